This is an optimization exercise on Yosys and OpenROAD, whose aim is small area, not a production implementation.
RTL that was checked went through simulation tests only; none was proved equivalent to the original.
The runs stand in the order in which they began. Some may have run side by side, so a run need not build on the results above it, and the first need not be the original design.
Not every run is shown, and edits may drop behaviour that the tests do not exercise.
For run 4, only the layout was checked, not whether the RTL still works.
Power figures rest on the tool's default switching activity, not on a simulated workload.

**design.v**
```verilog
module regfile_writeback (
  input  logic        clk,
  input  logic        reset,
  input  logic [31:0] wb_data,
  input  logic        wb_en,
  input  logic [3:0]  wb_addr,
  input  logic [4:0]  opcode,
  input  logic        stall,
  input  logic [3:0]  rn_addr,
  input  logic [3:0]  rm_addr,
  output logic [31:0] rn_data,
  output logic [31:0] rm_data,
  output logic [31:0] pc,
  output logic        branch_taken
);
  localparam logic [4:0] OP_BRANCH = 5'b10001;
  logic [31:0] regs_q [15];
  logic [31:0] tgt_q;         
  logic        pend_q;        
  logic [31:0] pc_q;
  logic        bt_q;
  logic        cap;
  logic        is_pc;
  logic [31:0] wdata;
  logic [14:0] we;
  always_comb begin
    cap   = wb_en && !stall;
    is_pc = (opcode == OP_BRANCH) || (wb_addr == 4'd15);
    wdata = reset ? 32'd0 : wb_data;
    for (int i = 0; i < 15; i++)
      we[i] = reset || (cap && !is_pc && (wb_addr == 4'(i)));
  end
  always_ff @(posedge clk) begin
    for (int i = 0; i < 15; i++)
      if (we[i]) regs_q[i] <= wdata;
  end
  always_ff @(posedge clk) begin
    tgt_q  <= wb_data;
    pend_q <= !reset && cap && is_pc;
    bt_q   <= !reset && pend_q;
    if (reset)
      pc_q <= 32'd0;
    else if (pend_q)
      pc_q <= tgt_q;
    else if (!stall)
      pc_q <= pc_q + 32'd4;
  end
  logic [31:0] pc_read;
  always_comb begin
    pc_read = pc_q + 32'd8;
    rn_data = (rn_addr == 4'd15) ? pc_read : regs_q[rn_addr];
    rm_data = (rm_addr == 4'd15) ? pc_read : regs_q[rm_addr];
    pc           = pc_q;
    branch_taken = bt_q;
  end
endmodule
```
**run.sh**
```bash
#!/bin/bash
# synth_recipe.tcl (not shown) runs the flow's synth.tcl, then flattens the netlist and writes it again
# the make line also repeats each setting of config.mk as NAME=value (left out here)
make -C /OpenROAD-flow-scripts/flow DESIGN_CONFIG=/design/flow/config.mk WORK_HOME=/design/flow/orfs CLKGATE_MAP_FILE= SYNTH_SCRIPT=/design/flow/synth_recipe.tcl finish
```
**config.mk**
```make
export PLATFORM = sky130hd
export DESIGN_NAME = regfile_writeback
export DESIGN_NICKNAME = regfile_writeback
export VERILOG_FILES = /design/flow/design.v
export SDC_FILE = /design/flow/constraint.sdc
export NUM_CORES = 4
export LEC_CHECK = 0
export CAP_MARGIN = 20
export CORE_MARGIN = 2
export CORE_UTILIZATION = 40
export SETUP_SLACK_MARGIN = 0.2
export SLEW_MARGIN = 20
```
**constraint.sdc**
```tcl
create_clock -name core_clock -period 6.0 [get_ports {clk}]
set_input_delay 1.2000 -clock core_clock [delete_from_list [all_inputs] [get_ports {clk}]]
set_output_delay 1.2000 -clock core_clock [all_outputs]
set_load 0.01 [all_outputs]
```
==> flow_summary.ini, run 1 <==
[sta]
fin_skew_ns = 0.01472
hold_viol = 0
worstMarginPinSlew_ns = 1.114
setup_violations = 0
fmax_mhz = 184.9
rsz0062_at_grt = false
tns_ns = 0
slew_viol_final = 0
period_share = 0.9015
slew_headroom = 0.2556
min_period_ns = 5.409

[synthesis]
synth_edf_count = 480
async_flop_share = 0
synth_warnings = 2
synth_fp_nets = 1933
synthFlopType = edfxtp_1
ys_ff_latch = 546
synthCells = 1878
synth_cell_types = 78
syn_avg_cell_area_um2 = 13.00
synth_area_um2 = 24410
yosysSeqAreaShare = 0.6447

[route]
dr.pass1.iters = 13
wirelength_mm = 101.9
postRouteAntennaNets = 0
dr_total_vias = 20060
drc = 0
viasPerCell = 7.008
drt_iter0_markers = 4638
avgRoutedWirePerCell_um = 35.58

[die]
die_area_um2 = 63010
io_pins = 150
die_w_um = 251.0
rows = 90
start_util = 0.4044
core-area_um2 = 60360
die_h_um = 251.0

[run]
cap_violations = 0

[worst_setup_path]
critPathArrivalTime_ns = 4.21
critPathKind = flop to output port
cp_max_fo = 9
cp-end-kind = output port
r2r-start = pc_q[4]$_SDFFE_PP0N_
crit_start = pc_q[4]$_SDFFE_PP0N_
cp.required_ns = 4.80
start_kind = flop

[cts]
cts_max_level = 2
cts.sinks = 546
hold_buffers = 0
clkTransAtPathRegs_ns = 0.06
ctsResizeCount = 0
cts_setup_buffers = 0
clk_path_buf_depth = 3
clkLatencyLatePin_ns = 0.63
clockRootBuffer = clkbuf_16
cts_buffers = 58
cts_tree = built

[placement]
post-dp-hpwl_mm = 60.80
numPortBuffers = 149
gp_congestion = 0.9356

[cells_and_area]
num-nets-final = 2089
area_delta_synth_final_pct = 19.81
layout_common_cells = edfxtp_1, a22oi_1, clkdlybuf4s50_1
drive_gt1_frac = 0.1270
final_common_cell = edfxtp_1

[global_route]
grt_pass1_wl_mm = 141.5
grt_max_degree = 47
antenna_found_initial = 1
grt.total_usage = 0.3144
grt_pass1_vias = 19390
grt_overflow = 0

[worst_hold_path]
hp-start = tgt_q[12]$_DFF_P_
min_path_type = flop to flop

[power]
cellLeakagePower_nw = 9.756
power_mw = 9.133
cellPowerDensity_nw_per_um2 = 312.3
ir_worst_vdd_v = 0.0002160

[run_status]
status = complete, no violations
power breakdown:
| group | internal [mW] | switching (mW) | leakage [nW] | total [mW] |
|---|---|---|---|---|
| Sequential | 4.48 | 0.187 | 5.18 | 4.66 |
| Clock | 1.93 | 1.50 | 0.862 | 3.43 |
| Combinational | 0.388 | 0.651 | 3.71 | 1.04 |
| Total | 6.80 | 2.34 | 9.76 | 9.13 |
path summary, 6_finish.rpt:
path	end	slack, ns	cells after the start
worst max-delay path	rm_data[29]	0.59	7
worst max register to register	pc_q[31]$_SDFFE_PP0N_	3.37	6
worst min-delay path	pc_q[12]$_SDFFE_PP0N_	0.45	2
worst min register to register	pc_q[12]$_SDFFE_PP0N_	0.45	2
Yosys cell counts, types with 5 or more instances:
cell type,count,area share
xor2_1,29,0.010
and4b_1,12,0.0049
a222oi_1,54,0.022
a211oi_1,24,0.0074
a22oi_1,270,0.083
mux2_2,8,0.0037
buf_1,18,0.0028
o22ai_1,55,0.014
o21ai_1,5,0.0010
mux2i_1,12,0.0049
nand3_1,83,0.017
nor3b_1,5,0.0015
inv_1,12,0.0018
nand4_1,55,0.014
nor3_1,28,0.0057
a22o_1,10,0.0036
nor4_1,6,0.0015
a21oi_1,70,0.014
dfxtp_1,66,0.054
a221oi_1,12,0.0043
nand2_1,80,0.012
and3_1,15,0.0038
nand2b_1,7,0.0018
edfxtp_1,480,0.59
xnor2_1,22,0.0079
buf_2,68,0.014
nor4bb_1,13,0.0053
nor2_1,84,0.013
o21ai_0,55,0.011
a31oi_1,5,0.0013
nor2b_1,49,0.013
nor4b_4,7,0.0068
clkbuf_1,66,0.010
a32oi_1,5,0.0018
logic make-up after synthesis:
logic type | synth area share
AOI/OAI and AO/OA | 0.1790
DFF | 0.6447
xor gates and xnor gates | 0.01830
adders and majority gates | 0.001025
and+or+nand+nor | 0.1146
muxes | 0.01138
buffers and inverters | 0.03091
registers in the layout, indices dropped and copies added (netlist names):
name    count
bt_q        1
pc_q       32
pend_q      1
tgt_q      32
regs_q    480
through the flow:
step	cells	worst slack (ns)	hold WS [ns]	util	area, um2
final	2863	0.5911	0.4522	0.4845	29240
after global routing	2861	0.5513	0.4858	0.4844	29240
after CTS	2860	0.6478	0.4502	0.4843	29230
after detailed placement	2755	0.6142	0.4417	0.4549	27450
after global placement	2754	0.6866	0.4309	0.4542	27420
after floorplan	1878	0.4145	0.4263	-	24410
worst max-delay path: stages, from the launching register on:
cell             delay, ns
dfxtp_1               0.55
ha_1                  0.31
nand3_1               0.33
nor3_2                0.65
nand3_1               0.25
xor2_1                0.71
o21ai_0               0.24
clkdlybuf4s50_1       0.53
final cells by class:
| type | instances | area, um2 |
|---|---|---|
| Antenna cell | 2 | 5.005 |
| Timing Repair Buffer | 254 | 2442 |
| Fill cell | 5197 | 31120 |
| Clock inverter | 31 | 232.7 |
| Multi-Input combinational cell | 1160 | 8253 |
| Tap cell | 782 | 978.4 |
| Clock buffer | 74 | 1543 |
| Sequential cell | 546 | 15740 |
| Inverter | 14 | 52.55 |
per-layer routing:
layer / vias up / track usage / routed length, um
met3: 413 / 0.07238 / 14080
met1: 9717 / 0.4145 / 35970
li1: 7997 / - / -
met2: 1937 / 0.4606 / 43780
met4: 0 / 0.2182 / 8044
met5: - / 0 / 0
==> run 2, diff against run 1 <==
--- a/design.v
+++ b/design.v
@@ -35,4 +35,11 @@
       if (we[i]) regs_q[i] <= wdata;
   end
+  logic [28:0] pc_hi_inc;
+  logic [31:0] pc_inc4, pc_read;
+  always_comb begin
+    pc_hi_inc = pc_q[31:3] + 29'd1;
+    pc_read   = {pc_hi_inc, pc_q[2:0]};
+    pc_inc4   = pc_q[2] ? {pc_hi_inc, 1'b0, pc_q[1:0]} : {pc_q[31:3], 1'b1, pc_q[1:0]};
+  end
   always_ff @(posedge clk) begin
     tgt_q  <= wb_data;
@@ -44,9 +51,7 @@
       pc_q <= tgt_q;
     else if (!stall)
-      pc_q <= pc_q + 32'd4;
+      pc_q <= pc_inc4;
   end
-  logic [31:0] pc_read;
   always_comb begin
-    pc_read = pc_q + 32'd8;
     rn_data = (rn_addr == 4'd15) ? pc_read : regs_q[rn_addr];
     rm_data = (rm_addr == 4'd15) ? pc_read : regs_q[rm_addr];
--- a/config.mk
+++ b/config.mk
@@ -9,4 +9,5 @@
 export CORE_MARGIN = 2
 export CORE_UTILIZATION = 40
-export SETUP_SLACK_MARGIN = 0.2
+export CTS_BUF_LIST = sky130_fd_sc_hd__clkbuf_4 sky130_fd_sc_hd__clkbuf_8
+export SETUP_SLACK_MARGIN = 0
 export SLEW_MARGIN = 20
==> flow_summary.ini, run 2 <==
[sta]
min_period_ns = 5.777
slew_headroom = 0.2414
hold_viol = 0
worstMarginPinSlew_ns = 1.136
fmax_mhz = 173.1
period_share = 0.9628
slew_viol_final = 0
tns_ns = 0
layout_setup_ws_ns = 0.2235
hold-worst-slack_ns = 0.4525
fin_skew_ns = 0.01167
rsz0062_at_grt = false
setup_violations = 0

[global_route]
grt.total_usage = 0.3141
grt_max_degree = 42
grt_overflow = 0
grt_pass1_wl_mm = 140.5
grt_pass1_vias = 19570
antenna_found_initial = 3

[cts]
clockRootBuffer = clkbuf_8
cts.sinks = 546
clk_path_buf_depth = 3
cts_setup_buffers = 0
clkTransAtPathRegs_ns = 0.06
hold_buffers = 0
cts_tree = built
cts_buffers = 92
cts_max_level = 3
clkLatencyLatePin_ns = 0.67
ctsResizeCount = 0

[worst_setup_path]
cp_top_family = simple AND/OR/NAND/NOR gates
critPathSlowestCell = dfxtp_1
worstPathCellList = ha_1 -> nand3_1 -> nor4_2 -> xnor2_1 -> o21ai_0 -> clkdlybuf4s50_1
r2r-end = pc_q[19]$_SDFFE_PP0P_
critPathKind = flop to output port
cp-end-kind = output port
cp.required_ns = 4.80
crit_path_max_incr_delay_ns = 0.83
start_kind = flop
critPathArrivalTime_ns = 4.58
cp_max_fo = 8
r2r_slack_ns = 3.01
cp_num_buf_inv = 1
r2r-start = pc_q[3]$_SDFFE_PP0P_
r2r_cells = 6

[synthesis]
synth_most_common_cell = edfxtp_1
synthFlopType = edfxtp_1
synth_edf_count = 480
syn_avg_cell_area_um2 = 13.00
yosysSeqAreaShare = 0.6566
synth_fp_nets = 1898
synthCells = 1844
synth_top_area_share = 0.6015
async_flop_share = 0
synth.area.top_cells = edfxtp_1, a22oi_1, dfxtp_1
synth_cell_types = 67
yosysTopAreaCell = edfxtp_1
synth_warnings = 2
ys_ff_latch = 546
synth_area_um2 = 23960
synth_common_cells = edfxtp_1, a22oi_1, clkbuf_1

[cells_and_area]
fin_area_um2 = 29260
num-nets-final = 2088
final_common_cell = edfxtp_1
largest_reg_flops = 480
area_delta_synth_final_pct = 22.09
final_core_util = 0.4948
layout_common_cells = edfxtp_1, a22oi_1, clkdlybuf4s50_1
largest_register = regs_q
fin_cells = 2881
drive_gt1_frac = 0.1420
reg_top3 = regs_q (480), pc_q (32), tgt_q (32)

[route]
drt_iter0_markers = 4440
dr_total_vias = 20020
avgRoutedWirePerCell_um = 34.73
drc = 0
postRouteAntennaNets = 0
dr.pass1.iters = 11
wirelength_mm = 100.1
viasPerCell = 6.947

[power]
p_switching_mw = 2.394
internal_power_mw = 6.824
power_frac_clock = 0.384
power_mw = 9.218
swShare = 0.2597
cellLeakagePower_nw = 9.798
ir_worst_vdd_v = 0.0001600
p_seq_frac = 0.506
cellPowerDensity_nw_per_um2 = 315.1
power_frac_comb = 0.111

[die]
core-area_um2 = 59130
die_w_um = 248.8
io_pins = 150
rows = 89
start_util = 0.4053
die_area_um2 = 61880
die_h_um = 248.8

[worst_hold_path]
holdPathStages = 2
worstHoldEndpoint = pc_q[11]$_SDFFE_PP0P_
min_path_type = flop to flop
hp-start = tgt_q[11]$_DFF_P_

[run_status]
status = complete, no violations

[placement]
numPortBuffers = 149
gp_congestion = 0.9424
dpl_worst_slack_ns = 0.5637
post-dp-hpwl_mm = 57.30
placed_cells = 2713
dpl-instance-area_um2 = 27330

[run]
cap_violations = 0
==> run 2: worst max-delay path by stage <==
stage | start | to | slack, ns | depth (start not counted)
after detailed placement | rn_addr[3] | rn_data[7] | 0.56 | 9
final | pc_q[3]$_SDFFE_PP0P_ | rn_data[17] | 0.22 | 6
after CTS | pc_q[3]$_SDFFE_PP0P_ | rn_data[17] | 0.43 | 6
after floorplan | opcode[0] | regs_q[2][0]$_DFFE_PP_ | 1.21 | 4
after global routing | pc_q[3]$_SDFFE_PP0P_ | rm_data[17] | 0.24 | 6
after global placement | rn_addr[3] | rn_data[7] | 0.59 | 9
==> run 2: cell type report <==
class                   count  area (um2)
diodes                      2       5.005
clock buffers             124        1531
clock inverters            42       386.6
fillers                  5119       29870
inverters                  14       52.55
multi-input cells        1130        7945
flip-flops and latches    546       15740
well taps                 773       967.2
repair buffers            250        2633
==> run 2: kinds of logic after synthesis <==
group	count (synthesis)	synth area share
AO/OA/AOI/OAI	600	0.1797
flip-flops	546	0.6566
AND/OR/NAND/NOR	459	0.1079
buffers and inverters	168	0.02820
XOR/XNOR	52	0.01901
multiplexers	18	0.008093
adder cells (fa/ha/maj)	1	0.0005221
==> run 2: worst register-to-register path, delay by kind of cell, from the launching register on <==
kind / cells / cell delay, ns
AND/OR/NAND/NOR: 3 / 1.24
flip-flops: 1 / 0.83
adder cells (fa/ha/maj): 1 / 0.38
AO/OA/AOI/OAI: 1 / 0.25
XOR/XNOR: 1 / 0.18
==> run 2: power by group through the flow <==
stage	registers [mW]	logic, mW	clock network [mW]
CTS	4.65	0.999	3.55
global route	4.68	1.06	3.73
floorplan	4.66	0.447	0
finish	4.66	1.02	3.54
detailed placement	4.72	0.993	0
global placement	4.72	0.980	0
==> run 2: routing by layer <==
metal / part of all wire / track usage / up-vias
met5: 0.00021 / 0 / -
met4: 0.071 / 0.1950 / 4
met3: 0.15 / 0.09352 / 421
met2: 0.43 / 0.4691 / 1993
met1: 0.35 / 0.4016 / 9621
li1: - / - / 7976
==> run 3, diff against run 2 <==
==> flow/run.sh (new file) <==
#!/bin/bash
# Standard layout, with plain buf_1 port buffers and a clock tree of small
# buffers without dummy loads. Each tool's output goes to a log of its own.
export BUFFER_PORTS_ARGS="-buffer_cell sky130_fd_sc_hd__buf_1"
export CTS_ARGS="-sink_clustering_enable -repair_clock_nets -buf_list {sky130_fd_sc_hd__clkbuf_8} -sink_clustering_size 16 -sink_clustering_max_diameter 50 -dont_use_dummy_load"
bash standard.sh > standard.log 2>&1
==> standard.sh (new file) <==
#!/bin/bash
# synth_recipe.tcl (not shown) runs the flow's synth.tcl, then flattens the netlist and writes it again
# the make line also repeats each setting of config.mk as NAME=value (left out here)
make -C /OpenROAD-flow-scripts/flow DESIGN_CONFIG=/design/flow/config.mk WORK_HOME=/design/flow/orfs CLKGATE_MAP_FILE= SYNTH_SCRIPT=/design/flow/synth_recipe.tcl "${@:-finish}"
==> config.mk (replaced) <==
export PLATFORM = sky130hd
export DESIGN_NAME = regfile_writeback
export DESIGN_NICKNAME = regfile_writeback
export VERILOG_FILES = /design/flow/design.v
export SDC_FILE = /design/flow/constraint.sdc
export NUM_CORES = 4
export LEC_CHECK = 0
export CAP_MARGIN = 10
export CORE_MARGIN = 2
export CORE_UTILIZATION = 65
export SETUP_SLACK_MARGIN = 0
export SLEW_MARGIN = 10
removed: run.sh
==> flow_summary.ini, run 3 <==
[sta]
period_share = 0.8816
rsz0062_at_grt = false
fin_skew_ns = 0.09667
fmax_mhz = 189.0
min_period_ns = 5.290
slew_viol_final = 0
slew_headroom = 0.1031
worstMarginPinSlew_ns = 1.345
hold_viol = 0
setup_violations = 0
hold-worst-slack_ns = 0.4453
tns_ns = 0

[cts]
cts_tree = built
clk_path_buf_depth = 3
cts_buffers = 49
cts_max_level = 2
ctsResizeCount = 0
cts.sinks = 546
clkLatencyLatePin_ns = 0.69
clockRootBuffer = clkbuf_8
cts_setup_buffers = 0
clkTransAtPathRegs_ns = 0.08
hold_buffers = 0

[die]
die_area_um2 = 38420
die_w_um = 196.0
start_util = 0.6577
rows = 70
io_pins = 150
core-area_um2 = 36430
die_h_um = 196.0

[worst_setup_path]
critPathKind = input pin to output port
cp.required_ns = 4.80
cp-end-kind = output port
cp_max_fo = 38
worstPathCellList = clkbuf_2 -> and4bb_2 -> a22oi_1 -> nand3_1 -> nor3_1 -> a211oi_1 -> buf_1
cp_top_family = simple AND/OR/NAND/NOR gates
critPathSlowestCell = and4bb_2
cp_num_buf_inv = 2
critPathArrivalTime_ns = 4.09
crit_path_max_incr_delay_ns = 1.19
start_kind = input pin

[synthesis]
synth_fp_nets = 1898
synthFlopType = edfxtp_1
synth.area.top_cells = edfxtp_1, a22oi_1, dfxtp_1
async_flop_share = 0
ys_ff_latch = 546
synth_edf_count = 480
synth_area_um2 = 23960
synth_most_common_cell = edfxtp_1
synth_common_cells = edfxtp_1, a22oi_1, clkbuf_1
synthCells = 1844
yosysTopAreaCell = edfxtp_1
syn_avg_cell_area_um2 = 13.00
synth_cell_types = 67
yosysSeqAreaShare = 0.6566
synth_warnings = 2
synth_top_area_share = 0.6015

[global_route]
grt.total_usage = 0.4661
grt_overflow = 0
antenna_found_initial = 1
grt_pass1_vias = 18540
grt_max_degree = 39
grt_pass1_wl_mm = 127.0

[power]
power_frac_comb = 0.114
internal_power_mw = 5.438
cellPowerDensity_nw_per_um2 = 282.8
p_switching_mw = 1.973
p_seq_frac = 0.628
power_frac_clock = 0.258
ir_worst_vdd_v = 0.0002315
swShare = 0.2662
cellLeakagePower_nw = 8.572

[route]
avgRoutedWirePerCell_um = 37.02
drc = 0
wirelength_mm = 90.21
viasPerCell = 8.091
postRouteAntennaNets = 0
drt_iter0_markers = 4541
dr_total_vias = 19720
dr.pass1.iters = 14

[cells_and_area]
final_common_cell = edfxtp_1
reg_top3 = regs_q (480), pc_q (32), tgt_q (32)
area_delta_synth_final_pct = 9.346
num-nets-final = 2024
largest_reg_flops = 480
layout_common_cells = edfxtp_1, a22oi_1, buf_1
fin_area_um2 = 26200
largest_register = regs_q
drive_gt1_frac = 0.09248

[placement]
dpl-instance-area_um2 = 25530
numPortBuffers = 149
post-dp-hpwl_mm = 52.75
gp_congestion = 0.9746

[worst_hold_path]
min_path_type = flop to flop

[run_status]
status = complete, no violations

[run]
cap_violations = 0
run 3: cell counts after synthesis:
Identical to the previous run, type by type.
run 3: path summary, 6_finish.rpt:
path | start | to | slack (ns) | cells after the start
worst min register to register | tgt_q[15]$_DFF_P_ | pc_q[15]$_SDFFE_PP0P_ | 0.45 | 2
worst max register to register | pc_q[3]$_SDFFE_PP0P_ | pc_q[19]$_SDFFE_PP0P_ | 3.14 | 6
worst min-delay path | tgt_q[15]$_DFF_P_ | pc_q[15]$_SDFFE_PP0P_ | 0.45 | 2
worst max-delay path | rm_addr[2] | rm_data[3] | 0.71 | 7
run 3: logic make-up (layout without fill, tap and decap cells):
family	after synthesis	in the layout	synth area share
AO/OA/AOI/OAI	600	600	0.1797
flip-flops	546	546	0.6566
AND/OR/NAND/NOR	459	459	0.1079
buffers and inverters	168	292	0.02820
XOR/XNOR	52	52	0.01901
multiplexers	18	18	0.008093
adder cells (fa/ha/maj)	1	1	0.0005221
other	0	1	0
run 3: metal layers:
metal | GRT usage | part of all wire
met5 | 0 | 0
met4 | 0.3011 | 0.075
met3 | 0.1566 | 0.18
met2 | 0.6584 | 0.42
met1 | 0.6221 | 0.32
run 3: cell type report:
| class | instances | area (um2) |
|---|---|---|
| antenna | 1 | 2.502 |
| clock buffer | 49 | 674.4 |
| fill | 2471 | 10230 |
| inverter | 14 | 52.55 |
| multi-input combinational | 1130 | 7933 |
| sequential | 546 | 15740 |
| tap | 468 | 585.6 |
| timing repair buffer | 229 | 1220 |
run 3: power by group through the flow:
stage | combinational, mW | sequential (mW) | clock [mW]
2_1_floorplan | 0.447 | 4.66 | 0
3_3_place_gp | 0.798 | 4.72 | 0
3_5_place_dp | 0.809 | 4.72 | 0
4_1_cts | 0.811 | 4.64 | 1.89
5_1_grt | 0.873 | 4.67 | 2.01
6_report | 0.848 | 4.65 | 1.91
run 3: worst min-delay path: cells and delay by family (launching register included):
kind | cells | cell delay (ns)
simple gates | 1 | 0.06
compound gates | 1 | 0.06
flops | 1 | 0.30
run 3: through the flow:
stage / total power [mW] / utilization / std cells / setup WS [ns]
3_3_place_gp: 5.516 / 0.7006 / 2387 / 1.029
3_5_place_dp: 5.530 / 0.7006 / 2387 / 0.9341
5_1_grt: 7.555 / 0.7191 / 2436 / 0.7688
2_1_floorplan: 5.107 / - / 1844 / 1.211
6_report: 7.411 / 0.7192 / 2437 / 0.7103
4_1_cts: 7.340 / 0.7191 / 2436 / 0.9481
==> run 4, diff against run 3 <==
--- a/design.v
+++ b/design.v
@@ -53,9 +53,39 @@
       pc_q <= pc_inc4;
   end
+  logic [15:0] sn, sm;
   always_comb begin
-    rn_data = (rn_addr == 4'd15) ? pc_read : regs_q[rn_addr];
-    rm_data = (rm_addr == 4'd15) ? pc_read : regs_q[rm_addr];
+    for (int i = 0; i < 16; i++) begin
+      sn[i] = (rn_addr == 4'(i));
+      sm[i] = (rm_addr == 4'(i));
+    end
+  end
+  for (genvar b = 0; b < 32; b++) begin : g_rd
+    logic [4:0] tn, tm;
+    for (genvar k = 0; k < 5; k++) begin : g_grp
+      rf_aoi222 u_n (.a0(sn[3*k]), .b0(regs_q[3*k][b]), .a1(sn[3*k+1]), .b1(regs_q[3*k+1][b]),
+                     .a2(sn[3*k+2]), .b2(regs_q[3*k+2][b]), .y(tn[k]));
+      rf_aoi222 u_m (.a0(sm[3*k]), .b0(regs_q[3*k][b]), .a1(sm[3*k+1]), .b1(regs_q[3*k+1][b]),
+                     .a2(sm[3*k+2]), .b2(regs_q[3*k+2][b]), .y(tm[k]));
+    end
+    rf_rdout u_on (.t(tn), .s(sn[15]), .p(pc_read[b]), .y(rn_data[b]));
+    rf_rdout u_om (.t(tm), .s(sm[15]), .p(pc_read[b]), .y(rm_data[b]));
+  end
+  always_comb begin
     pc           = pc_q;
     branch_taken = bt_q;
   end
 endmodule
+module rf_aoi222 (
+  input  logic a0, b0, a1, b1, a2, b2,
+  output logic y
+);
+  assign y = ~((a0 & b0) | (a1 & b1) | (a2 & b2));
+endmodule
+module rf_rdout (
+  input  logic [4:0] t,
+  input  logic       s,
+  input  logic       p,
+  output logic       y
+);
+  assign y = ~(&t & ~(s & p));
+endmodule
--- a/config.mk
+++ b/config.mk
@@ -11,2 +11,4 @@
 export SETUP_SLACK_MARGIN = 0
 export SLEW_MARGIN = 10
+export SYNTH_HIERARCHICAL = 1
+export SYNTH_MINIMUM_KEEP_SIZE = 0
==> flow_summary.ini, run 4 <==
[synthesis]
yosysSeqAreaShare = 0.7025
yosysTopAreaCell = edfxtp_1
synthCells = 1447
synth_warnings = 9
synth_area_um2 = 22400
synth_fp_nets = 1501
synth_top_area_share = 0.6435
async_flop_share = 0
synthFlopType = edfxtp_1
synth.area.top_cells = edfxtp_1, a222oi_1, dfxtp_1
synth_most_common_cell = edfxtp_1
syn_avg_cell_area_um2 = 15.48
synth_edf_count = 480
synth_cell_types = 59
ys_ff_latch = 546
synth_common_cells = edfxtp_1, a222oi_1, nand2_1

[worst_hold_path]
min_path_type = flop to flop

[cells_and_area]
fin_area_um2 = 24920
drive_gt1_frac = 0.1110
final_common_cell = edfxtp_1
reg_top3 = regs_q (480), pc_q (32), tgt_q (32)
layout_common_cells = edfxtp_1, a222oi_1, buf_1
area_delta_synth_final_pct = 11.26
largest_register = regs_q
layout.area.seq_um2 = 15740
largest_reg_flops = 480
fill_cells = 2229
final_core_util = 0.7395
multiInputGateArea_um2 = 6842
num-nets-final = 1740

[global_route]
grt.total_usage = 0.4495
grt_max_degree = 39
grt_overflow = 0
grt_pass1_vias = 17430
grt_pass1_wl_mm = 114.4
antenna_found_initial = 1

[sta]
rsz0062_at_grt = false
worstMarginPinSlew_ns = 1.267
fin_skew_ns = 0.06146
hold_viol = 0
setup_violations = 0
min_period_ns = 4.800
slew_viol_final = 0
slew_headroom = 0.1521
period_share = 0.8001
tns_ns = 0
fmax_mhz = 208.3

[worst_setup_path]
cp-end-kind = output port
crit_end = rn_data[1]
r2r-end = pc_q[20]$_SDFFE_PP0P_
worstPathCellList = buf_1 -> nand2b_1 -> nor2_4 -> buf_4 -> a222oi_1 -> nand4_1 -> buf_1
critPathArrivalTime_ns = 3.60
crit_cells = 7
critPathSlowestCell = nor2_4
crit_start = rn_addr[2]
cp_num_buf_inv = 3
cp_top_family = simple AND/OR/NAND/NOR gates
start_kind = input pin
cp_max_fo = 21
cpMostUsedCell = buf_1
critPathKind = input pin to output port
r2r-start = pc_q[2]$_SDFFE_PP0N_
crit_path_max_incr_delay_ns = 0.90
r2r_slack_ns = 3.43
cp.required_ns = 4.80
r2r_cells = 4

[die]
die_h_um = 189.6
die_area_um2 = 35960
start_util = 0.6647
io_pins = 150
die_w_um = 189.6
core-area_um2 = 33700
rows = 67

[placement]
post-dp-hpwl_mm = 46.85
dpl-instance-area_um2 = 24270
numPortBuffers = 149
gp_congestion = 0.9133

[route]
avgRoutedWirePerCell_um = 37.94
dr_total_vias = 17940
drt_iter0_markers = 4750
dr.pass1.iters = 15
postRouteAntennaNets = 0
drc = 0
wirelength_mm = 80.96
viasPerCell = 8.407

[power]
ir_worst_vdd_v = 0.0002371
cellPowerDensity_nw_per_um2 = 289.1
cellLeakagePower_nw = 7.840

[cts]
hold_buffers = 0
cts_tree = built
clkTransAtPathRegs_ns = 0.09
ctsResizeCount = 0
cts_setup_buffers = 0
clkLatencyLatePin_ns = 0.67
clockRootBuffer = clkbuf_8
cts_buffers = 47
clk_path_buf_depth = 3
cts.sinks = 546
cts_max_level = 2

[run_status]
status = complete, no violations

[run]
cap_violations = 0
-- run 4: changes by cell type after synthesis, moves of 15 or more --
cell,change
nand2_1,+21
a222oi_1,+261
clkbuf_1,-91
a211oi_1,-20
and3_1,+72
o22ai_1,-61
a21oi_1,-55
nand3_1,-76
a22oi_1,-289
o21ai_0,-39
nor2_1,-15
buf_2,-26
-- run 4: area by class of cell --
type,count,share of cell area
sequential,546,0.6314
multi-input combinational,861,0.2745
timing repair buffer,220,0.04388
clock buffer,47,0.02596
tap,448,0.02249
inverter,10,0.001506
antenna,2,0.0002008
-- run 4: how the worst min path moves through the flow --
stage | from | endpoint | slack, ns | cells after the start
6_report | tgt_q[10]$_DFF_P_ | pc_q[10]$_SDFFE_PP0P_ | 0.43 | 2
5_1_grt | tgt_q[6]$_DFF_P_ | pc_q[6]$_SDFFE_PP0P_ | 0.46 | 2
4_1_cts | tgt_q[10]$_DFF_P_ | pc_q[10]$_SDFFE_PP0P_ | 0.42 | 2
3_5_place_dp | tgt_q[7]$_DFF_P_ | pc_q[7]$_SDFFE_PP0P_ | 0.44 | 2
3_3_place_gp | tgt_q[7]$_DFF_P_ | pc_q[7]$_SDFFE_PP0P_ | 0.44 | 2
2_1_floorplan | tgt_q[20]$_DFF_P_ | pc_q[20]$_SDFFE_PP0P_ | 0.42 | 2
-- run 4: Yosys stat by module (local to each module, per instance) --
module	area, um2	cells inside	times used	flops+latches
regfile_writeback	18150	935	1	546
rf_rdout	16.27	3	64	0
rf_aoi222	10.01	1	320	0
-- run 4: kinds of logic (layout without fill, tap and decap cells) --
group           count (synthesis)  after routing  share of synthesized area
fa+ha+maj                       1              1                  0.0005585
flops                         546            546                     0.7025
other cells                     0              2                          0
compound gates                390            390                     0.1662
simple gates                  433            433                     0.1084
mux                             2              2                  0.0008938
buf+inv                        40            277                   0.007765
xor+xnor                       35             35                    0.01369
-- run 4: worst reg2reg max path: cells and delay by family (launching register included) --
family	cells	cell delay, ns
simple gates	2	1.29
flops	1	0.69
compound gates	2	0.45
-- run 4: power breakdown --
part	internal, mW	leakage [nW]	switching, mW	total [mW]
Combinational	0.214	2.32	0.515	0.730
Clock	0.699	0.338	1.15	1.85
Sequential	4.46	5.18	0.163	4.63
-- run 4: stage by stage --
stage                     cells  hold WS [ns]  setup WS (ns)  total power [mW]
after floorplan            1447        0.4226         0.5353             5.027
after global placement     2085        0.4371          1.440             5.366
after detailed placement   2085        0.4403          1.374             5.402
after CTS                  2132        0.4238          1.317             7.160
after global routing       2133        0.4564          1.104             7.378
final                      2134        0.4328          1.200             7.205
-- run 4: layer usage --
layer	up-vias	wire [um]	global-route usage
li1	7049	-	-
met2	1925	34630	0.6588
met1	8534	25510	0.5887
met5	-	0	0
met4	0	6214	0.2949
met3	433	14600	0.1348
==> run 5, diff against run 4 <==
==> design.v (replaced) <==
module regfile_writeback (
  input  logic        clk,
  input  logic        reset,
  input  logic [31:0] wb_data,
  input  logic        wb_en,
  input  logic [3:0]  wb_addr,
  input  logic [4:0]  opcode,
  input  logic        stall,
  input  logic [3:0]  rn_addr,
  input  logic [3:0]  rm_addr,
  output logic [31:0] rn_data,
  output logic [31:0] rm_data,
  output logic [31:0] pc,
  output logic        branch_taken
);
  localparam logic [4:0] OP_BRANCH = 5'b10001;
  logic [31:0] regs_n [15];   
  logic [31:0] tgt_q;         
  logic        pend_q;        
  logic [31:0] pc_q;
  logic        bt_q;
  logic        cap;
  logic        is_pc;
  logic [31:0] wdata;
  logic [14:0] we;
  always_comb begin
    cap   = wb_en && !stall;
    is_pc = (opcode == OP_BRANCH) || (wb_addr == 4'd15);
    wdata = reset ? 32'hFFFF_FFFF : ~wb_data;    
    for (int i = 0; i < 15; i++)
      we[i] = reset || (cap && !is_pc && (wb_addr == 4'(i)));
  end
  always_ff @(posedge clk) begin
    for (int i = 0; i < 15; i++)
      if (we[i]) regs_n[i] <= wdata;
  end
  logic [28:0] pc_hi_inc;
  logic [31:0] pc_inc4, pc_read;
  always_comb begin
    pc_hi_inc = pc_q[31:3] + 29'd1;
    pc_read   = {pc_hi_inc, pc_q[2:0]};
    pc_inc4   = pc_q[2] ? {pc_hi_inc, 1'b0, pc_q[1:0]} : {pc_q[31:3], 1'b1, pc_q[1:0]};
  end
  always_ff @(posedge clk) begin
    tgt_q  <= wb_data;
    pend_q <= !reset && cap && is_pc;
    bt_q   <= !reset && pend_q;
    if (reset)
      pc_q <= 32'd0;
    else if (pend_q)
      pc_q <= tgt_q;
    else if (!stall)
      pc_q <= pc_inc4;
  end
  logic [15:0] sn_n, sm_n;
  logic [31:0] pc_read_n;
  always_comb begin
    for (int i = 0; i < 16; i++) begin
      sn_n[i] = (rn_addr != 4'(i));
      sm_n[i] = (rm_addr != 4'(i));
    end
    pc_read_n = ~pc_read;
  end
  for (genvar b = 0; b < 32; b++) begin : g_rd
    logic [7:0] tn, tm;
    for (genvar k = 0; k < 7; k++) begin : g_pair
      rf_oai22 u_n (.a0(sn_n[2*k]), .b0(regs_n[2*k][b]), .a1(sn_n[2*k+1]), .b1(regs_n[2*k+1][b]), .y(tn[k]));
      rf_oai22 u_m (.a0(sm_n[2*k]), .b0(regs_n[2*k][b]), .a1(sm_n[2*k+1]), .b1(regs_n[2*k+1][b]), .y(tm[k]));
    end
    rf_oai22 u_n7 (.a0(sn_n[14]), .b0(regs_n[14][b]), .a1(sn_n[15]), .b1(pc_read_n[b]), .y(tn[7]));
    rf_oai22 u_m7 (.a0(sm_n[14]), .b0(regs_n[14][b]), .a1(sm_n[15]), .b1(pc_read_n[b]), .y(tm[7]));
    rf_or8 u_on (.t(tn), .y(rn_data[b]));
    rf_or8 u_om (.t(tm), .y(rm_data[b]));
  end
  always_comb begin
    pc           = pc_q;
    branch_taken = bt_q;
  end
endmodule
module rf_oai22 (
  input  logic a0, b0, a1, b1,
  output logic y
);
  assign y = ~((a0 | b0) & (a1 | b1));
endmodule
module rf_or8 (
  input  logic [7:0] t,
  output logic       y
);
  assign y = ~(~|t[3:0] & ~|t[7:4]);
endmodule
==> flow_summary.ini, run 5 <==
[worst_setup_path]
cp_num_buf_inv = 2
crit_path_max_incr_delay_ns = 0.75
cp.required_ns = 4.80
worstPathCellList = ha_1 -> nand3_1 -> buf_4 -> or4_1 -> nor3_1 -> xnor2_1 -> o22ai_1 -> nor4_1 -> nand2_1 -> buf_1
cp_max_fo = 13
cp_top_family = simple AND/OR/NAND/NOR gates
cp-end-kind = output port
critPathSlowestCell = or4_1
critPathArrivalTime_ns = 4.08
critPathKind = flop to output port
start_kind = flop

[synthesis]
synthFlopType = edfxtp_1
async_flop_share = 0
synth.area.top_cells = edfxtp_1, o22ai_1, dfxtp_1
synth_area_um2 = 22120
synth_top_area_share = 0.6516
synth_most_common_cell = o22ai_1
syn_avg_cell_area_um2 = 13.66
ys_ff_latch = 546
synth_warnings = 9
synth_cell_types = 54
synth_common_cells = o22ai_1, edfxtp_1, nand2_1, nor4_1, dfxtp_1
synth_fp_nets = 1673
yosysSeqAreaShare = 0.7114
yosysTopAreaCell = edfxtp_1
synthCells = 1619
synth_edf_count = 480

[global_route]
grt.total_usage = 0.4378
grt_pass1_vias = 17300
antenna_found_initial = 2
grt_max_degree = 47
grt_overflow = 0
grt_pass1_wl_mm = 111.0

[die]
core-area_um2 = 33530
start_util = 0.6597
rows = 67
io_pins = 150
die_area_um2 = 35520
die_h_um = 188.5
die_w_um = 188.5

[cts]
cts_buffers = 46
clk_path_buf_depth = 3
ctsResizeCount = 0
cts_tree = built
cts_setup_buffers = 0
clkLatencyLatePin_ns = 0.61
cts_max_level = 2
cts.sinks = 546
clockRootBuffer = clkbuf_8
clkTransAtPathRegs_ns = 0.09
hold_buffers = 0

[sta]
hold_viol = 0
slew_headroom = 0.07388
period_share = 0.8802
slew_viol_final = 0
fin_skew_ns = 0.03710
rsz0062_at_grt = false
fmax_mhz = 189.4
min_period_ns = 5.281
tns_ns = 0
worstMarginPinSlew_ns = 1.384
setup_violations = 0

[power]
power_frac_comb = 0.097
p_seq_frac = 0.647
ir_worst_vdd_v = 0.0002558
cellLeakagePower_nw = 7.758
cellPowerDensity_nw_per_um2 = 292.2
power_frac_clock = 0.256
swShare = 0.2520
internal_power_mw = 5.337
p_switching_mw = 1.798

[route]
avgRoutedWirePerCell_um = 34.46
dr.pass1.iters = 8
postRouteAntennaNets = 0
dr_total_vias = 18160
wirelength_mm = 79.01
viasPerCell = 7.919
drc = 0
drt_iter0_markers = 3219

[cells_and_area]
reg_top3 = regs_n (480), pc_q (32), tgt_q (32)
final_common_cell = o22ai_1
area_delta_synth_final_pct = 10.41
num-nets-final = 1900
largest_reg_flops = 480
final_core_util = 0.7283
layout_common_cells = o22ai_1, edfxtp_1, buf_1
largest_register = regs_n
drive_gt1_frac = 0.08080

[placement]
numPortBuffers = 149
gp_congestion = 0.8942
post-dp-hpwl_mm = 44.59

[run_status]
status = complete, no violations

[worst_hold_path]
min_path_type = flop to flop

[run]
cap_violations = 0
run 5: modules after synthesis, one instance, submodules excluded:
| module | copies in the design | flops+latches |
|---|---|---|
| regfile_writeback | 1 | 546 |
| rf_oai22 | 512 | 0 |
| rf_or8 | 64 | 0 |
run 5: kinds of logic after synthesis:
group | Yosys count | share of synthesized area
compound gates | 579 | 0.1669
xor+xnor | 37 | 0.01465
fa+ha+maj | 1 | 0.0005656
buf+inv | 40 | 0.007127
flops | 546 | 0.7114
mux | 2 | 0.0009051
simple gates | 414 | 0.09853
run 5: worst register-to-register path, stage by stage (launching register included):
cell and delay [ns]:
dfxtp_1 0.56, ha_1 0.28, nand3_1 0.09, buf_4 0.20
nor4_2 0.91, a2111oi_0 0.30, a311o_1 0.38
run 5: power by group through the flow:
stage / clock, mW / combinational [mW] / sequential, mW
2_1_floorplan: 0 / 0.355 / 4.67
3_3_place_gp: 0 / 0.649 / 4.68
3_5_place_dp: 0 / 0.660 / 4.70
4_1_cts: 1.81 / 0.662 / 4.61
5_1_grt: 1.94 / 0.714 / 4.65
6_report: 1.83 / 0.693 / 4.62
run 5: cell type report:
cell class | instances | area [um2]
well taps | 448 | 560.5
clock buffers | 46 | 633.1
multi-input cells | 1033 | 6461
repair buffers | 204 | 973.4
fillers | 2228 | 9110
inverters | 15 | 56.30
flip-flops and latches | 546 | 15740
diodes | 1 | 2.502
run 5: through the flow:
| stage | cells | worst slack, ns | hold slack, ns | total power [mW] | instance area [um2] |
|---|---|---|---|---|---|
| 2_1_floorplan | 1619 | 0.5522 | 0.4265 | 5.021 | 22120 |
| 3_3_place_gp | 2246 | 1.163 | 0.4396 | 5.326 | 23780 |
| 3_5_place_dp | 2246 | 1.091 | 0.4438 | 5.357 | 23780 |
| 4_1_cts | 2292 | 0.8277 | 0.4411 | 7.084 | 24410 |
| 5_1_grt | 2292 | 0.6749 | 0.4609 | 7.300 | 24420 |
| 6_report | 2293 | 0.7190 | 0.4467 | 7.135 | 24420 |
run 5: path summary, 6_finish.rpt:
check | startpoint | endpoint | slack, ns | depth (start not counted)
max | pc_q[3]$_SDFFE_PP0P_ | rn_data[31] | 0.72 | 10
min | tgt_q[25]$_DFF_P_ | pc_q[25]$_SDFFE_PP0P_ | 0.45 | 2
max reg2reg | pc_q[3]$_SDFFE_PP0P_ | pc_q[21]$_SDFFE_PP0P_ | 3.19 | 6
min reg2reg | tgt_q[25]$_DFF_P_ | pc_q[25]$_SDFFE_PP0P_ | 0.45 | 2
run 5: layer usage:
| metal | share of wire | vias to the layer above | track usage |
|---|---|---|---|
| li1 | - | 7352 | - |
| met1 | 0.33 | 8572 | 0.5690 |
| met2 | 0.44 | 1863 | 0.6683 |
| met3 | 0.17 | 370 | 0.1425 |
| met4 | 0.060 | 2 | 0.2215 |
| met5 | 0.00016 | - | 0 |
==> run 6, diff against run 5 <==
--- a/design.v
+++ b/design.v
@@ -22,12 +22,16 @@
   logic        cap;
   logic        is_pc;
-  logic [31:0] wdata;
+  logic        rst_n;
+  logic [31:0] wdata;         
   logic [14:0] we;
   always_comb begin
     cap   = wb_en && !stall;
     is_pc = (opcode == OP_BRANCH) || (wb_addr == 4'd15);
-    wdata = reset ? 32'hFFFF_FFFF : ~wb_data;    
+    rst_n = !reset;
     for (int i = 0; i < 15; i++)
       we[i] = reset || (cap && !is_pc && (wb_addr == 4'(i)));
+  end
+  for (genvar b = 0; b < 32; b++) begin : g_wd
+    rf_nand2 u_wd (.a(wb_data[b]), .b(rst_n), .y(wdata[b]));
   end
   always_ff @(posedge clk) begin
@@ -36,9 +40,21 @@
   end
   logic [28:0] pc_hi_inc;
-  logic [31:0] pc_inc4, pc_read;
+  rf_inc29 u_inc (.x(pc_q[31:3]), .y(pc_hi_inc));
+  logic sel_ld, sel_hi, sel_lo, sel_k;
+  logic [31:0] pc_d, pc_step;
   always_comb begin
-    pc_hi_inc = pc_q[31:3] + 29'd1;
-    pc_read   = {pc_hi_inc, pc_q[2:0]};
-    pc_inc4   = pc_q[2] ? {pc_hi_inc, 1'b0, pc_q[1:0]} : {pc_q[31:3], 1'b1, pc_q[1:0]};
+    sel_ld = !reset && pend_q;                           
+    sel_hi = !reset && !pend_q && !stall && pc_q[2];     
+    sel_lo = !reset && !pend_q && !(!stall && pc_q[2]);  
+    sel_k  = !reset && !pend_q;                          
+    pc_step[1:0] = pc_q[1:0];
+    pc_step[2]   = pc_q[2] ^ !stall;
+  end
+  for (genvar b = 0; b < 3; b++) begin : g_pcl
+    rf_ao22 u_pc (.a0(sel_ld), .b0(tgt_q[b]), .a1(sel_k), .b1(pc_step[b]), .y(pc_d[b]));
+  end
+  for (genvar b = 3; b < 32; b++) begin : g_pch
+    rf_ao222 u_pc (.a0(sel_ld), .b0(tgt_q[b]), .a1(sel_hi), .b1(pc_hi_inc[b-3]),
+                   .a2(sel_lo), .b2(pc_q[b]), .y(pc_d[b]));
   end
   always_ff @(posedge clk) begin
@@ -46,10 +62,5 @@
     pend_q <= !reset && cap && is_pc;
     bt_q   <= !reset && pend_q;
-    if (reset)
-      pc_q <= 32'd0;
-    else if (pend_q)
-      pc_q <= tgt_q;
-    else if (!stall)
-      pc_q <= pc_inc4;
+    pc_q   <= pc_d;
   end
   logic [15:0] sn_n, sm_n;
@@ -60,5 +71,5 @@
       sm_n[i] = (rm_addr != 4'(i));
     end
-    pc_read_n = ~pc_read;
+    pc_read_n = ~{pc_hi_inc, pc_q[2:0]};
   end
   for (genvar b = 0; b < 32; b++) begin : g_rd
@@ -90,2 +101,36 @@
   assign y = ~(~|t[3:0] & ~|t[7:4]);
 endmodule
+module rf_ao222 (
+  input  logic a0, b0, a1, b1, a2, b2,
+  output logic y
+);
+  assign y = (a0 & b0) | (a1 & b1) | (a2 & b2);
+endmodule
+module rf_ao22 (
+  input  logic a0, b0, a1, b1,
+  output logic y
+);
+  assign y = (a0 & b0) | (a1 & b1);
+endmodule
+module rf_nand2 (
+  input  logic a, b,
+  output logic y
+);
+  assign y = ~(a & b);
+endmodule
+module rf_inc29 (
+  input  logic [28:0] x,
+  output logic [28:0] y
+);
+  logic [7:0]  p;     
+  logic [28:0] c;     
+  always_comb begin
+    p[0] = 1'b1;
+    for (int k = 1; k < 8; k++) p[k] = p[k-1] & (&x[4*k-4 +: 4]);
+    for (int i = 0; i < 29; i++) begin
+      c[i] = p[i/4];
+      for (int j = 4*(i/4); j < i; j++) c[i] = c[i] & x[j];
+    end
+    y = x ^ c;
+  end
+endmodule
==> flow_summary.ini, run 6 <==
[run_status]
status = complete, no violations

[power]
cellLeakagePower_nw = 8.127
power_frac_comb = 0.097
p_seq_frac = 0.651
p_switching_mw = 1.772
swShare = 0.2499
internal_power_mw = 5.318
cellPowerDensity_nw_per_um2 = 298.2
ir_worst_vdd_v = 0.0002169
power_mw = 7.090
power_frac_clock = 0.252

[cells_and_area]
drive_gt1_frac = 0.07365
fill_cells = 2216
largest_register = regs_n
final_common_cell = o22ai_1
area_delta_synth_final_pct = 9.932
antenna_cells = 0
num-nets-final = 1814
final_core_util = 0.7290
layout_common_cells = o22ai_1, edfxtp_1, buf_1
largest_reg_flops = 480
reg_top3 = regs_n (480), pc_q (32), tgt_q (32)
fin_area_um2 = 23780

[worst_setup_path]
cpMostUsedCell = ha_1
cp_max_fo = 4
crit_path_max_incr_delay_ns = 0.51
start_kind = flop
critPathSlowestCell = nor4_4
cp-end-kind = output port
critPathArrivalTime_ns = 3.99
critPathKind = flop to output port
cp.required_ns = 4.80
worstPathCellList = ha_1 -> nand3_2 -> nor4_4 -> and2_1 -> and2b_1 -> ha_1 -> ha_1 -> ha_1 -> xor2_1 -> inv_1 -> o22ai_1 -> nor4_1 -> nand2_1 -> buf_1

[run]
cap_violations = 0

[route]
avgRoutedWirePerCell_um = 35.47
drc = 0
wl_met2_mm = 33.09
wirelength_mm = 77.32
postRouteAntennaNets = 0
routed.top_layer = met5
dr.pass1.iters = 9
dr_total_vias = 17450
wl_met1_mm = 25.44
viasPerCell = 8.004
drt_iter0_markers = 3244
met3_length_mm = 13.86

[worst_hold_path]
min_path_type = flop to flop

[synthesis]
synth.area.top_cells = edfxtp_1, o22ai_1, dfxtp_1
synth_edf_count = 480
yosysSeqAreaShare = 0.7274
synth_warnings = 10
synthFlopType = edfxtp_1
yosysTopAreaCell = edfxtp_1
synth_cell_types = 37
synthCells = 1504
synth_fp_nets = 1578
synth_common_cells = o22ai_1, edfxtp_1, nor4_1
ys_ff_latch = 546
synth_area_um2 = 21630
async_flop_share = 0
synth_most_common_cell = o22ai_1
synth_top_area_share = 0.6664
syn_avg_cell_area_um2 = 14.38

[sta]
hold_viol = 0
tns_ns = 0
min_period_ns = 5.186
slew_viol_final = 0
worstMarginPinSlew_ns = 1.274
setup_violations = 0
slew_headroom = 0.1507
fmax_mhz = 192.8
fin_skew_ns = 0.06342
period_share = 0.8644
rsz0062_at_grt = false

[placement]
numPortBuffers = 149
post-dp-hpwl_mm = 39.45
gp_congestion = 0.8696
dpl-instance-area_um2 = 23160

[cts]
cts_max_level = 2
clkLatencyLatePin_ns = 0.64
cts_tree = built
clockRootBuffer = clkbuf_8
ctsResizeCount = 0
cts_buffers = 45
cts.sinks = 546
cts_setup_buffers = 0
clkTransAtPathRegs_ns = 0.10
clk_path_buf_depth = 3
hold_buffers = 0

[global_route]
grt_max_degree = 34
grt.total_usage = 0.4418
grt_pass1_vias = 17140
grt_pass1_wl_mm = 110.2
grt_overflow = 0
antenna_found_initial = 0

[die]
die_w_um = 186.4
io_pins = 150
core-area_um2 = 32620
rows = 66
die_area_um2 = 34750
die_h_um = 186.4
start_util = 0.6631
## run 6: path summary, 6_finish.rpt
kind / slack (ns) / endpoint / startpoint / cells after the start
hold reg to reg: 0.45 / pc_q[6]$_DFF_P_ / tgt_q[6]$_DFF_P_ / 2
hold / removal: 0.45 / pc_q[6]$_DFF_P_ / tgt_q[6]$_DFF_P_ / 2
setup reg to reg: 3.00 / pc_q[30]$_DFF_P_ / pc_q[4]$_DFF_P_ / 11
setup / recovery: 0.81 / rn_data[30] / pc_q[4]$_DFF_P_ / 14
## run 6: final cells by class
cell class              instances  area, um2  area share
well taps                     442      553.0     0.02326
multi-input cells             887       5685      0.2391
clock buffers                  45      619.3     0.02605
repair buffers                195      942.2     0.03962
inverters                      65      244.0     0.01026
flip-flops and latches        546      15740      0.6617
## run 6: kinds of logic after synthesis
logic type	Yosys count	synth area share
and+or+nand+nor	298	0.07416
buffers and inverters	71	0.01307
DFF	546	0.7274
adders and majority gates	21	0.01215
AOI/OAI and AO/OA	560	0.1699
xor gates and xnor gates	8	0.003239
## run 6: per-layer routing
metal	up-vias	track usage
li1	6923	-
met1	8254	0.6025
met2	1883	0.6477
met3	387	0.1411
met4	2	0.2188
met5	-	0.01374
## run 6: critical path: cells and delay by family (launching register included)
kind / cells / cell delay, ns
compound gates: 1 / 0.16
xor+xnor: 1 / 0.39
fa+ha+maj: 4 / 0.80
buf+inv: 2 / 0.29
flops: 1 / 0.38
simple gates: 6 / 1.31
## run 6: power groups by stage
| stage | registers (mW) | logic, mW | clock network [mW] |
|---|---|---|---|
| floorplan | 4.65 | 0.354 | 0 |
| global placement | 4.67 | 0.649 | 0 |
| detailed placement | 4.69 | 0.658 | 0 |
| CTS | 4.61 | 0.659 | 1.78 |
| global route | 4.65 | 0.711 | 1.92 |
| finish | 4.61 | 0.690 | 1.79 |
## run 6: per-module statistics from Yosys, one instance, submodules excluded
module	cells inside	flops+latches	area (um2)
regfile_writeback	664	546	16400
rf_ao22	1	0	8.758
rf_ao222	2	0	13.76
rf_inc29	43	0	439.2
rf_nand2	1	0	3.754
rf_oai22	1	0	6.256
rf_or8	3	0	16.27
## run 6: per-stage QoR
stage	setup WS, ns	cells	hold WS [ns]
5_1_grt	0.7259	2180	0.4544
2_1_floorplan	2.252	1504	0.4259
6_report	0.8136	2180	0.4511
4_1_cts	0.9272	2180	0.4364
3_5_place_dp	1.285	2135	0.4407
3_3_place_gp	1.331	2135	0.4332
==> run 7, diff against run 6 <==
--- a/config.mk
+++ b/config.mk
@@ -6,9 +6,9 @@
 export NUM_CORES = 4
 export LEC_CHECK = 0
-export CAP_MARGIN = 10
+export CAP_MARGIN = 0
 export CORE_MARGIN = 2
 export CORE_UTILIZATION = 65
 export SETUP_SLACK_MARGIN = 0
-export SLEW_MARGIN = 10
+export SLEW_MARGIN = 0
 export SYNTH_HIERARCHICAL = 1
 export SYNTH_MINIMUM_KEEP_SIZE = 0
==> flow_summary.ini, run 7 <==
[die]
die_h_um = 186.4
rows = 66
io_pins = 150
start_util = 0.6631
core-area_um2 = 32620
die_w_um = 186.4
die_area_um2 = 34750

[sta]
min_period_ns = 5.186
fin_skew_ns = 0.06342
tns_ns = 0
setup_violations = 0
worstMarginPinSlew_ns = 1.274
hold_viol = 0
fmax_mhz = 192.8
period_share = 0.8644
rsz0062_at_grt = false
slew_headroom = 0.1507
slew_viol_final = 0

[worst_setup_path]
crit_path_max_incr_delay_ns = 0.51
start_kind = flop
cpMostUsedCell = ha_1
cp.required_ns = 4.80
critPathKind = flop to output port
critPathSlowestCell = nor4_4
cp_num_buf_inv = 2
critPathArrivalTime_ns = 3.99
cp_max_fo = 4
cp-end-kind = output port
cp_top_family = simple AND/OR/NAND/NOR gates
worstPathCellList = ha_1 -> nand3_2 -> nor4_4 -> and2_1 -> and2b_1 -> ha_1 -> ha_1 -> ha_1 -> xor2_1 -> inv_1 -> o22ai_1 -> nor4_1 -> nand2_1 -> buf_1

[route]
avgRoutedWirePerCell_um = 35.47
viasPerCell = 8.004
drc = 0
postRouteAntennaNets = 0
dr_total_vias = 17450
dr.pass1.iters = 9
wirelength_mm = 77.32
drt_iter0_markers = 3244

[cells_and_area]
num-nets-final = 1814
fin_cells = 2180
multiInputGateArea_um2 = 5685
area_delta_synth_final_pct = 9.932
final_common_cell = o22ai_1
layout_common_cells = o22ai_1, edfxtp_1, buf_1
largest_register = regs_n
drive_gt1_frac = 0.07365
layout.area.seq_um2 = 15740
reg_top3 = regs_n (480), pc_q (32), tgt_q (32)
fill_cells = 2216
antenna_cells = 0
largest_reg_flops = 480

[synthesis]
synth_edf_count = 480
synthCells = 1504
async_flop_share = 0
syn_avg_cell_area_um2 = 14.38
synth_cell_types = 37
synth_most_common_cell = o22ai_1
synth_area_um2 = 21630
synth_common_cells = o22ai_1, edfxtp_1, nor4_1
synth.area.top_cells = edfxtp_1, o22ai_1, dfxtp_1
ys_ff_latch = 546
yosysSeqAreaShare = 0.7274
synth_fp_nets = 1578
synth_top_area_share = 0.6664
synthFlopType = edfxtp_1
yosysTopAreaCell = edfxtp_1
synth_warnings = 10

[cts]
cts_setup_buffers = 0
cts_buffers = 45
cts.sinks = 546
clkTransAtPathRegs_ns = 0.10
clk_path_buf_depth = 3
clockRootBuffer = clkbuf_8
hold_buffers = 0
cts_tree = built
ctsResizeCount = 0
cts_max_level = 2
clkLatencyLatePin_ns = 0.64

[power]
ir_worst_vdd_v = 0.0002169
power_frac_comb = 0.097
p_switching_mw = 1.772
p_seq_frac = 0.651
swShare = 0.2499
cellLeakagePower_nw = 8.127
cellPowerDensity_nw_per_um2 = 298.2
internal_power_mw = 5.318
power_frac_clock = 0.252

[global_route]
grt_overflow = 0
grt_pass1_vias = 17140
grt.total_usage = 0.4418
antenna_found_initial = 0
grt_max_degree = 34
grt_pass1_wl_mm = 110.2

[run_status]
status = complete, no violations

[run]
cap_violations = 0

[placement]
numPortBuffers = 149
placed_cells = 2135
post-dp-hpwl_mm = 39.45
gp_congestion = 0.8696

[worst_hold_path]
min_path_type = flop to flop
[run 7: power groups by stage]
stage | clock [mW] | combinational, mW | sequential [mW]
CTS | 1.78 | 0.659 | 4.61
global route | 1.92 | 0.711 | 4.65
floorplan | 0 | 0.354 | 4.65
detailed placement | 0 | 0.658 | 4.69
global placement | 0 | 0.649 | 4.67
finish | 1.79 | 0.690 | 4.61
[run 7: routing by layer]
metal	vias up	share of wire	GRT usage	routed length (um)
li1	6923	-	-	-
met1	8254	0.33	0.6025	25440
met2	1883	0.43	0.6477	33090
met3	387	0.18	0.1411	13860
met4	2	0.063	0.2188	4861
met5	-	0.00087	0.01374	67
[run 7: metrics by stage]
step                      setup WS [ns]  hold slack [ns]  cell area (um2)  utilization  power [mW]
after floorplan                   2.252           0.4259            21630            -       5.006
after global routing             0.7259           0.4544            23780       0.7290       7.279
after detailed placement          1.285           0.4407            23160       0.7100       5.351
after global placement            1.331           0.4332            23160       0.7100       5.321
after CTS                        0.9272           0.4364            23780       0.7290       7.046
final                            0.8136           0.4511            23780       0.7290       7.090
[run 7: worst reg2reg max path: stages (launching register included)]
cell      delay, ns
dfxtp_1        0.38
ha_1           0.24
nand3_2        0.22
nor4_4         0.52
and2_1         0.23
and2b_1        0.18
ha_1           0.17
ha_1           0.21
ha_1           0.18
xor2_1         0.39
a222oi_1       0.12
inv_1          0.09
[run 7: kinds of logic (layout without fill, tap and decap cells)]
group | count (synthesis) | count (layout) | synth area share
AO/OA/AOI/OAI | 560 | 560 | 0.1699
flip-flops | 546 | 546 | 0.7274
AND/OR/NAND/NOR | 298 | 298 | 0.07416
buffers and inverters | 71 | 305 | 0.01307
adder cells (fa/ha/maj) | 21 | 21 | 0.01215
XOR/XNOR | 8 | 8 | 0.003239
[run 7: final timing paths]
kind                     from          endpoint  slack (ns)  cells past startpoint
min reg2reg  tgt_q[6]$_DFF_P_   pc_q[6]$_DFF_P_        0.45                      2
min          tgt_q[6]$_DFF_P_   pc_q[6]$_DFF_P_        0.45                      2
max           pc_q[4]$_DFF_P_       rn_data[30]        0.81                     14
max reg2reg   pc_q[4]$_DFF_P_  pc_q[30]$_DFF_P_        3.00                     11
[run 7: per-module statistics from Yosys (local to each module, per instance)]
module | cells | cell area [um2] | flops+latches
regfile_writeback | 664 | 16400 | 546
rf_ao22 | 1 | 8.758 | 0
rf_ao222 | 2 | 13.76 | 0
rf_inc29 | 43 | 439.2 | 0
rf_nand2 | 1 | 3.754 | 0
rf_oai22 | 1 | 6.256 | 0
rf_or8 | 3 | 16.27 | 0
[run 7: layout make-up]
type	count	share of cell area
Multi-Input combinational cell	887	0.2391
Tap cell	442	0.02326
Clock buffer	45	0.02605
Inverter	65	0.01026
Timing Repair Buffer	195	0.03962
Sequential cell	546	0.6617
==> run 8, diff against run 7 <==
==> flow/run.sh (replaced) <==
#!/bin/bash
# Standard layout, with plain buf_1 port buffers and a clock tree of small
# buffers without dummy loads. Each tool's output goes to a log of its own.
export BUFFER_PORTS_ARGS="-buffer_cell sky130_fd_sc_hd__buf_1"
export CTS_ARGS="-sink_clustering_enable -repair_clock_nets -buf_list {sky130_fd_sc_hd__clkbuf_16} -sink_clustering_size 30 -sink_clustering_max_diameter 60 -dont_use_dummy_load"
bash standard.sh > standard.log 2>&1
==> flow_summary.ini, run 8 <==
[die]
rows = 66
die_h_um = 186.4
die_w_um = 186.4
die_area_um2 = 34750
core-area_um2 = 32620
io_pins = 150
start_util = 0.6631

[power]
cellLeakagePower_nw = 8.259
ir_worst_vdd_v = 0.0002778
power_mw = 7.559
cellPowerDensity_nw_per_um2 = 313.8

[synthesis]
syn_avg_cell_area_um2 = 14.38
yosysTopAreaCell = edfxtp_1
synth_top_area_share = 0.6664
async_flop_share = 0
synthFlopType = edfxtp_1
yosysSeqAreaShare = 0.7274
synthCells = 1504
synth_area_um2 = 21630
synth_warnings = 10
synth_most_common_cell = o22ai_1
synth.area.top_cells = edfxtp_1, o22ai_1, dfxtp_1
ys_ff_latch = 546
synth_cell_types = 37
synth_edf_count = 480
synth_common_cells = o22ai_1, edfxtp_1, nor4_1
synth_fp_nets = 1578

[route]
drt_iter0_markers = 3285
drc = 0
viasPerCell = 7.974
wirelength_mm = 77.27
dr_total_vias = 17320
postRouteAntennaNets = 0
avgRoutedWirePerCell_um = 35.58
dr.pass1.iters = 8

[sta]
fin_skew_ns = 0.03128
slew_headroom = 0.1336
slew_viol_final = 0
rsz0062_at_grt = false
tns_ns = 0
setup_violations = 0
hold_viol = 0
layout_setup_ws_ns = 0.8613
hold-worst-slack_ns = 0.4579
period_share = 0.8565
worstMarginPinSlew_ns = 1.300
fmax_mhz = 194.6
min_period_ns = 5.139

[worst_setup_path]
worstPathCellList = ha_1 -> nand3_2 -> nor4_4 -> and2_1 -> and2b_1 -> ha_1 -> ha_1 -> ha_1 -> xor2_1 -> inv_1 -> o22ai_1 -> nor4_1 -> nand2_1 -> buf_1
cpMostUsedCell = ha_1
r2r_slack_ns = 2.95
critPathSlowestCell = nor4_4
r2r-end = pc_q[30]$_DFF_P_
r2r_cells = 11
cp-end-kind = output port
start_kind = flop
crit_path_max_incr_delay_ns = 0.51
r2r-start = pc_q[3]$_DFF_P_
cp.required_ns = 4.80
critPathArrivalTime_ns = 3.94
cp_top_family = simple AND/OR/NAND/NOR gates
critPathKind = flop to output port
cp_max_fo = 4
cp_num_buf_inv = 2

[worst_hold_path]
hp-start = tgt_q[1]$_DFF_P_
holdPathStages = 1
worstHoldEndpoint = pc_q[1]$_DFF_P_
min_path_type = flop to flop

[cts]
cts_max_level = 2
cts_tree = built
cts_setup_buffers = 0
clk_path_buf_depth = 3
clockRootBuffer = clkbuf_16
clkLatencyLatePin_ns = 0.55
cts.sinks = 546
ctsResizeCount = 0
hold_buffers = 0
cts_buffers = 37
clkTransAtPathRegs_ns = 0.10

[global_route]
antenna_found_initial = 0
grt_pass1_vias = 17170
grt_overflow = 0
grt.total_usage = 0.4407
grt_pass1_wl_mm = 110.1
grt_max_degree = 34

[cells_and_area]
largest_reg_flops = 480
final_common_cell = o22ai_1
fin_area_um2 = 24090
antenna_cells = 0
drive_gt1_frac = 0.06936
num-nets-final = 1806
area_delta_synth_final_pct = 11.35
layout_common_cells = o22ai_1, edfxtp_1, buf_1
reg_top3 = regs_n (480), pc_q (32), tgt_q (32)
largest_register = regs_n

[run_status]
status = complete, no violations

[placement]
dpl_worst_slack_ns = 1.285
numPortBuffers = 149
gp_congestion = 0.8696
post-dp-hpwl_mm = 39.45
dpl-instance-area_um2 = 23160

[run]
cap_violations = 0
run 8: cell counts after synthesis:
Identical to the previous run, type by type.
run 8: stage by stage:
stage | utilization | cells
finish | 0.7384 | 2172
global route | 0.7384 | 2172
CTS | 0.7384 | 2172
detailed placement | 0.7100 | 2135
global placement | 0.7100 | 2135
floorplan | - | 1504
run 8: cell families (layout without fill, tap and decap cells):
logic type | count (synthesis) | in the layout | synth area share
xor gates and xnor gates | 8 | 8 | 0.003239
adders and majority gates | 21 | 21 | 0.01215
DFF | 546 | 546 | 0.7274
AOI/OAI and AO/OA | 560 | 560 | 0.1699
buffers and inverters | 71 | 297 | 0.01307
and+or+nand+nor | 298 | 298 | 0.07416
run 8: cell type report:
cell class                      count  area [um2]
Multi-Input combinational cell    887        5685
Sequential cell                   546       15740
Clock buffer                       37       925.9
Tap cell                          442       553.0
Timing Repair Buffer              195       942.2
Fill cell                        2161        8533
Inverter                           65       244.0
run 8: layer usage:
metal	part of all wire	wire length, um	track usage
met1	0.32	24960	0.6017
met2	0.43	33280	0.6445
met3	0.18	14230	0.1369
met4	0.062	4795	0.2298
met5	0	0	0
run 8: worst max path at each step:
stage                  end  slack [ns]             from  cells past startpoint
2_1_floorplan   rm_data[0]        2.25       rm_addr[1]                      5
3_3_place_gp    rn_data[6]        1.33       rn_addr[1]                      8
3_5_place_dp   rn_data[21]        1.29       rn_addr[1]                      8
4_1_cts        rn_data[30]        0.94  pc_q[3]$_DFF_P_                     14
5_1_grt        rm_data[30]        0.76  pc_q[3]$_DFF_P_                     14
6_report       rn_data[30]        0.86  pc_q[3]$_DFF_P_                     14
run 8: power breakdown:
group	total (mW)	internal [mW]	leakage, nW	switching (mW)
Sequential	4.61	4.47	5.31	0.149
Clock	2.26	1.10	0.456	1.16
Combinational	0.689	0.183	2.49	0.506
Total	7.56	5.74	8.26	1.82
run 8: Yosys stat by module (local to each module, per instance):
module             times used  cell area [um2]  flops+latches
rf_nand2                   32            3.754              0
rf_ao22                     3            8.758              0
rf_ao222                   29            13.76              0
regfile_writeback           1            16400            546
rf_or8                     64            16.27              0
rf_oai22                  512            6.256              0
rf_inc29                    1            439.2              0
==> run 9, diff against run 8 <==
==> flow/run.sh (replaced) <==
#!/bin/bash
# Standard layout, with plain buf_1 port buffers and a clock tree of small
# buffers without dummy loads. Each tool's output goes to a log of its own.
export BUFFER_PORTS_ARGS="-buffer_cell sky130_fd_sc_hd__buf_1"
export CTS_ARGS="-sink_clustering_enable -repair_clock_nets -buf_list {sky130_fd_sc_hd__clkbuf_4} -sink_clustering_size 10 -sink_clustering_max_diameter 40 -dont_use_dummy_load"
bash standard.sh > standard.log 2>&1
--- a/config.mk
+++ b/config.mk
@@ -6,9 +6,9 @@
 export NUM_CORES = 4
 export LEC_CHECK = 0
-export CAP_MARGIN = 0
+export CAP_MARGIN = 10
 export CORE_MARGIN = 2
 export CORE_UTILIZATION = 65
 export SETUP_SLACK_MARGIN = 0
-export SLEW_MARGIN = 0
+export SLEW_MARGIN = 10
 export SYNTH_HIERARCHICAL = 1
 export SYNTH_MINIMUM_KEEP_SIZE = 0
==> flow_summary.ini, run 9 <==
[run_status]
status = complete, no violations

[worst_setup_path]
r2r-start = pc_q[3]$_DFF_P_
cp-end-kind = output port
critPathKind = flop to output port
r2r_slack_ns = 2.99
cp_top_family = simple AND/OR/NAND/NOR gates
crit_path_max_incr_delay_ns = 0.52
worstPathCellList = ha_1 -> nand3_2 -> nor4_4 -> and2_1 -> and2b_1 -> ha_1 -> ha_1 -> ha_1 -> xor2_1 -> inv_1 -> o22ai_1 -> nor4_1 -> nand2_1 -> buf_1
cp_max_fo = 4
start_kind = flop
r2r-end = pc_q[30]$_DFF_P_
r2r_cells = 11
cpMostUsedCell = ha_1
critPathArrivalTime_ns = 4.14
critPathSlowestCell = nor4_4
cp_num_buf_inv = 2
cp.required_ns = 4.80

[placement]
post-dp-hpwl_mm = 39.45
numPortBuffers = 149
dpl_worst_slack_ns = 1.285
dpl-instance-area_um2 = 23160
gp_congestion = 0.8696

[cts]
clkLatencyLatePin_ns = 0.76
hold_buffers = 0
clockRootBuffer = clkbuf_4
cts_setup_buffers = 0
cts_max_level = 3
clkTransAtPathRegs_ns = 0.11
ctsResizeCount = 0
clk_path_buf_depth = 3
cts_buffers = 69
cts.sinks = 546
cts_tree = built

[route]
dr_total_vias = 17660
dr.pass1.iters = 6
drt_iter0_markers = 3212
avgRoutedWirePerCell_um = 35.42
postRouteAntennaNets = 0
drc = 0
wirelength_mm = 78.13
viasPerCell = 8.005

[sta]
slew_headroom = 0.1291
min_period_ns = 5.337
layout_setup_ws_ns = 0.6627
rsz0062_at_grt = false
tns_ns = 0
setup_violations = 0
fin_skew_ns = 0.05868
fmax_mhz = 187.4
hold_viol = 0
worstMarginPinSlew_ns = 1.306
slew_viol_final = 0
period_share = 0.8896

[power]
cellPowerDensity_nw_per_um2 = 295.2
ir_worst_vdd_v = 0.0002266
cellLeakagePower_nw = 8.121
swShare = 0.2596
power_frac_comb = 0.099
internal_power_mw = 5.177
p_seq_frac = 0.659
power_frac_clock = 0.241
p_switching_mw = 1.815

[worst_hold_path]
holdPathStages = 2
hp-start = tgt_q[12]$_DFF_P_
worstHoldEndpoint = pc_q[12]$_DFF_P_
min_path_type = flop to flop

[cells_and_area]
fill_cells = 2240
num-nets-final = 1838
area_delta_synth_final_pct = 9.486
multiInputGateArea_um2 = 5685
final_core_util = 0.7260
largest_reg_flops = 480
drive_gt1_frac = 0.08627
reg_top3 = regs_n (480), pc_q (32), tgt_q (32)
layout.area.seq_um2 = 15740
final_common_cell = o22ai_1
largest_register = regs_n
layout_common_cells = o22ai_1, edfxtp_1, buf_1
fin_area_um2 = 23680

[die]
die_h_um = 186.4
die_area_um2 = 34750
start_util = 0.6631
core-area_um2 = 32620
io_pins = 150
rows = 66
die_w_um = 186.4

[synthesis]
yosysTopAreaCell = edfxtp_1
synthFlopType = edfxtp_1
synth_top_area_share = 0.6664
synth_fp_nets = 1578
synthCells = 1504
synth_cell_types = 37
synth_most_common_cell = o22ai_1
ys_ff_latch = 546
synth_warnings = 10
synth.area.top_cells = edfxtp_1, o22ai_1, dfxtp_1
synth_edf_count = 480
syn_avg_cell_area_um2 = 14.38
yosysSeqAreaShare = 0.7274
synth_area_um2 = 21630
async_flop_share = 0
synth_common_cells = o22ai_1, edfxtp_1, nor4_1

[run]
cap_violations = 0

[global_route]
grt_pass1_wl_mm = 110.7
antenna_found_initial = 2
grt_overflow = 0
grt_max_degree = 34
grt_pass1_vias = 17370
grt.total_usage = 0.4451
[run 9: layout make-up]
type                    count  share of cell area
multi-input cells         887              0.2401
well taps                 442             0.02335
inverters                  65             0.01030
diodes                      2           0.0002113
flip-flops and latches    546              0.6644
clock buffers              69             0.02187
repair buffers            195             0.03978
[run 9: cells by family after synthesis]
group,after synthesis,synth area share
compound gates,560,0.1699
flops,546,0.7274
simple gates,298,0.07416
buf+inv,71,0.01307
fa+ha+maj,21,0.01215
xor+xnor,8,0.003239
[run 9: worst max-delay path by stage]
stage / depth (start not counted) / from / to
global route: 14 / pc_q[3]$_DFF_P_ / rm_data[30]
detailed placement: 8 / rn_addr[1] / rn_data[21]
CTS: 14 / pc_q[3]$_DFF_P_ / rn_data[30]
global placement: 8 / rn_addr[1] / rn_data[6]
finish: 14 / pc_q[3]$_DFF_P_ / rm_data[30]
floorplan: 5 / rm_addr[1] / rm_data[0]
[run 9: through the flow]
step	power [mW]	cells	hold WS, ns
finish	6.992	2206	0.4467
global route	7.184	2206	0.4745
CTS	6.949	2204	0.4434
detailed placement	5.351	2135	0.4407
global placement	5.321	2135	0.4332
floorplan	5.006	1504	0.4259
[run 9: worst min-delay path, cell delays in order (launching register included)]
cell,delay (ns)
dfxtp_1,0.31
a222oi_1,0.08
inv_1,0.06
[run 9: metal layers]
| metal | track usage | share of wire | vias to the layer above | wire (um) |
|---|---|---|---|---|
| met3 | 0.1497 | 0.19 | 422 | 15090 |
| met5 | 0.01374 | 0 | - | 0 |
| met4 | 0.2351 | 0.065 | 0 | 5058 |
| met1 | 0.6057 | 0.32 | 8253 | 24980 |
| li1 | - | - | 7019 | - |
| met2 | 0.6415 | 0.42 | 1964 | 33000 |
[run 9: power groups by stage]
stage	combinational (mW)	sequential [mW]	clock [mW]
detailed placement	0.658	4.69	0
global placement	0.649	4.67	0
CTS	0.659	4.61	1.68
global route	0.711	4.65	1.83
floorplan	0.354	4.65	0
finish	0.693	4.61	1.69
[run 9: per-module statistics from Yosys (local to each module, per instance)]
| module | area, um2 | times used |
|---|---|---|
| regfile_writeback | 16400 | 1 |
| rf_oai22 | 6.256 | 512 |
| rf_or8 | 16.27 | 64 |
| rf_nand2 | 3.754 | 32 |
| rf_ao222 | 13.76 | 29 |
| rf_ao22 | 8.758 | 3 |
| rf_inc29 | 439.2 | 1 |
==> run 10, diff against run 9 <==
==> flow/run.sh (replaced) <==
#!/bin/bash
# Standard layout, with plain buf_1 port buffers and a clock tree of small
# buffers without dummy loads. Each tool's output goes to a log of its own.
export BUFFER_PORTS_ARGS="-buffer_cell sky130_fd_sc_hd__buf_1"
export CTS_ARGS="-sink_clustering_enable -repair_clock_nets -buf_list {sky130_fd_sc_hd__clkbuf_8} -sink_clustering_size 16 -sink_clustering_max_diameter 50 -dont_use_dummy_load"
bash standard.sh > standard.log 2>&1
--- a/config.mk
+++ b/config.mk
@@ -9,4 +9,5 @@
 export CORE_MARGIN = 2
 export CORE_UTILIZATION = 65
+export GPL_TIMING_DRIVEN = 0
 export SETUP_SLACK_MARGIN = 0
 export SLEW_MARGIN = 10
==> flow_summary.ini, run 10 <==
[cts]
clkLatencyLatePin_ns = 0.61
cts_max_level = 2
hold_buffers = 0
clkTransAtPathRegs_ns = 0.10
clk_path_buf_depth = 3
cts.sinks = 546
cts_tree = built
cts_buffers = 44
clockRootBuffer = clkbuf_8
cts_setup_buffers = 0
ctsResizeCount = 0

[sta]
period_share = 0.8421
setup_violations = 0
worstMarginPinSlew_ns = 1.336
hold-worst-slack_ns = 0.4472
rsz0062_at_grt = false
fmax_mhz = 197.9
hold_viol = 0
fin_skew_ns = 0.04155
layout_setup_ws_ns = 0.9475
min_period_ns = 5.053
tns_ns = 0
slew_headroom = 0.1092
slew_viol_final = 0

[synthesis]
synth_area_um2 = 21630
syn_avg_cell_area_um2 = 14.38
synth_comb_area_leader = compound AO/OA/AOI/OAI gates
synth.area.top_cells = edfxtp_1, o22ai_1, dfxtp_1
ys_ff_latch = 546
synth_edf_count = 480
async_flop_share = 0
synthCells = 1504
synth_warnings = 10
yosysSeqAreaShare = 0.7274
synth_xor_area_frac = 0.003239
synthFlopType = edfxtp_1
synth_compound_area_frac = 0.1699
synth_fp_nets = 1578
synth_top_area_share = 0.6664
synthAdderAreaFrac = 0.01215
yosysTopAreaCell = edfxtp_1
synth_cell_types = 37
synth-simple-area-share = 0.07416
synth_common_cells = o22ai_1, edfxtp_1, nor4_1
synthMuxAreaShare = 0
synth_most_common_cell = o22ai_1

[cells_and_area]
final_common_cell = o22ai_1
final_core_util = 0.7467
largest_reg_flops = 480
reg_top3 = regs_n (480), pc_q (32), tgt_q (32)
largest_register = regs_n
antenna_cells = 0
multiInputGateArea_um2 = 5819
fill_cells = 2093
drive_gt1_frac = 0.08357
layout_common_cells = o22ai_1, edfxtp_1, buf_1
area_delta_synth_final_pct = 12.60
layout.area.seq_um2 = 15740
num-nets-final = 1811

[worst_setup_path]
cp-end-kind = output port
r2r-start = pc_q[3]$_DFF_P_
start_kind = flop
worstPathCellList = ha_1 -> nand3_2 -> nor4_4 -> and2_1 -> and2b_1 -> ha_1 -> ha_1 -> ha_1 -> xor2_1 -> inv_1 -> o22ai_1 -> nor4_1 -> nand2_1 -> buf_1
crit_path_max_incr_delay_ns = 0.55
critPathArrivalTime_ns = 3.85
cp.required_ns = 4.80
critPathSlowestCell = nor4_4
r2r-end = pc_q[29]$_DFF_P_
critPathKind = flop to output port
cpMostUsedCell = ha_1
r2r_cells = 10
cp_max_fo = 4
r2r_slack_ns = 3.07

[route]
drt_iter0_markers = 3439
postRouteAntennaNets = 0
dr.pass1.iters = 6
viasPerCell = 8.082
wirelength_mm = 78.99
drc = 0
avgRoutedWirePerCell_um = 36.28
dr_total_vias = 17590

[global_route]
grt_overflow = 0
grt.total_usage = 0.4467
antenna_found_initial = 0
grt_max_degree = 33
grt_pass1_vias = 17130
grt_pass1_wl_mm = 111.4

[placement]
gp_congestion = 0.8191
dpl_worst_slack_ns = 1.253
numPortBuffers = 147
post-dp-hpwl_mm = 44.49

[power]
cellLeakagePower_nw = 8.376
cellPowerDensity_nw_per_um2 = 292.3
ir_worst_vdd_v = 0.0002346

[run_status]
status = complete, no violations

[worst_hold_path]
worstHoldEndpoint = pc_q[28]$_DFF_P_
min_path_type = flop to flop
hp-start = tgt_q[28]$_DFF_P_
holdPathStages = 2

[die]
start_util = 0.6631
rows = 66
die_area_um2 = 34750
io_pins = 150
core-area_um2 = 32620
die_w_um = 186.4
die_h_um = 186.4

[run]
cap_violations = 0
run 10: cell count changes in the layout (fill, tap and decap cells not counted), sizes merged:
cell / delta
diode: -2
buf: -5
clkbuf: -22
run 10: through the flow:
| step | area [um2] | total power, mW | cells |
|---|---|---|---|
| 6_report | 24360 | 7.119 | 2177 |
| 5_1_grt | 24360 | 7.280 | 2177 |
| 4_1_cts | 24360 | 7.062 | 2177 |
| 3_5_place_dp | 23750 | 5.385 | 2133 |
| 3_3_place_gp | 22740 | 5.316 | 2093 |
| 2_1_floorplan | 21630 | 5.006 | 1504 |
run 10: layer usage:
metal,routed length (um),track usage,up-vias
met5,0,0,-
met4,5218,0.2385,0
met3,14330,0.1446,465
met2,33870,0.6612,1909
met1,25570,0.5956,8275
li1,-,-,6945
run 10: Yosys stat by module, one instance, submodules excluded:
module / flops+latches / cells inside
rf_or8: 0 / 3
rf_ao22: 0 / 1
rf_ao222: 0 / 2
regfile_writeback: 546 / 664
rf_oai22: 0 / 1
rf_nand2: 0 / 1
rf_inc29: 0 / 43
run 10: area by class of cell:
class	instances	area share
flip-flops and latches	546	0.6460
multi-input cells	887	0.2389
repair buffers	187	0.05589
clock buffers	44	0.02486
well taps	442	0.02271
inverters	65	0.01002
plain buffers	6	0.001592
run 10: how the worst max path moves through the flow:
stage	startpoint	endpoint	slack [ns]	cells after the start
floorplan	rm_addr[1]	rm_data[0]	2.25	5
global placement	stall	pc_q[6]$_DFF_P_	0.18	6
detailed placement	rm_addr[3]	rm_data[14]	1.25	8
CTS	pc_q[3]$_DFF_P_	rm_data[30]	1.03	14
global route	pc_q[3]$_DFF_P_	rm_data[30]	0.81	14
finish	pc_q[3]$_DFF_P_	rm_data[30]	0.95	14
run 10: power by group:
part | switching [mW] | total, mW | internal, mW
clock | 1.12 | 1.78 | 0.657
sequential | 0.150 | 4.61 | 4.46
combinational | 0.524 | 0.725 | 0.201
total | 1.80 | 7.12 | 5.32
run 10: kinds of logic after synthesis:
logic type,count (synthesis)
AO/OA/AOI/OAI,560
flip-flops,546
AND/OR/NAND/NOR,298
buffers and inverters,71
adder cells (fa/ha/maj),21
XOR/XNOR,8
run 10: critical path: cells and delay by family, from the launching register on:
family	cells	cell delay [ns]
adder cells (fa/ha/maj)	4	0.78
XOR/XNOR	1	0.11
buffers and inverters	2	0.25
AND/OR/NAND/NOR	6	1.61
AO/OA/AOI/OAI	1	0.08
flip-flops	1	0.42
==> run 11, diff against run 10 <==
--- a/design.v
+++ b/design.v
@@ -42,5 +42,6 @@
   rf_inc29 u_inc (.x(pc_q[31:3]), .y(pc_hi_inc));
   logic sel_ld, sel_hi, sel_lo, sel_k;
-  logic [31:0] pc_d, pc_step;
+  logic [31:0] pc_d;
+  logic [2:0]  pc_step;
   always_comb begin
     sel_ld = !reset && pend_q;                           
@@ -123,12 +124,18 @@
   output logic [28:0] y
 );
-  logic [7:0]  p;     
   logic [28:0] c;     
+  logic        p;     
+  logic        q;
   always_comb begin
-    p[0] = 1'b1;
-    for (int k = 1; k < 8; k++) p[k] = p[k-1] & (&x[4*k-4 +: 4]);
-    for (int i = 0; i < 29; i++) begin
-      c[i] = p[i/4];
-      for (int j = 4*(i/4); j < i; j++) c[i] = c[i] & x[j];
+    p = 1'b1;
+    for (int k = 0; k < 8; k++) begin
+      q = p;
+      for (int j = 0; j < 4; j++) begin
+        if (4*k + j < 29) begin
+          c[4*k + j] = q;
+          q = q & x[4*k + j];
+        end
+      end
+      if (4*k + 3 < 29) p = p & (&x[4*k +: 4]);
     end
     y = x ^ c;
==> flow/run.sh (replaced) <==
#!/bin/bash
# Standard layout, with plain buf_1 port buffers and a clock tree of small
# buffers without dummy loads. Each tool's output goes to a log of its own.
export BUFFER_PORTS_ARGS="-buffer_cell sky130_fd_sc_hd__buf_1"
export CTS_ARGS="-sink_clustering_enable -repair_clock_nets -buf_list {sky130_fd_sc_hd__clkbuf_4} -sink_clustering_size 10 -sink_clustering_max_diameter 40 -dont_use_dummy_load"
bash standard.sh > standard.log 2>&1
--- a/config.mk
+++ b/config.mk
@@ -9,5 +9,4 @@
 export CORE_MARGIN = 2
 export CORE_UTILIZATION = 65
-export GPL_TIMING_DRIVEN = 0
 export SETUP_SLACK_MARGIN = 0
 export SLEW_MARGIN = 10
==> flow_summary.ini, run 11 <==
[run_status]
status = complete, no violations

[cts]
cts_max_level = 3
clockRootBuffer = clkbuf_4
cts_tree = built
clkTransAtPathRegs_ns = 0.11
cts_buffers = 69
cts.sinks = 546
clk_path_buf_depth = 3
hold_buffers = 0
ctsResizeCount = 0
clkLatencyLatePin_ns = 0.76
cts_setup_buffers = 0

[power]
cellLeakagePower_nw = 8.121
ir_worst_vdd_v = 0.0002266
cellPowerDensity_nw_per_um2 = 295.2

[cells_and_area]
num-nets-final = 1838
largest_register = regs_n
fin_cells = 2206
fill_cells = 2240
area_delta_synth_final_pct = 9.486
multiInputGateArea_um2 = 5685
layout.area.seq_um2 = 15740
layout_common_cells = o22ai_1, edfxtp_1, buf_1
drive_gt1_frac = 0.08627
final_core_util = 0.7260
reg_top3 = regs_n (480), pc_q (32), tgt_q (32)
final_common_cell = o22ai_1
largest_reg_flops = 480

[synthesis]
synthCells = 1504
synth_top_area_share = 0.6664
synth_fp_nets = 1578
synthFlopType = edfxtp_1
syn_avg_cell_area_um2 = 14.38
yosysSeqAreaShare = 0.7274
synth_area_um2 = 21630
synth_most_common_cell = o22ai_1
synth.area.top_cells = edfxtp_1, o22ai_1, dfxtp_1
synth_common_cells = o22ai_1, edfxtp_1, nor4_1
synth_edf_count = 480
async_flop_share = 0
synth_warnings = 10
ys_ff_latch = 546
synth_cell_types = 37
yosysTopAreaCell = edfxtp_1

[route]
dr.pass1.iters = 6
viasPerCell = 8.005
avgRoutedWirePerCell_um = 35.42
wirelength_mm = 78.13
drc = 0
dr_total_vias = 17660
postRouteAntennaNets = 0
drt_iter0_markers = 3212

[global_route]
grt_pass1_wl_mm = 110.7
grt.total_usage = 0.4451
grt_overflow = 0
grt_max_degree = 34
antenna_found_initial = 2
grt_pass1_vias = 17370

[sta]
tns_ns = 0
slew_viol_final = 0
setup_violations = 0
worstMarginPinSlew_ns = 1.306
layout_setup_ws_ns = 0.6627
slew_headroom = 0.1291
hold_viol = 0
min_period_ns = 5.337
fmax_mhz = 187.4
fin_skew_ns = 0.05868
rsz0062_at_grt = false
period_share = 0.8896

[placement]
numPortBuffers = 149
gp_congestion = 0.8696
placed_cells = 2135
post-dp-hpwl_mm = 39.45
dpl_worst_slack_ns = 1.285

[die]
rows = 66
start_util = 0.6631
io_pins = 150
die_h_um = 186.4
die_w_um = 186.4
core-area_um2 = 32620
die_area_um2 = 34750

[worst_setup_path]
start_kind = flop
cp.required_ns = 4.80
critPathArrivalTime_ns = 4.14
r2r_slack_ns = 2.99
critPathKind = flop to output port
cp_max_fo = 4
cp-end-kind = output port

[run]
cap_violations = 0

[worst_hold_path]
min_path_type = flop to flop
-- run 11: cell count changes in the layout (fill, tap and decap cells not counted), sizes merged --
cell    previous run  this run
clkbuf            47        69
buf              190       195
diode              0         2
-- run 11: cell families (layout without fill, tap and decap cells) --
family                   count (synthesis)  in the layout  share of synthesized area
adder cells (fa/ha/maj)                 21             21                    0.01215
AND/OR/NAND/NOR                        298            298                    0.07416
flip-flops                             546            546                     0.7274
AO/OA/AOI/OAI                          560            560                     0.1699
XOR/XNOR                                 8              8                   0.003239
buffers and inverters                   71            329                    0.01307
other                                    0              2                          0
-- run 11: power by group --
group | leakage, nW | total (mW) | internal [mW] | switching (mW)
clock | 0.317 | 1.69 | 0.531 | 1.16
combinational | 2.49 | 0.693 | 0.183 | 0.510
sequential | 5.31 | 4.61 | 4.46 | 0.148
total | 8.12 | 6.99 | 5.18 | 1.82
-- run 11: worst max-delay path: stages (launching register included) --
cell     delay (ns)
dfxtp_1        0.41
ha_1           0.25
nand3_2        0.22
nor4_4         0.52
and2_1         0.23
and2b_1        0.18
ha_1           0.17
ha_1           0.20
ha_1           0.17
xor2_1         0.38
inv_1          0.14
o22ai_1        0.19
nor4_1         0.10
nand2_1        0.06
buf_1          0.15
-- run 11: final timing paths --
path	startpoint	to	cells past startpoint
max reg2reg	pc_q[3]$_DFF_P_	pc_q[30]$_DFF_P_	11
min reg2reg	tgt_q[12]$_DFF_P_	pc_q[12]$_DFF_P_	2
max	pc_q[3]$_DFF_P_	rm_data[30]	14
min	tgt_q[12]$_DFF_P_	pc_q[12]$_DFF_P_	2
-- run 11: final cells by class --
type | count | area share
diodes | 2 | 0.0002113
clock buffers | 69 | 0.02187
inverters | 65 | 0.01030
multi-input cells | 887 | 0.2401
flip-flops and latches | 546 | 0.6644
well taps | 442 | 0.02335
repair buffers | 195 | 0.03978
-- run 11: through the flow --
stage,power [mW],instance area [um2],hold WS (ns)
after floorplan,5.006,21630,0.4259
after global placement,5.321,23160,0.4332
after detailed placement,5.351,23160,0.4407
after CTS,6.949,23680,0.4434
after global routing,7.184,23680,0.4745
final,6.992,23680,0.4467
-- run 11: Yosys stat by module, one instance, submodules excluded, excerpt --
module | cells inside | copies in the design
rf_ao222 | 2 | 29
rf_or8 | 3 | 64
rf_ao22 | 1 | 3
rf_oai22 | 1 | 512
rf_nand2 | 1 | 32
regfile_writeback | 664 | 1
-- run 11: metal layers --
layer / share of wire / global-route usage / vias up / wire length, um
met5: 0 / 0.01374 / - / 0
met2: 0.42 / 0.6415 / 1964 / 33000
met4: 0.065 / 0.2351 / 0 / 5058
met3: 0.19 / 0.1497 / 422 / 15090
met1: 0.32 / 0.6057 / 8253 / 24980
li1: - / - / 7019 / -
==> run 12, diff against run 11 <==
--- a/config.mk
+++ b/config.mk
@@ -8,5 +8,5 @@
 export CAP_MARGIN = 10
 export CORE_MARGIN = 2
-export CORE_UTILIZATION = 65
+export CORE_UTILIZATION = 72
 export SETUP_SLACK_MARGIN = 0
 export SLEW_MARGIN = 10
==> flow_summary.ini, run 12 <==
[route]
avgRoutedWirePerCell_um = 35.68
dr_total_vias = 18130
drc = 0
viasPerCell = 8.402
drt_iter0_markers = 4124
dr.pass1.iters = 8
postRouteAntennaNets = 0
wirelength_mm = 77.01

[die]
start_util = 0.7298
die_w_um = 177.3
io_pins = 150
core-area_um2 = 29640
rows = 63
die_area_um2 = 31450
die_h_um = 177.3

[cells_and_area]
layout_common_cells = o22ai_1, edfxtp_1, buf_1
area_delta_synth_final_pct = 9.244
largest_reg_flops = 480
final_common_cell = o22ai_1
largest_register = regs_n
fill_cells = 1719
reg_top3 = regs_n (480), pc_q (32), tgt_q (32)
num-nets-final = 1841
fin_area_um2 = 23630
drive_gt1_frac = 0.08782
final_core_util = 0.7973

[global_route]
met2_usage = 0.6861
met3_usage = 0.2035
grt.total_usage = 0.4929
top_usage_layer = met2
use_met1 = 0.6556
grt_max_degree = 34
grt_pass1_wl_mm = 109.2
antenna_found_initial = 1
grt_overflow = 0
grt_pass1_vias = 17680

[placement]
gp_congestion = 0.9048
post-dp-hpwl_mm = 42.62
dpl_worst_slack_ns = 1.460
numPortBuffers = 149
dpl-instance-area_um2 = 23110

[synthesis]
synth.area.top_cells = edfxtp_1, o22ai_1, dfxtp_1
synth_common_cells = o22ai_1, edfxtp_1, nor4_1
synth_most_common_cell = o22ai_1
synth-simple-area-share = 0.07416
synth_comb_area_leader = compound AO/OA/AOI/OAI gates
synth_cell_types = 37
ys_ff_latch = 546
synth_top_area_share = 0.6664
synth_area_um2 = 21630
synth_compound_area_frac = 0.1699
async_flop_share = 0
synth_fp_nets = 1578
synthFlopType = edfxtp_1
synthAdderAreaFrac = 0.01215
synth_edf_count = 480
yosysSeqAreaShare = 0.7274
yosysTopAreaCell = edfxtp_1
synth_warnings = 10
synthMuxAreaShare = 0
synthCells = 1504
syn_avg_cell_area_um2 = 14.38
synth_xor_area_frac = 0.003239

[power]
p_seq_frac = 0.663
power_frac_clock = 0.238
cellLeakagePower_nw = 8.126
p_switching_mw = 1.809
ir_worst_vdd_v = 0.0002679
power_mw = 6.980
swShare = 0.2592
power_frac_comb = 0.099
cellPowerDensity_nw_per_um2 = 295.4
internal_power_mw = 5.171

[sta]
tns_ns = 0
fmax_mhz = 183.3
setup_violations = 0
period_share = 0.9094
slew_headroom = 0.1341
min_period_ns = 5.456
hold_viol = 0
slew_viol_final = 0
layout_setup_ws_ns = 0.5436
worstMarginPinSlew_ns = 1.299
rsz0062_at_grt = false
fin_skew_ns = 0.07287

[worst_setup_path]
worstPathCellList = ha_1 -> nand3_2 -> nor4_4 -> and2_1 -> and2b_1 -> ha_1 -> ha_1 -> ha_1 -> inv_1 -> o22ai_1 -> nor4_1 -> nand2_1 -> buf_1
cpMostUsedCell = ha_1
critPathArrivalTime_ns = 4.26
cp_max_fo = 4
crit_path_max_incr_delay_ns = 0.58
start_kind = flop
critPathKind = flop to output port
cp-end-kind = output port
cp.required_ns = 4.80
critPathSlowestCell = nor4_4

[cts]
cts.sinks = 546
cts_setup_buffers = 0
cts_tree = built
clk_path_buf_depth = 3
clockRootBuffer = clkbuf_4
clkLatencyLatePin_ns = 0.79
clkTransAtPathRegs_ns = 0.11
cts_buffers = 68
hold_buffers = 0
ctsResizeCount = 0
cts_max_level = 3

[run]
cap_violations = 0

[worst_hold_path]
min_path_type = flop to flop

[run_status]
status = complete, no violations
## run 12: cell count changes in the layout (fill, tap and decap cells not counted), sizes merged
cell	delta
buf	+4
clkbuf	-1
diode	+1
## run 12: logic make-up (layout without fill, tap and decap cells)
kind of cell,count (synthesis),after routing
AOI/OAI and AO/OA,560,560
xor gates and xnor gates,8,8
adders and majority gates,21,21
buffers and inverters,71,332
DFF,546,546
other,0,3
and+or+nand+nor,298,298
## run 12: final timing paths
path	startpoint	slack, ns	end	depth (start not counted)
worst max-delay path	pc_q[3]$_DFF_P_	0.54	rm_data[29]	13
worst min-delay path	tgt_q[3]$_DFF_P_	0.42	pc_q[3]$_DFF_P_	2
worst max register to register	pc_q[3]$_DFF_P_	2.89	pc_q[30]$_DFF_P_	11
worst min register to register	tgt_q[3]$_DFF_P_	0.42	pc_q[3]$_DFF_P_	2
## run 12: final cells by class
type,instances,area (um2),share of cell area
timing repair buffer,199,959.7,0.04061
tap,390,488.0,0.02065
sequential,546,15740,0.6659
inverter,65,244.0,0.01033
antenna,3,7.507,0.0003177
multi-input combinational,887,5685,0.2406
clock buffer,68,510.5,0.02160
## run 12: per-module statistics from Yosys, one instance, submodules excluded
module	times used	cell area [um2]
regfile_writeback	1	16400
rf_ao22	3	8.758
rf_ao222	29	13.76
rf_inc29	1	439.2
rf_nand2	32	3.754
rf_oai22	512	6.256
rf_or8	64	16.27
## run 12: routing by layer
metal	up-vias	part of all wire
li1	7024	-
met1	8275	0.30
met2	2289	0.42
met3	543	0.21
met4	0	0.073
met5	-	0
## run 12: critical path, delay by kind of cell (launching register included)
family / cells / cell delay (ns)
buffers and inverters: 2 / 0.23
AOI/OAI and AO/OA: 1 / 0.09
and+or+nand+nor: 6 / 1.81
DFF: 1 / 0.41
adders and majority gates: 4 / 0.92
## run 12: power by group through the flow
stage	Sequential [mW]	Combinational, mW	Clock (mW)
global placement	4.68	0.641	0
finish	4.63	0.694	1.66
floorplan	4.65	0.354	0
global route	4.66	0.707	1.77
detailed placement	4.70	0.652	0
CTS	4.62	0.654	1.65
## run 12: metrics by stage
stage / cells / hold WS, ns
after global placement: 2087 / 0.4310
after global routing: 2158 / 0.4504
final: 2158 / 0.4241
after detailed placement: 2087 / 0.4458
after floorplan: 1504 / 0.4259
after CTS: 2155 / 0.4278
==> run 13, diff against run 12 <==
==> flow/run.sh (replaced) <==
#!/bin/bash
# Standard layout, with plain buf_1 port buffers and a clock tree of small
# buffers without dummy loads. Each tool's output goes to a log of its own.
export BUFFER_PORTS_ARGS="-buffer_cell sky130_fd_sc_hd__buf_1"
export CTS_ARGS="-sink_clustering_enable -repair_clock_nets -buf_list {sky130_fd_sc_hd__clkbuf_4} -sink_clustering_size 11 -sink_clustering_max_diameter 32 -dont_use_dummy_load"
bash standard.sh > standard.log 2>&1
--- a/config.mk
+++ b/config.mk
@@ -8,5 +8,5 @@
 export CAP_MARGIN = 10
 export CORE_MARGIN = 2
-export CORE_UTILIZATION = 72
+export CORE_UTILIZATION = 65
 export SETUP_SLACK_MARGIN = 0
 export SLEW_MARGIN = 10
==> flow_summary.ini, run 13 <==
[placement]
post-dp-hpwl_mm = 39.45
numPortBuffers = 149
placed_cells = 2135
dpl-instance-area_um2 = 23160
gp_congestion = 0.8696

[die]
die_w_um = 186.4
rows = 66
start_util = 0.6631
core-area_um2 = 32620
io_pins = 150
die_h_um = 186.4
die_area_um2 = 34750

[cells_and_area]
layout.area.seq_um2 = 15740
area_delta_synth_final_pct = 9.961
fin_cells = 2219
drive_gt1_frac = 0.09347
layout_common_cells = o22ai_1, edfxtp_1, buf_1
final_core_util = 0.7292
largest_register = regs_n
num-nets-final = 1852
fin_area_um2 = 23790
fill_cells = 2227
multiInputGateArea_um2 = 5685
final_common_cell = o22ai_1
largest_reg_flops = 480
reg_top3 = regs_n (480), pc_q (32), tgt_q (32)

[worst_setup_path]
critPathArrivalTime_ns = 4.19
worstPathCellList = ha_1 -> nand3_2 -> nor4_4 -> and2_1 -> and2b_1 -> ha_1 -> ha_1 -> ha_1 -> xor2_1 -> inv_1 -> o22ai_1 -> nor4_1 -> nand2_1 -> buf_1
cpMostUsedCell = ha_1
crit_path_max_incr_delay_ns = 0.54
cp_max_fo = 4
cp-end-kind = output port
critPathKind = flop to output port
critPathSlowestCell = nor4_4
cp.required_ns = 4.80
start_kind = flop

[global_route]
grt.total_usage = 0.4459
antenna_found_initial = 1
grt_pass1_wl_mm = 111.0
grt_max_degree = 34
grt_overflow = 0
grt_pass1_vias = 17520

[route]
wirelength_mm = 77.85
drc = 0
postRouteAntennaNets = 0
dr.pass1.iters = 6
avgRoutedWirePerCell_um = 35.08
drt_iter0_markers = 3188
viasPerCell = 8.011
dr_total_vias = 17780

[sta]
fmax_mhz = 185.5
hold-worst-slack_ns = 0.4546
min_period_ns = 5.390
tns_ns = 0
slew_headroom = 0.1294
slew_viol_final = 0
hold_viol = 0
setup_violations = 0
rsz0062_at_grt = false
worstMarginPinSlew_ns = 1.306
fin_skew_ns = 0.05803
period_share = 0.8984

[cts]
cts_buffers = 83
cts_tree = built
cts_setup_buffers = 0
clk_path_buf_depth = 3
cts.sinks = 546
clockRootBuffer = clkbuf_4
cts_max_level = 3
hold_buffers = 0
clkLatencyLatePin_ns = 0.76
ctsResizeCount = 0
clkTransAtPathRegs_ns = 0.09

[synthesis]
synth_most_common_cell = o22ai_1
synth_common_cells = o22ai_1, edfxtp_1, nor4_1
async_flop_share = 0
synthCells = 1504
synth_top_area_share = 0.6664
synthFlopType = edfxtp_1
synth_fp_nets = 1578
synth_cell_types = 37
synth_warnings = 10
synth_edf_count = 480
ys_ff_latch = 546
syn_avg_cell_area_um2 = 14.38
yosysTopAreaCell = edfxtp_1
yosysSeqAreaShare = 0.7274
synth.area.top_cells = edfxtp_1, o22ai_1, dfxtp_1
synth_area_um2 = 21630

[run_status]
status = complete, no violations

[power]
cellPowerDensity_nw_per_um2 = 298.6
ir_worst_vdd_v = 0.0002505
cellLeakagePower_nw = 8.185

[worst_hold_path]
min_path_type = flop to flop

[run]
cap_violations = 0
run 13: cell counts after synthesis:
Identical to the previous run, type by type.
run 13: metal layers:
layer  vias up  GRT usage  part of all wire
li1       7057          -                 -
met1      8339     0.6029              0.32
met2      1954     0.6427              0.42
met3       426     0.1569              0.19
met4         0     0.2363             0.064
met5         -          0                 0
run 13: layout make-up:
class | count | share of cell area
inverters | 65 | 0.01026
multi-input cells | 887 | 0.2390
flip-flops and latches | 546 | 0.6615
well taps | 442 | 0.02325
diodes | 1 | 0.0001052
clock buffers | 83 | 0.02620
repair buffers | 195 | 0.03961
run 13: worst max-delay path, delay by kind of cell, from the launching register on:
kind / cells / cell delay [ns]
AOI/OAI and AO/OA: 1 / 0.16
xor gates and xnor gates: 1 / 0.38
adders and majority gates: 4 / 0.83
buffers and inverters: 2 / 0.28
DFF: 1 / 0.40
and+or+nand+nor: 6 / 1.35
run 13: power breakdown:
| part | internal (mW) | total [mW] | switching (mW) |
|---|---|---|---|
| Clock | 0.633 | 1.80 | 1.17 |
| Combinational | 0.183 | 0.691 | 0.508 |
| Sequential | 4.46 | 4.61 | 0.148 |
| Total | 5.28 | 7.10 | 1.82 |
run 13: logic make-up (layout without fill, tap and decap cells):
group	Yosys count	in the layout	synth area share
compound gates	560	560	0.1699
flops	546	546	0.7274
simple gates	298	298	0.07416
buf+inv	71	343	0.01307
fa+ha+maj	21	21	0.01215
xor+xnor	8	8	0.003239
other cells	0	1	0
run 13: modules after synthesis, one instance, submodules excluded:
module | cell area (um2) | copies in the design
regfile_writeback | 16400 | 1
rf_ao22 | 8.758 | 3
rf_ao222 | 13.76 | 29
rf_inc29 | 439.2 | 1
rf_nand2 | 3.754 | 32
rf_oai22 | 6.256 | 512
rf_or8 | 16.27 | 64
run 13: worst paths after layout:
kind	cells after the start	slack, ns	to	start
worst min-delay path	1	0.45	pc_q[1]$_DFF_P_	tgt_q[1]$_DFF_P_
worst max register to register	11	2.90	pc_q[30]$_DFF_P_	pc_q[3]$_DFF_P_
worst max-delay path	14	0.61	rn_data[30]	pc_q[3]$_DFF_P_
worst min register to register	1	0.45	pc_q[1]$_DFF_P_	tgt_q[1]$_DFF_P_
run 13: through the flow:
step / worst slack (ns) / total power, mW
global placement: 1.331 / 5.321
floorplan: 2.252 / 5.006
global route: 0.5336 / 7.321
detailed placement: 1.285 / 5.351
CTS: 0.7484 / 7.065
finish: 0.6096 / 7.102
==> run 14, diff against run 13 <==
==> flow/run.sh (replaced) <==
#!/bin/bash
# Standard layout, with plain buf_1 port buffers and a clock tree of small
# buffers without dummy loads. Each tool's output goes to a log of its own.
export BUFFER_PORTS_ARGS="-buffer_cell sky130_fd_sc_hd__buf_1"
export CTS_ARGS="-sink_clustering_enable -repair_clock_nets -buf_list {sky130_fd_sc_hd__clkbuf_8} -sink_clustering_size 20 -sink_clustering_max_diameter 40 -dont_use_dummy_load"
bash standard.sh > standard.log 2>&1
==> flow_summary.ini, run 14 <==
[run_status]
status = complete, no violations

[global_route]
antenna_found_initial = 0
grt_pass1_wl_mm = 109.9
grt_max_degree = 34
grt_overflow = 0
grt_pass1_vias = 17200
grt.total_usage = 0.4411

[die]
start_util = 0.6631
core-area_um2 = 32620
io_pins = 150
die_w_um = 186.4
die_h_um = 186.4
die_area_um2 = 34750
rows = 66

[route]
routed.top_layer = met5
viasPerCell = 7.980
drc = 0
dr.pass1.iters = 7
avgRoutedWirePerCell_um = 35.27
wl_met2_mm = 33.09
met3_length_mm = 14.28
drt_iter0_markers = 3226
dr_total_vias = 17450
postRouteAntennaNets = 0
wirelength_mm = 77.13
wl_met1_mm = 24.64

[worst_setup_path]
cp_max_fo = 4
cp-end-kind = output port
r2r_slack_ns = 2.98
critPathKind = flop to output port
critPathSlowestCell = nor4_4
r2r_cells = 11
r2r-start = pc_q[3]$_DFF_P_
worstPathCellList = ha_1 -> nand3_2 -> nor4_4 -> and2_1 -> and2b_1 -> ha_1 -> ha_1 -> ha_1 -> xor2_1 -> inv_1 -> o22ai_1 -> nor4_1 -> nand2_1 -> buf_1
crit_path_max_incr_delay_ns = 0.52
cp.required_ns = 4.80
cpMostUsedCell = ha_1
r2r-end = pc_q[30]$_DFF_P_
critPathArrivalTime_ns = 4.01
start_kind = flop

[cts]
clkTransAtPathRegs_ns = 0.10
cts_max_level = 2
cts_buffers = 52
cts_tree = built
clk_path_buf_depth = 3
clockRootBuffer = clkbuf_8
ctsResizeCount = 0
clkLatencyLatePin_ns = 0.65
cts_setup_buffers = 0
cts.sinks = 546
hold_buffers = 0

[cells_and_area]
drive_gt1_frac = 0.07736
layout_common_cells = o22ai_1, edfxtp_1, buf_1
num-nets-final = 1821
final_core_util = 0.7320
fill_cells = 2201
antenna_cells = 0
fin_cells = 2187
fin_area_um2 = 23880
area_delta_synth_final_pct = 10.38
largest_register = regs_n
largest_reg_flops = 480
reg_top3 = regs_n (480), pc_q (32), tgt_q (32)
final_common_cell = o22ai_1

[power]
power_mw = 7.205
ir_worst_vdd_v = 0.0002229
cellLeakagePower_nw = 8.177
cellPowerDensity_nw_per_um2 = 301.8

[placement]
post-dp-hpwl_mm = 39.45
numPortBuffers = 149
dpl-instance-area_um2 = 23160
placed_cells = 2135
gp_congestion = 0.8696

[synthesis]
synth_cell_types = 37
synth.area.top_cells = edfxtp_1, o22ai_1, dfxtp_1
synthCells = 1504
yosysTopAreaCell = edfxtp_1
synth_fp_nets = 1578
syn_avg_cell_area_um2 = 14.38
synth_area_um2 = 21630
synth_edf_count = 480
synth_warnings = 10
async_flop_share = 0
synth_common_cells = o22ai_1, edfxtp_1, nor4_1
ys_ff_latch = 546
synth_most_common_cell = o22ai_1
synth_top_area_share = 0.6664
synthFlopType = edfxtp_1
yosysSeqAreaShare = 0.7274

[sta]
period_share = 0.8685
rsz0062_at_grt = false
fin_skew_ns = 0.08119
tns_ns = 0
fmax_mhz = 191.9
hold_viol = 0
slew_headroom = 0.1451
worstMarginPinSlew_ns = 1.282
min_period_ns = 5.211
setup_violations = 0
slew_viol_final = 0

[worst_hold_path]
holdPathStages = 2
min_path_type = flop to flop
hp-start = tgt_q[23]$_DFF_P_
worstHoldEndpoint = pc_q[23]$_DFF_P_

[run]
cap_violations = 0
==> run 14: cell counts after synthesis <==
Identical to the previous run, type by type.
==> run 14: cell families after synthesis <==
logic type,share of synthesized area
AOI/OAI and AO/OA,0.1699
adders and majority gates,0.01215
buffers and inverters,0.01307
DFF,0.7274
xor gates and xnor gates,0.003239
and+or+nand+nor,0.07416
==> run 14: power breakdown <==
group | internal [mW] | total (mW) | switching [mW]
logic | 0.183 | 0.688 | 0.505
registers | 4.47 | 4.61 | 0.148
clock network | 0.769 | 1.90 | 1.14
==> run 14: how the worst max path moves through the flow <==
stage	start	endpoint	slack (ns)
detailed placement	rn_addr[1]	rn_data[21]	1.29
finish	pc_q[3]$_DFF_P_	rn_data[30]	0.79
CTS	pc_q[3]$_DFF_P_	rn_data[30]	0.90
global route	pc_q[3]$_DFF_P_	rm_data[30]	0.70
floorplan	rm_addr[1]	rm_data[0]	2.25
global placement	rn_addr[1]	rn_data[6]	1.33
==> run 14: per-layer routing <==
metal | up-vias | track usage
li1 | 6947 | -
met1 | 8260 | 0.6005
met2 | 1832 | 0.6405
met3 | 412 | 0.1388
met4 | 2 | 0.2375
met5 | - | 0.01374
==> run 14: critical path: cells and delay by family (launching register included) <==
kind / cells / cell delay, ns
DFF: 1 / 0.41
and+or+nand+nor: 6 / 1.32
xor gates and xnor gates: 1 / 0.38
AOI/OAI and AO/OA: 1 / 0.16
adders and majority gates: 4 / 0.81
buffers and inverters: 2 / 0.27
==> run 14: final cells by class <==
class,instances,area (um2),area share
flip-flops and latches,546,15740,0.6591
multi-input cells,887,5685,0.2381
repair buffers,195,942.2,0.03946
clock buffers,52,715.7,0.02998
well taps,442,553.0,0.02316
inverters,65,244.0,0.01022
==> run 14: Yosys stat by module, one instance, submodules excluded <==
module / flops+latches / times used
regfile_writeback: 546 / 1
rf_ao22: 0 / 3
rf_ao222: 0 / 29
rf_inc29: 0 / 1
rf_nand2: 0 / 32
rf_oai22: 0 / 512
rf_or8: 0 / 64
==> run 14: metrics by stage <==
step	hold WS (ns)	setup slack, ns
floorplan	0.4259	2.252
global placement	0.4332	1.331
detailed placement	0.4407	1.285
CTS	0.4395	0.8986
global route	0.4609	0.6997
finish	0.4520	0.7888
==> run 15, diff against run 14 <==
==> flow/run.sh (replaced) <==
#!/bin/bash
# Standard layout, with plain buf_1 port buffers and a clock tree of small
# buffers without dummy loads. Each tool's output goes to a log of its own.
export BUFFER_PORTS_ARGS="-buffer_cell sky130_fd_sc_hd__buf_1"
export CTS_ARGS="-sink_clustering_enable -repair_clock_nets -buf_list {sky130_fd_sc_hd__clkbuf_4} -sink_clustering_size 10 -sink_clustering_max_diameter 40 -dont_use_dummy_load"
bash standard.sh > standard.log 2>&1
--- a/config.mk
+++ b/config.mk
@@ -9,4 +9,5 @@
 export CORE_MARGIN = 2
 export CORE_UTILIZATION = 65
+export PLACE_DENSITY = 0.75
 export SETUP_SLACK_MARGIN = 0
 export SLEW_MARGIN = 10
==> flow_summary.ini, run 15 <==
[die]
rows = 66
die_w_um = 186.4
start_util = 0.6631
die_h_um = 186.4
die_area_um2 = 34750
core-area_um2 = 32620
io_pins = 150

[synthesis]
synth.area.top_cells = edfxtp_1, o22ai_1, dfxtp_1
synthFlopType = edfxtp_1
synth_warnings = 10
synth_area_um2 = 21630
synth_cell_types = 37
synth_top_area_share = 0.6664
synth_fp_nets = 1578
synth_edf_count = 480
synth_common_cells = o22ai_1, edfxtp_1, nor4_1
yosysSeqAreaShare = 0.7274
async_flop_share = 0
syn_avg_cell_area_um2 = 14.38
synthCells = 1504
yosysTopAreaCell = edfxtp_1
ys_ff_latch = 546
synth_most_common_cell = o22ai_1

[sta]
fin_skew_ns = 0.1080
worstMarginPinSlew_ns = 1.244
fmax_mhz = 186.2
slew_headroom = 0.1688
hold_viol = 0
setup_violations = 0
rsz0062_at_grt = false
tns_ns = 0
period_share = 0.8949
slew_viol_final = 0
layout_setup_ws_ns = 0.6308
min_period_ns = 5.369

[cts]
clockRootBuffer = clkbuf_4
cts_buffers = 69
clkTransAtPathRegs_ns = 0.10
clk_path_buf_depth = 3
cts_setup_buffers = 0
clkLatencyLatePin_ns = 0.77
ctsResizeCount = 0
cts_max_level = 3
cts_tree = built
cts.sinks = 546
hold_buffers = 0

[worst_setup_path]
cp.required_ns = 4.80
cp_max_fo = 4
cp-end-kind = output port
crit_path_max_incr_delay_ns = 0.49
cp_num_buf_inv = 2
cpMostUsedCell = ha_1
cp_top_family = simple AND/OR/NAND/NOR gates
critPathArrivalTime_ns = 4.17
start_kind = flop
critPathSlowestCell = nor4_4
worstPathCellList = ha_1 -> nand3_2 -> nor4_4 -> and2_1 -> and2b_1 -> ha_1 -> ha_1 -> ha_1 -> xor2_1 -> inv_1 -> o22ai_1 -> nor4_1 -> nand2_1 -> buf_1
critPathKind = flop to output port

[route]
viasPerCell = 8.024
drt_iter0_markers = 3377
dr.pass1.iters = 7
avgRoutedWirePerCell_um = 35.14
dr_total_vias = 17790
drc = 0
wirelength_mm = 77.91
postRouteAntennaNets = 0

[placement]
dpl-instance-area_um2 = 23240
numPortBuffers = 149
gp_congestion = 0.9272
post-dp-hpwl_mm = 43.60
dpl_worst_slack_ns = 1.400

[power]
cellLeakagePower_nw = 8.168
cellPowerDensity_nw_per_um2 = 293.9
ir_worst_vdd_v = 0.0001761

[cells_and_area]
fin_area_um2 = 23770
layout_common_cells = o22ai_1, edfxtp_1, buf_1
largest_reg_flops = 480
drive_gt1_frac = 0.09193
fill_cells = 2172
largest_register = regs_n
reg_top3 = regs_n (480), pc_q (32), tgt_q (32)
area_delta_synth_final_pct = 9.868
num-nets-final = 1849
final_common_cell = o22ai_1

[global_route]
antenna_found_initial = 3
grt.total_usage = 0.4447
grt_overflow = 0
grt_max_degree = 34
grt_pass1_wl_mm = 110.6
grt_pass1_vias = 17340

[worst_hold_path]
min_path_type = flop to flop

[run_status]
status = complete, no violations

[run]
cap_violations = 0
==> run 15: cell counts after synthesis <==
No cell type changed its count.
==> run 15: power breakdown <==
part           total [mW]  switching, mW  internal (mW)
Sequential           4.61          0.150           4.46
Clock                1.68           1.14          0.531
Combinational       0.697          0.512          0.185
==> run 15: layout make-up <==
class,instances,area [um2],share of cell area
Sequential cell,546,15740,0.6621
Multi-Input combinational cell,887,5685,0.2392
Timing Repair Buffer,206,1025,0.04312
Tap cell,442,553.0,0.02327
Clock buffer,69,518.0,0.02180
Inverter,65,244.0,0.01027
Antenna cell,2,5.005,0.0002106
==> run 15: through the flow <==
| stage | utilization | instances | hold WS [ns] | total power [mW] |
|---|---|---|---|---|
| after floorplan | - | 1504 | 0.4259 | 5.006 |
| after detailed placement | 0.7125 | 2146 | 0.4387 | 5.356 |
| after CTS | 0.7284 | 2215 | 0.4429 | 6.934 |
| after global routing | 0.7286 | 2217 | 0.4662 | 7.169 |
| after global placement | 0.7125 | 2146 | 0.4272 | 5.324 |
| final | 0.7286 | 2217 | 0.4469 | 6.986 |
==> run 15: worst register-to-register path: cells and delay by family (launching register included) <==
family | cells | cell delay (ns)
AOI/OAI and AO/OA | 1 | 0.14
buffers and inverters | 1 | 0.10
and+or+nand+nor | 3 | 1.03
xor gates and xnor gates | 1 | 0.44
DFF | 1 | 0.42
adders and majority gates | 4 | 0.84
==> run 15: logic make-up after synthesis <==
kind of cell,count (synthesis),share of synthesized area
compound gates,560,0.1699
flops,546,0.7274
simple gates,298,0.07416
buf+inv,71,0.01307
fa+ha+maj,21,0.01215
xor+xnor,8,0.003239
==> run 15: routing by layer <==
layer / GRT usage / up-vias / share of wire
li1: - / 7031 / -
met1: 0.5691 / 8300 / 0.31
met2: 0.6521 / 2034 / 0.43
met3: 0.1749 / 425 / 0.19
met4: 0.2554 / 0 / 0.066
met5: 0 / - / 0
==> run 15: modules after synthesis, one instance, submodules excluded <==
module             flip-flops and latches  cell area [um2]
rf_ao222                                0            13.76
regfile_writeback                     546            16400
rf_inc29                                0            439.2
rf_ao22                                 0            8.758
rf_nand2                                0            3.754
rf_oai22                                0            6.256
rf_or8                                  0            16.27
==> run 15: final timing paths <==
check                                        from               end  slack, ns  depth (start not counted)
worst max-delay path              pc_q[3]$_DFF_P_       rm_data[30]       0.63                         14
worst min-delay path            tgt_q[17]$_DFF_P_  pc_q[17]$_DFF_P_       0.45                          2
worst max register to register    pc_q[3]$_DFF_P_  pc_q[26]$_DFF_P_       2.96                         10
worst min register to register  tgt_q[17]$_DFF_P_  pc_q[17]$_DFF_P_       0.45                          2
==> run 16, diff against run 15 <==
--- a/config.mk
+++ b/config.mk
@@ -9,5 +9,5 @@
 export CORE_MARGIN = 2
 export CORE_UTILIZATION = 65
-export PLACE_DENSITY = 0.75
+export PLACE_DENSITY = 0.9
 export SETUP_SLACK_MARGIN = 0
 export SLEW_MARGIN = 10
==> flow_summary.ini, run 16 <==
[power]
p_switching_mw = 1.789
swShare = 0.2576
cellPowerDensity_nw_per_um2 = 293.5
power_frac_comb = 0.098
cellLeakagePower_nw = 8.127
p_seq_frac = 0.666
ir_worst_vdd_v = 0.0002118
internal_power_mw = 5.157
power_frac_clock = 0.236

[cts]
cts_buffers = 66
cts.sinks = 546
clk_path_buf_depth = 3
ctsResizeCount = 0
cts_tree = built
hold_buffers = 0
clkTransAtPathRegs_ns = 0.11
cts_max_level = 3
clkLatencyLatePin_ns = 0.77
cts_setup_buffers = 0
clockRootBuffer = clkbuf_4

[sta]
tns_ns = 0
worstMarginPinSlew_ns = 1.338
hold_viol = 0
min_period_ns = 5.446
period_share = 0.9076
slew_viol_final = 0
fin_skew_ns = 0.07654
setup_violations = 0
layout_setup_ws_ns = 0.5541
slew_headroom = 0.1078
rsz0062_at_grt = false
fmax_mhz = 183.6

[cells_and_area]
fin_cells = 2211
drive_gt1_frac = 0.08597
fin_area_um2 = 23670
largest_reg_flops = 480
reg_top3 = regs_n (480), pc_q (32), tgt_q (32)
final_common_cell = o22ai_1
area_delta_synth_final_pct = 9.428
largest_register = regs_n
layout_common_cells = o22ai_1, edfxtp_1, buf_1
num-nets-final = 1844

[route]
wirelength_mm = 73.16
postRouteAntennaNets = 0
dr_total_vias = 18050
viasPerCell = 8.166
avgRoutedWirePerCell_um = 33.09
drt_iter0_markers = 3768
dr.pass1.iters = 9
drc = 0

[placement]
dpl-instance-area_um2 = 23170
numPortBuffers = 149
gp_congestion = 0.9093
placed_cells = 2144
post-dp-hpwl_mm = 41.97
dpl_worst_slack_ns = 1.230

[global_route]
grt_pass1_wl_mm = 107.5
grt_pass1_vias = 18460
antenna_found_initial = 2
grt_overflow = 0
grt_max_degree = 34
grt.total_usage = 0.4165

[synthesis]
synthFlopType = edfxtp_1
syn_avg_cell_area_um2 = 14.38
synth_edf_count = 480
synth_xor_area_frac = 0.003239
synth.area.top_cells = edfxtp_1, o22ai_1, dfxtp_1
synth_most_common_cell = o22ai_1
yosysTopAreaCell = edfxtp_1
async_flop_share = 0
ys_ff_latch = 546
synthAdderAreaFrac = 0.01215
synth_fp_nets = 1578
synth_warnings = 10
synth_comb_area_leader = compound AO/OA/AOI/OAI gates
synthMuxAreaShare = 0
synthCells = 1504
synth-simple-area-share = 0.07416
synth_common_cells = o22ai_1, edfxtp_1, nor4_1
synth_area_um2 = 21630
yosysSeqAreaShare = 0.7274
synth_top_area_share = 0.6664
synth_cell_types = 37
synth_compound_area_frac = 0.1699

[worst_setup_path]
cp_max_fo = 4
r2r_cells = 8
critPathKind = flop to output port
r2r_slack_ns = 3.01
crit_start = pc_q[14]$_DFF_P_
cp.required_ns = 4.80
cp-end-kind = output port
critPathArrivalTime_ns = 4.25
r2r-end = pc_q[18]$_DFF_P_
start_kind = flop
r2r-start = pc_q[14]$_DFF_P_
crit_end = rm_data[17]

[die]
core-area_um2 = 32620
die_h_um = 186.4
rows = 66
die_w_um = 186.4
die_area_um2 = 34750
io_pins = 150
start_util = 0.6631

[worst_hold_path]
min_path_type = flop to flop

[run]
cap_violations = 0

[run_status]
status = complete, no violations
-- run 16: cell types whose count changed in the layout (fill, tap and decap cells not counted) --
cell      before  now
clkbuf_4      69   66
nand3_2       13    7
diode_2        2    1
buf_12         3    1
nand3_1        0    6
-- run 16: worst min-delay path by stage --
stage / to / from / cells past startpoint / slack, ns
6_report: pc_q[1]$_DFF_P_ / tgt_q[1]$_DFF_P_ / 1 / 0.45
5_1_grt: pc_q[1]$_DFF_P_ / tgt_q[1]$_DFF_P_ / 1 / 0.46
4_1_cts: pc_q[1]$_DFF_P_ / tgt_q[1]$_DFF_P_ / 1 / 0.46
3_5_place_dp: pc_q[12]$_DFF_P_ / tgt_q[12]$_DFF_P_ / 2 / 0.45
3_3_place_gp: pc_q[0]$_DFF_P_ / tgt_q[0]$_DFF_P_ / 1 / 0.43
2_1_floorplan: pc_q[2]$_DFF_P_ / tgt_q[2]$_DFF_P_ / 1 / 0.43
-- run 16: area by class of cell --
class                      instances  area, um2
antenna                            1      2.502
clock buffer                      66      495.5
fill                            1935       8949
inverter                          65      244.0
multi-input combinational        887       5655
sequential                       546      15740
tap                              442      553.0
timing repair buffer             204      984.7
-- run 16: cells by family (layout without fill, tap and decap cells) --
logic type               Yosys count  count (layout)
buffers and inverters             71             335
AND/OR/NAND/NOR                  298             298
adder cells (fa/ha/maj)           21              21
flip-flops                       546             546
XOR/XNOR                           8               8
other                              0               1
AO/OA/AOI/OAI                    560             560
-- run 16: through the flow --
stage	hold WS, ns	power [mW]	util
3_5_place_dp	0.4500	5.345	0.7104
5_1_grt	0.4616	7.130	0.7257
4_1_cts	0.4603	6.878	0.7256
3_3_place_gp	0.4279	5.291	0.7104
6_report	0.4497	6.946	0.7257
2_1_floorplan	0.4259	5.006	-
-- run 16: metal layers --
metal / wire length, um / share of wire / GRT usage / vias to the layer above
met5: 0 / 0 / 0 / -
met1: 20620 / 0.28 / 0.4956 / 8182
li1: - / - / - / 7036
met4: 5994 / 0.082 / 0.2840 / 0
met3: 14340 / 0.20 / 0.1576 / 614
met2: 32210 / 0.44 / 0.6349 / 2222
-- run 16: power by group through the flow --
| stage | Sequential [mW] | Combinational (mW) | Clock, mW |
|---|---|---|---|
| 3_3_place_gp | 4.67 | 0.622 | 0 |
| 3_5_place_dp | 4.70 | 0.642 | 0 |
| 4_1_cts | 4.62 | 0.644 | 1.62 |
| 2_1_floorplan | 4.65 | 0.354 | 0 |
| 5_1_grt | 4.66 | 0.695 | 1.78 |
| 6_report | 4.63 | 0.680 | 1.64 |
-- run 16: worst max-delay path, cell delays in order (launching register included) --
cell and delay (ns):
dfxtp_1 0.50, nand4_1 0.39, nor3_1 0.86, ha_1 0.29, ha_1 0.22, ha_1 0.29
inv_1 0.12, o22ai_1 0.09, nor4_1 0.46, nand2_1 0.11, buf_1 0.15
-- run 16: Yosys stat by module (local to each module, per instance) --
| module | flops+latches | area, um2 |
|---|---|---|
| rf_ao22 | 0 | 8.758 |
| regfile_writeback | 546 | 16400 |
| rf_or8 | 0 | 16.27 |
| rf_oai22 | 0 | 6.256 |
| rf_inc29 | 0 | 439.2 |
| rf_nand2 | 0 | 3.754 |
| rf_ao222 | 0 | 13.76 |

## separate check: timing with driven ports
The flow's constraints put no driver on any port. The routed layouts listed below were extracted and timed again, unchanged, in two steps. Step 1 sets driving cells, clkbuf_16 on the clock port and buf_2 on the other inputs (assumed; they add their load-dependent delay and slew). Step 2 adds t to the input delays and takes it off the output delays; t is the mean of the earliest and latest rising clock arrival at the registers after step 1. Input paths then give back, and output paths get back, about the clock's delay inside the block. Three values: no drivers, after step 1, after step 2; two values: the first two.
| run | t (ns) | slack for setup (ns) | hold slack, ns | worst data-port slew with drivers (ns) | pins driven straight from the clock port |
|---|---|---|---|---|---|
| run 1 | 0.689 | 0.591 / 0.530 / 0.560 | 0.452 / 0.452 / 0.452 | 0.07 | 1 |
| run 2 | 0.739 | 0.223 / 0.169 / 0.450 | 0.453 / 0.453 / 0.453 | 0.06 | 1 |
| run 3 | 0.702 | 0.710 / 0.688 / 0.689 | 0.445 / 0.445 / 0.445 | 0.04 | 1 |
| run 4 | 0.690 | 1.200 / 1.170 / 1.170 | 0.433 / 0.433 / 0.433 | 0.09 | 1 |
| run 5 | 0.641 | 0.719 / 0.666 / 0.826 | 0.447 / 0.447 / 0.447 | 0.10 | 1 |
| run 6 | 0.655 | 0.814 / 0.763 / 1.092 | 0.451 / 0.451 / 0.451 | 0.04 | 1 |
| run 7 | 0.655 | 0.814 / 0.763 / 1.092 | 0.451 / 0.451 / 0.451 | 0.04 | 1 |
| run 8 | 0.582 | 0.861 / 0.806 / 1.064 | 0.458 / 0.458 / 0.458 | 0.04 | 1 |
| run 9 | 0.780 | 0.663 / 0.617 / 1.093 | 0.447 / 0.447 / 0.447 | 0.04 | 1 |
| run 10 | 0.635 | 0.947 / 0.894 / 1.014 | 0.447 / 0.447 / 0.447 | 0.05 | 1 |
| run 11 | 0.780 | 0.663 / 0.617 / 1.093 | 0.447 / 0.447 / 0.447 | 0.04 | 1 |
| run 12 | 0.785 | 0.544 / 0.493 / 1.072 | 0.424 / 0.424 / 0.424 | 0.06 | 1 |
| run 13 | 0.780 | 0.610 / 0.559 / 1.064 | 0.455 / 0.455 / 0.455 | 0.04 | 1 |
| run 14 | 0.662 | 0.789 / 0.738 / 1.104 | 0.452 / 0.452 / 0.452 | 0.05 | 1 |
| run 15 | 0.766 | 0.631 / 0.581 / 1.164 | 0.447 / 0.447 / 0.447 | 0.08 | 1 |
| run 16 | 0.771 | 0.554 / 0.505 / 0.840 | 0.450 / 0.450 / 0.450 | 0.05 | 1 |
After both steps setup and hold are still met in every run listed. For run 1, which loses most, drivers alone change the setup slack by -0.061 ns; drivers and shift together by -0.031 ns.
